Context: an optimization exercise on an open-source flow, tuned for small area and a short achievable clock period. The choices shown serve that exercise and are no tape-out recipe. The RTL was checked by simulation tests, not by an equivalence proof against the original design. The runs stand in the order in which they began. Some may have run side by side, so a run need not build on the results above it, and the first need not be the original design. The series may have gaps, and a smaller design here may also do less where the tests do not look.

**design/flow/constraint.sdc**
```tcl
create_clock -name core_clock -period 10.0 [get_ports {clkRx}]
set_input_delay 2.0000 -clock core_clock [delete_from_list [all_inputs] [get_ports {clkRx}]]
set_output_delay 2.0000 -clock core_clock [all_outputs]
set_load 0.01 [all_outputs]
```
**design/flow/design.v**
```verilog
module udp_rx_payload_fifo #(
  parameter int ADDR_W      = 9,
  parameter int MAX_PAYLOAD = 470,
  parameter int PAYLOAD_OFS = 42
) (
  input  logic                   clkRx,
  input  logic                   rstn,
  input  logic                   rx_frame,
  input  logic                   rx_byte_valid,
  input  logic [7:0]             rx_byte,
  input  logic                   rx_frame_end,
  input  logic                   rx_frame_ok,
  input  logic                   rd_en,
  output logic [7:0]             rd_data,
  output logic                   rd_valid,
  output logic                   empty,
  output logic [ADDR_W:0]        fill,
  output logic [15:0]            pkt_count,
  output logic [15:0]            drop_count
);
  localparam int                DEPTH       = 1 << ADDR_W;
  localparam logic [ADDR_W:0]   DEPTH_V     = {1'b1, {ADDR_W{1'b0}}};
  localparam logic [15:0]       MAX_P       = 16'(MAX_PAYLOAD);
  localparam logic [10:0]       IDX_LEN_HI  = 11'(PAYLOAD_OFS - 4);
  localparam logic [10:0]       IDX_LEN_LO  = 11'(PAYLOAD_OFS - 3);
  localparam logic [10:0]       IDX_PLEN_HI = 11'(PAYLOAD_OFS - 2);
  localparam logic [10:0]       IDX_PLEN_LO = 11'(PAYLOAD_OFS - 1);
  localparam logic [10:0]       BIDX_MAX    = 11'd2047;
  typedef enum logic [2:0] {
    ST_IDLE    = 3'd0,
    ST_HDR     = 3'd1,
    ST_PAYLOAD = 3'd2,
    ST_WAITEND = 3'd3,
    ST_DROP    = 3'd4
  } state_t;
  logic [7:0]       mem [DEPTH];
  state_t           state_r;
  logic [10:0]      bidx_r;
  logic [15:0]      udp_len_r;
  logic [15:0]      remaining_r;
  logic [ADDR_W:0]  wr_ptr_r;
  logic [ADDR_W:0]  spec_ptr_r;
  logic [ADDR_W:0]  rd_ptr_r;
  logic [ADDR_W:0]  fill_r;
  logic             empty_r;
  logic [7:0]       rd_data_r;
  logic             rd_valid_r;
  logic [15:0]      pkt_count_r;
  logic [15:0]      drop_count_r;
  logic             skip_r;
  logic             byte_s;
  logic [15:0]      plen_s;
  logic [ADDR_W:0]  free_s;
  logic [16:0]      need_s;
  logic             hdr_drop_s;
  logic             we_s;
  logic [7:0]       wdata_s;
  logic             commit_s;
  logic             rd_acc_s;
  logic [ADDR_W:0]  wr_ptr_nxt_s;
  logic [ADDR_W:0]  rd_ptr_nxt_s;
  assign byte_s       = rx_byte_valid & rx_frame & ~rx_frame_end;
  assign plen_s       = udp_len_r - 16'd8;
  assign free_s       = DEPTH_V - (spec_ptr_r - rd_ptr_r);
  assign need_s       = {1'b0, plen_s} + 17'd2;
  assign hdr_drop_s   = (udp_len_r < 16'd8) | (plen_s > MAX_P) | (need_s > 17'(free_s));
  assign commit_s     = rx_frame_end & rx_frame_ok & ~skip_r & (state_r == ST_WAITEND);
  assign rd_acc_s     = rd_en & ~empty_r;
  assign wr_ptr_nxt_s = commit_s ? spec_ptr_r : wr_ptr_r;
  assign rd_ptr_nxt_s = rd_acc_s ? (rd_ptr_r + {{ADDR_W{1'b0}}, 1'b1}) : rd_ptr_r;
  always_comb begin
    we_s    = 1'b0;
    wdata_s = 8'h00;
    case (state_r)
      ST_HDR: begin
        if (byte_s && (bidx_r == IDX_PLEN_HI) && !hdr_drop_s) begin
          we_s    = 1'b1;
          wdata_s = plen_s[15:8];
        end else if (byte_s && (bidx_r == IDX_PLEN_LO)) begin
          we_s    = 1'b1;
          wdata_s = plen_s[7:0];
        end else begin
          we_s    = 1'b0;
          wdata_s = 8'h00;
        end
      end
      ST_PAYLOAD: begin
        if (byte_s) begin
          we_s    = 1'b1;
          wdata_s = rx_byte;
        end else begin
          we_s    = 1'b0;
          wdata_s = 8'h00;
        end
      end
      default: begin
        we_s    = 1'b0;
        wdata_s = 8'h00;
      end
    endcase
  end
  always_ff @(posedge clkRx) begin
    if (we_s) begin
      mem[spec_ptr_r[ADDR_W-1:0]] <= wdata_s;
    end
  end
  always_ff @(posedge clkRx or negedge rstn) begin
    if (!rstn) begin
      rd_ptr_r   <= '0;
      wr_ptr_r   <= '0;
      fill_r     <= '0;
      empty_r    <= 1'b1;
      rd_data_r  <= 8'h00;
      rd_valid_r <= 1'b0;
    end else begin
      if (rd_acc_s) begin
        rd_data_r  <= mem[rd_ptr_r[ADDR_W-1:0]];
        rd_valid_r <= 1'b1;
      end else begin
        rd_valid_r <= 1'b0;
      end
      rd_ptr_r <= rd_ptr_nxt_s;
      wr_ptr_r <= wr_ptr_nxt_s;
      fill_r   <= wr_ptr_nxt_s - rd_ptr_nxt_s;
      empty_r  <= (wr_ptr_nxt_s == rd_ptr_nxt_s);
    end
  end
  always_ff @(posedge clkRx or negedge rstn) begin
    if (!rstn) begin
      state_r      <= ST_IDLE;
      bidx_r       <= 11'd0;
      udp_len_r    <= 16'd0;
      remaining_r  <= 16'd0;
      spec_ptr_r   <= '0;
      pkt_count_r  <= 16'd0;
      drop_count_r <= 16'd0;
      skip_r       <= 1'b1;
    end else begin
      if (!rx_frame) begin
        bidx_r <= 11'd0;
      end else if (rx_byte_valid && (bidx_r != BIDX_MAX)) begin
        bidx_r <= bidx_r + 11'd1;
      end else begin
        bidx_r <= bidx_r;
      end
      if (we_s) begin
        spec_ptr_r <= spec_ptr_r + {{ADDR_W{1'b0}}, 1'b1};
      end
      if (rx_frame_end) begin
        skip_r  <= 1'b0;
        state_r <= ST_IDLE;
        if (!skip_r) begin
          if (commit_s) begin
            pkt_count_r <= pkt_count_r + 16'd1;
          end else begin
            spec_ptr_r   <= wr_ptr_r;
            drop_count_r <= drop_count_r + 16'd1;
          end
        end
      end else begin
        if (!rx_frame) begin
          skip_r <= 1'b0;
        end
        case (state_r)
          ST_IDLE: begin
            if (byte_s && !skip_r) begin
              state_r <= ST_HDR;
            end
          end
          ST_HDR: begin
            if (byte_s) begin
              if (bidx_r == IDX_LEN_HI) begin
                udp_len_r[15:8] <= rx_byte;
              end else if (bidx_r == IDX_LEN_LO) begin
                udp_len_r[7:0] <= rx_byte;
              end else if (bidx_r == IDX_PLEN_HI) begin
                if (hdr_drop_s) begin
                  state_r <= ST_DROP;
                end
              end else if (bidx_r == IDX_PLEN_LO) begin
                remaining_r <= plen_s;
                state_r     <= (plen_s == 16'd0) ? ST_WAITEND : ST_PAYLOAD;
              end
            end
          end
          ST_PAYLOAD: begin
            if (byte_s) begin
              remaining_r <= remaining_r - 16'd1;
              if (remaining_r == 16'd1) begin
                state_r <= ST_WAITEND;
              end
            end
          end
          ST_WAITEND: begin
            state_r <= ST_WAITEND;
          end
          ST_DROP: begin
            spec_ptr_r <= wr_ptr_r;
          end
          default: begin
            state_r <= ST_IDLE;
          end
        endcase
      end
    end
  end
  assign rd_data    = rd_data_r;
  assign rd_valid   = rd_valid_r;
  assign empty      = empty_r;
  assign fill       = fill_r;
  assign pkt_count  = pkt_count_r;
  assign drop_count = drop_count_r;
endmodule
```
**design/flow/run.sh**
```bash
#!/bin/bash
# synth_recipe.tcl (not shown) runs the flow's synth.tcl, then flattens the netlist and writes it again
# the make line also repeats each setting of config.mk as NAME=value (left out here)
make -C /OpenROAD-flow-scripts/flow DESIGN_CONFIG=/design/flow/config.mk WORK_HOME=/design/flow/orfs CLKGATE_MAP_FILE= SYNTH_SCRIPT=/design/flow/synth_recipe.tcl finish
```
**design/flow/config.mk**
```make
export PLATFORM = sky130hd
export DESIGN_NAME = udp_rx_payload_fifo
export DESIGN_NICKNAME = udp_rx_payload_fifo
export VERILOG_FILES = /design/flow/design.v
export SDC_FILE = /design/flow/constraint.sdc
export NUM_CORES = 4
export LEC_CHECK = 0
export CAP_MARGIN = 20
export CORE_MARGIN = 2
export CORE_UTILIZATION = 40
export SLEW_MARGIN = 20
```
==> results of run 1 <==
==> sequential cells by signal, indices dropped and copies added, names as in the netlist, 8 cells and up <==
| name | cells |
|---|---|
| fill_r | 10 |
| spec_ptr_r | 10 |
| pkt_count_r | 16 |
| rd_data_r | 8 |
| bidx_r | 11 |
| udp_len_r | 16 |
| rd_ptr_r | 10 |
| mem | 4096 |
| remaining_r | 16 |
| wr_ptr_r | 10 |
| drop_count_r | 16 |
==> cell families after synthesis <==
group / synth area share [%]
buffers and inverters: 1.381
multiplexers: 15.14
XOR/XNOR: 0.4405
AO/OA/AOI/OAI: 3.144
flip-flops: 76.49
adder cells (fa/ha/maj): 0.4109
AND/OR/NAND/NOR: 2.988
==> layout make-up <==
class	count	area [um^2]
diodes	11	27.53
clock buffers	505	11010
clock inverters	267	2869
fillers	33780	223200
inverters	53	203.9
multi-input cells	3176	36970
flip-flops and latches	4225	126300
well taps	5451	6820
repair buffers	280	2860
==> path summary, 6_finish.rpt <==
check | slack, ns | cells past startpoint | endpoint
setup / recovery | 2.25 | 21 | mem[459][1]
hold / removal | 0.45 | 2 | spec_ptr_r[1]
setup reg to reg | 2.25 | 21 | mem[459][1]
hold reg to reg | 0.45 | 2 | spec_ptr_r[1]
max in group asynchronous | 7.43 | 2 | rd_ptr_r[6]
min in group asynchronous | 1.06 | 1 | drop_count_r[5]
==> worst max-delay path, stage by stage (launching register included) <==
cell and delay [ns]:
dfrtp_4 0.74, ha_1 0.38, ha_1 0.29, a21o_1 0.17, a21oi_2 0.18, nor2_1 0.08
o21a_1 0.18, o21ai_0 0.24, nand2b_1 0.10, a21oi_1 0.17, xor2_1 0.18, ha_1 0.27
o21ai_0 0.12, o21ai_1 0.13, nor4_1 0.34, nor3_2 0.15, o31ai_4 0.39, and2_2 0.73
buf_4 0.39, nand3_4 0.83, buf_4 0.63, nor2_1 0.58
==> per-stage QoR <==
stage          hold WS, ns  cell area (um^2)
2_1_floorplan       0.4460            165200
3_3_place_gp        0.4569            173100
3_5_place_dp        0.4574            173100
4_1_cts             0.4588            187000
5_1_grt             0.4853            187000
6_report            0.4507            187000
==> synth_stat cells, types with 5 or more instances <==
library cell / n / area, um^2
mux2_2: 30 / 337.8
a21oi_1: 130 / 650.6
nand2_1: 192 / 720.7
xor2_1: 27 / 236.5
buf_1: 38 / 142.6
and4_1: 5 / 43.79
xnor2_1: 56 / 490.5
nand3_1: 68 / 340.3
o22ai_1: 54 / 337.8
dfrtp_1: 127 / 3178
nor4_1: 26 / 162.7
nor2_1: 607 / 2278
o31ai_1: 9 / 67.56
o21ai_0: 73 / 365.4
a31oi_1: 19 / 118.9
o221ai_1: 7 / 61.31
o21bai_1: 6 / 45.04
buf_2: 157 / 785.8
nand2b_1: 25 / 156.4
a211oi_1: 14 / 105.1
a22oi_1: 209 / 1569
inv_1: 52 / 195.2
mux2i_1: 114 / 1141
or4_1: 5 / 37.54
nor2b_1: 23 / 143.9
nand4_1: 25 / 156.4
or2_2: 6 / 37.54
buf_4: 15 / 112.6
clkbuf_1: 261 / 979.7
and3_1: 17 / 106.4
o211ai_1: 18 / 135.1
a22o_1: 69 / 604.3
ha_1: 51 / 638.1
a32oi_1: 8 / 70.07
mux4_2: 1044 / 23510
or3_1: 13 / 81.33
and2_1: 14 / 87.58
edfxtp_1: 4096 / 123000
nor3_1: 60 / 300.3
a221oi_1: 63 / 551.8
nand3_2: 14 / 140.1
o2111ai_1: 9 / 78.83
==> layer usage <==
| metal | routed length [um] | vias to the layer above |
|---|---|---|
| met2 | 223000 | 5448 |
| met1 | 190200 | 45140 |
| met3 | 56020 | 796 |
| met5 | 185 | - |
| li1 | - | 33530 |
| met4 | 16960 | 30 |
==> results.toml, run 1 <==
[detailed_routing]
drc = 0
drt-total-wl_um = 486400
routedWlPerCell_um = 34.82
vias = 84940
drtAntennaViolNets = 0
routed_via_density = 6.081
drtIter0Drc = 12710
drtPass1Iterations = 6

[global_routing]
met2_usage_pct = 35.04
grt_max_degree = 155
gr-usage-met1_pct = 32.34
grt_pass1_wl_um = 681900
grt_pass1_vias = 84730
busiest_layer = "met2"
antenna_found_initial = 33
track_usage_pct = 23.03
overflow = 0
grtUsageMet3_pct = 6.096

[critical_path]
arrival_ns = 8.34
required_ns = 10.59
worstSetupPathType = "register to register"
path_max_fanout = 20
cp-end-kind = "register"
timing.rr.start = "rd_ptr_r[2]"
crit_start = "rd_ptr_r[2]"
critPathLaunchType = "register"

[cts]
cts_buffers = 420
clkLatencyLatePin_ns = 1.01
clkTransAtPathRegs_ns = 0.06
clock_tree.buffer_depth = 4
clock_sinks = 4225
htreeDepth = 5
cts_resized = 0
hold_buffers = 0
cts_root_buffer = "clkbuf_16"
cts_tree = "done"
post_cts_buffers = 0

[final_layout]
final_core_util_pct = 45.59
area_growth_pct = 13.32
num-nets-final = 8224
final_cell_mix = "edfxtp_1, mux4_2, nor2_1"
layout-drive-gt1-share_pct = 23.42
final_cells = 13970
layout_commonest_cell = "edfxtp_1"

[sta]
maxSlewViolCount = 0
slew-limit-headroom_pct = 16.18
finalSetupTns_ns = 0
layout_setup_ws_ns = 2.254
clock_skew_ns = 0.07874
period_share_pct = 77.46
rsz0062_at_grt = "no"
finalHoldViolCount = 0
tightest_slew_ns = 1.246
finalCriticalPeriod_ns = 7.746
clock.fmax_mhz = 129.1
final-setup-viol-count = 0

[placement]
dp_slack_ns = 2.385
portBuffers = 66
gp_congestion = 0.9123
dp_hpwl_um = 296600
dpl.cell_count = 13180

[floorplan]
ios = 67
core-area_mm2 = 0.4102
design.die.area_mm2 = 0.4177
num_rows = 235
die_height_um = 646.3
dieWidth_um = 646.3
start_util_pct = 40.23

[yosys]
synth.avg_cell_area_um2 = 20.81
synth_cell_types = 74
synth_warnings = 1
seq_area_frac_synth_pct = 76.49
syn_area_mm2 = 0.1650
synth_nets = 7998
ys.flop_type = "edfxtp_1"
synth_edf_count = 4096
ys_async_sr_fraction_pct = 3.053
ys_seq_elements = 4225
netlist_instances = 7930

[status]
status = "no timing/DRC/antenna violations"

[min_path]
holdCritStartpoint = "wr_ptr_r[1]"
min_path_type = "register to register"

[run]
max-cap-violations = 0
Power of run 1 is not shown: the default activity estimate is doubtful for this run.
==> inputs of run 2 (changes only) <==
==> design/flow/design.v (replaced) <==
module udp_rx_payload_fifo #(
  parameter int ADDR_W      = 9,
  parameter int MAX_PAYLOAD = 470,
  parameter int PAYLOAD_OFS = 42
) (
  input  logic                   clkRx,
  input  logic                   rstn,
  input  logic                   rx_frame,
  input  logic                   rx_byte_valid,
  input  logic [7:0]             rx_byte,
  input  logic                   rx_frame_end,
  input  logic                   rx_frame_ok,
  input  logic                   rd_en,
  output logic [7:0]             rd_data,
  output logic                   rd_valid,
  output logic                   empty,
  output logic [ADDR_W:0]        fill,
  output logic [15:0]            pkt_count,
  output logic [15:0]            drop_count
);
  localparam int                DEPTH      = 1 << ADDR_W;
  localparam logic [ADDR_W:0]   DEPTH_V    = {1'b1, {ADDR_W{1'b0}}};
  localparam int                BIDX_W     = 6;
  localparam logic [BIDX_W-1:0] BIDX_MAX   = '1;
  localparam logic [BIDX_W-1:0] IDX_LEN_HI = BIDX_W'(PAYLOAD_OFS - 4);
  localparam logic [BIDX_W-1:0] IDX_LEN_LO = BIDX_W'(PAYLOAD_OFS - 3);
  localparam logic [BIDX_W-1:0] IDX_HDR_HI = BIDX_W'(PAYLOAD_OFS - 2);
  localparam logic [BIDX_W-1:0] IDX_HDR_LO = BIDX_W'(PAYLOAD_OFS - 1);
  logic [7:0]        mem [DEPTH];
  logic              st_hdr_r, st_pay_r, st_wait_r, st_drop_r;
  logic              skip_r;
  logic [BIDX_W-1:0] bidx_r;
  logic [7:0]        len_hi_r, len_lo_r;
  logic [ADDR_W-1:0] rem_r;
  logic [ADDR_W-1:0] spec_ptr_r, wr_ptr_r, rd_ptr_r;
  logic [ADDR_W:0]   fill_r;
  logic              empty_r;
  logic [7:0]        rd_data_r;
  logic              rd_valid_r;
  logic [15:0]       pkt_count_r, drop_count_r;
  logic              we_q;
  logic [ADDR_W-1:0] wa_q;
  logic [7:0]        wd_q;
  logic              byte_s, commit_s, drop_s, rd_acc_s, we_s;
  logic              is_len_hi, is_len_lo, is_hdr_hi, is_hdr_lo;
  logic [15:0]       udp_len_s;
  logic [ADDR_W:0]   plen_s;       
  logic              len_bad_s, no_space_s, hdr_drop_s;
  logic [ADDR_W-1:0] pend_s;
  logic [ADDR_W:0]   fill_add_s;
  logic [ADDR_W:0]   fill_nxt_s;
  logic              empty_nxt_s;
  assign byte_s    = rx_byte_valid & rx_frame & ~rx_frame_end;
  assign commit_s  = rx_frame_end & rx_frame_ok & st_wait_r;
  assign drop_s    = rx_frame_end & ~skip_r & ~commit_s;
  assign rd_acc_s  = rd_en & ~empty_r;
  assign is_len_hi = (bidx_r == IDX_LEN_HI);
  assign is_len_lo = (bidx_r == IDX_LEN_LO);
  assign is_hdr_hi = (bidx_r == IDX_HDR_HI);
  assign is_hdr_lo = (bidx_r == IDX_HDR_LO);
  assign udp_len_s  = {len_hi_r, len_lo_r};
  assign plen_s     = {1'b0, len_hi_r[0], len_lo_r} - 10'd8;
  assign len_bad_s  = (len_hi_r[7:1] != 7'd0) | (udp_len_s < 16'd8) |
                      (udp_len_s > 16'(MAX_PAYLOAD + 8));
  assign no_space_s = ({1'b0, plen_s} + 11'd2 + {1'b0, fill_r}) > 11'(DEPTH);
  assign hdr_drop_s = len_bad_s | no_space_s;
  assign we_s = byte_s & ((st_pay_r) |
                          (st_hdr_r & is_hdr_lo) |
                          (st_hdr_r & is_hdr_hi & ~hdr_drop_s));
  assign pend_s      = spec_ptr_r - wr_ptr_r;
  assign fill_add_s  = fill_r + {1'b0, pend_s};
  always_comb begin
    case ({commit_s, rd_acc_s})
      2'b00:   fill_nxt_s = fill_r;
      2'b01:   fill_nxt_s = fill_r - 10'd1;
      2'b10:   fill_nxt_s = fill_add_s;
      default: fill_nxt_s = fill_add_s - 10'd1;
    endcase
  end
  assign empty_nxt_s = ~commit_s & (empty_r | (rd_en & (fill_r == 10'd1)));
  always_ff @(posedge clkRx) begin
    if (we_q) begin
      mem[wa_q] <= wd_q;
    end
  end
  always_ff @(posedge clkRx) begin
    wa_q <= spec_ptr_r;
    if (st_pay_r) begin
      wd_q <= rx_byte;
    end else if (is_hdr_hi) begin
      wd_q <= {7'd0, plen_s[8]};
    end else begin
      wd_q <= plen_s[7:0];
    end
  end
  always_ff @(posedge clkRx or negedge rstn) begin
    if (!rstn) begin
      we_q         <= 1'b0;
      rd_ptr_r     <= '0;
      wr_ptr_r     <= '0;
      fill_r       <= '0;
      empty_r      <= 1'b1;
      rd_data_r    <= 8'h00;
      rd_valid_r   <= 1'b0;
      pkt_count_r  <= 16'd0;
      drop_count_r <= 16'd0;
    end else begin
      we_q       <= we_s;
      rd_valid_r <= rd_acc_s;
      if (rd_acc_s) begin
        rd_data_r <= mem[rd_ptr_r];
        rd_ptr_r  <= rd_ptr_r + 1'b1;
      end
      if (commit_s) begin
        wr_ptr_r    <= spec_ptr_r;
        pkt_count_r <= pkt_count_r + 16'd1;
      end
      if (drop_s) begin
        drop_count_r <= drop_count_r + 16'd1;
      end
      fill_r  <= fill_nxt_s;
      empty_r <= empty_nxt_s;
    end
  end
  always_ff @(posedge clkRx or negedge rstn) begin
    if (!rstn) begin
      st_hdr_r   <= 1'b0;
      st_pay_r   <= 1'b0;
      st_wait_r  <= 1'b0;
      st_drop_r  <= 1'b0;
      skip_r     <= 1'b1;
      bidx_r     <= '0;
      len_hi_r   <= 8'd0;
      len_lo_r   <= 8'd0;
      rem_r      <= '0;
      spec_ptr_r <= '0;
    end else begin
      if (!rx_frame) begin
        bidx_r <= '0;
      end else if (rx_byte_valid && (bidx_r != BIDX_MAX)) begin
        bidx_r <= bidx_r + 1'b1;
      end
      if (we_s) begin
        spec_ptr_r <= spec_ptr_r + 1'b1;
      end else if ((rx_frame_end & ~commit_s) | st_drop_r) begin
        spec_ptr_r <= wr_ptr_r;
      end
      if (rx_frame_end || !rx_frame) begin
        skip_r <= 1'b0;
      end
      if (rx_frame_end) begin
        st_hdr_r  <= 1'b0;
        st_pay_r  <= 1'b0;
        st_wait_r <= 1'b0;
        st_drop_r <= 1'b0;
      end else if (byte_s) begin
        if (!st_hdr_r && !st_pay_r && !st_wait_r && !st_drop_r && !skip_r) begin
          st_hdr_r <= 1'b1;
        end
        if (st_hdr_r) begin
          if (is_len_hi) begin
            len_hi_r <= rx_byte;
          end
          if (is_len_lo) begin
            len_lo_r <= rx_byte;
          end
          if (is_hdr_hi && hdr_drop_s) begin
            st_hdr_r  <= 1'b0;
            st_drop_r <= 1'b1;
          end
          if (is_hdr_lo) begin
            rem_r     <= plen_s[ADDR_W-1:0];
            st_hdr_r  <= 1'b0;
            st_wait_r <= (plen_s == 10'd0);
            st_pay_r  <= (plen_s != 10'd0);
          end
        end
        if (st_pay_r) begin
          rem_r <= rem_r - 1'b1;
          if (rem_r == 9'd1) begin
            st_pay_r  <= 1'b0;
            st_wait_r <= 1'b1;
          end
        end
      end
    end
  end
  assign rd_data    = rd_data_r;
  assign rd_valid   = rd_valid_r;
  assign empty      = empty_r;
  assign fill       = fill_r;
  assign pkt_count  = pkt_count_r;
  assign drop_count = drop_count_r;
endmodule
--- a/design/flow/config.mk
+++ b/design/flow/config.mk
@@ -7,5 +7,7 @@
 export LEC_CHECK = 0
+export ABC_CLOCK_PERIOD_IN_PS = 4000
 export CAP_MARGIN = 20
 export CORE_MARGIN = 2
-export CORE_UTILIZATION = 40
+export CORE_UTILIZATION = 55
+export SETUP_SLACK_MARGIN = 5
 export SLEW_MARGIN = 20
==> results.toml, run 2 <==
[status]
status = "no timing/DRC/antenna violations"

[floorplan]
start_util_pct = 55.17
dieWidth_um = 554.6
num_rows = 202
die_height_um = 554.6
core-area_mm2 = 0.3023
design.die.area_mm2 = 0.3076
ios = 67

[sta]
slew-limit-headroom_pct = 16.31
finalSetupTns_ns = 0
finalCriticalPeriod_ns = 5.067
clock.fmax_mhz = 197.4
period_share_pct = 50.67
maxSlewViolCount = 0
clock_skew_ns = 0.05917
rsz0062_at_grt = "no"
final-setup-viol-count = 0
finalHoldViolCount = 0
tightest_slew_ns = 1.255

[yosys]
synth_edf_count = 4096
ys.flop_type = "edfxtp_1"
yosys-top-cells-count = "edfxtp_1, mux4_2, nor2_1"
ys_async_sr_fraction_pct = 2.743
synth_cell_types = 93
synth.area.top_cells = "edfxtp_1, mux4_2, mux2i_1, dfrtp_1, nor2_1"
seq_area_frac_synth_pct = 75.70
synth.top_cell.area_share_pct = 73.76
ys_seq_elements = 4229
synth_nets = 8354
syn_area_mm2 = 0.1668
synth.avg_cell_area_um2 = 20.14
netlist_instances = 8282
synth_warnings = 1
yosysMostFrequentCell = "edfxtp_1"
synth_top_area_cell = "edfxtp_1"

[global_routing]
antenna_found_initial = 29
overflow = 0
grt_pass1_vias = 85020
track_usage_pct = 31.11
grt_max_degree = 211
grt_pass1_wl_um = 668200

[critical_path]
worstSetupPathType = "register to register"
arrival_ns = 5.94
critPathLaunchType = "register"
r2r_slack_ns = 4.93
path_cells = "buf_6 -> inv_8 -> buf_12 -> nand2_1 -> o41ai_1 -> a221oi_1 -> nor3_1 -> a2111oi_0 -> a311oi_1"
crit_path_top_delay_cell = "nor3_1"
crit_family = "simple AND/OR/NAND/NOR gates"
required_ns = 10.88
cp-end-kind = "register"
cp_num_buf_inv = 3
cpPeakStageDelay_ns = 0.86
reg2reg_to = "rd_data_r[4]"
r2r_cells = 9
path_max_fanout = 53
timing.rr.start = "rd_ptr_r[2]"

[final_layout]
largest_reg_flops = 4096
layout_commonest_cell = "edfxtp_1"
layout-drive-gt1-share_pct = 20.74
top_regs = "mem (4096), drop_count_r (16), pkt_count_r (16)"
final_cell_mix = "edfxtp_1, mux4_2, nor2_1"
final_cells = 12830
area_growth_pct = 11.40
num-nets-final = 8551

[cts]
cts_root_buffer = "clkbuf_16"
hold_buffers = 0
clock_tree.buffer_depth = 4
htreeDepth = 5
clkLatencyLatePin_ns = 0.98
clkTransAtPathRegs_ns = 0.07
clock_sinks = 4229
cts_tree = "done"
cts_buffers = 429

[detailed_routing]
drt-total-wl_um = 478400
drtIter0Drc = 12380
routedWlPerCell_um = 37.29
vias = 86370
drtAntennaViolNets = 0
routed_via_density = 6.732
drc = 0
drtPass1Iterations = 7

[placement]
dpl.cell_count = 12020
gp_congestion = 0.8646
dp_hpwl_um = 279500
portBuffers = 66

[min_path]
holdCritStartpoint = "skip_r"
hold-path-cell-count = 2
min_path_type = "register to register"
min_to = "skip_r"

[run]
max-cap-violations = 0
[run 2: cell types whose count changed in the layout (fill, tap and decap cells not counted), sizes merged, moves of 18 or more]
cell     delta
mux2i     +249
mux4      -128
a22oi     -116
o21ai      +70
nand2      +64
a22o       -44
o221ai     +38
o22ai      +37
a21oi      +35
a2111oi    +31
a211oi     +31
nor2       +29
clkbuf     +28
buf        -18
[run 2: repair_timing]
action | CTS | global route
pin swaps | 0 | 0
gates resized for setup | 12 | 9
endpoints found under the setup margin | 7 | 3
setup buffers | 3 | 0
[run 2: worst max-delay path by stage]
| stage | from | end | cells past startpoint |
|---|---|---|---|
| after floorplan | wd_q[0] | mem[0][0] | 0 |
| after global placement | rd_ptr_r[0] | rd_data_r[5] | 12 |
| after detailed placement | rd_ptr_r[0] | rd_data_r[5] | 11 |
| after CTS | rd_ptr_r[2] | rd_data_r[5] | 12 |
| after global routing | len_lo_r[3] | spec_ptr_r[5] | 14 |
| final | rd_ptr_r[2] | rd_data_r[4] | 9 |
[run 2: kinds of logic after synthesis]
logic type	after synthesis	share of synthesized area, %
DFF	4229	75.70
AOI/OAI and AO/OA	867	3.585
muxes	1319	14.88
adders and majority gates	57	0.4412
buffers and inverters	541	1.906
xor gates and xnor gates	73	0.3834
and+or+nand+nor	1196	3.103
[run 2: worst min-delay path, cell delays in order (launching register included)]
cell and delay (ns):
dfstp_2 0.37, nand2_1 0.06, nor2_1 0.04
[run 2: per-stage QoR]
step | area [um^2] | util, % | setup slack [ns] | hold WS (ns)
2_1_floorplan | 166800 | - | 5.521 | 0.4188
3_3_place_gp | 171500 | 56.72 | 3.949 | 0.4549
3_5_place_dp | 171500 | 56.73 | 4.275 | 0.4575
4_1_cts | 185600 | 61.41 | 4.927 | 0.4681
5_1_grt | 185800 | 61.45 | 5.016 | 0.4905
6_report | 185800 | 61.46 | 4.933 | 0.4681
[run 2: area by class of cell]
class / count / area, um^2
Fill cell: 21270 / 116500
Antenna cell: 10 / 25.02
Clock inverter: 260 / 2514
Timing Repair Buffer: 261 / 2567
Inverter: 46 / 181.4
Clock buffer: 534 / 11510
Tap cell: 3978 / 4977
Sequential cell: 4229 / 126300
Multi-Input combinational cell: 3512 / 37700
[run 2: per-layer routing]
layer	GRT usage [%]	vias to the layer above	wire length (um)
li1	-	34660	-
met1	44.96	46060	186700
met3	6.561	879	49420
met4	11.26	14	19980
met2	47.39	4757	222300
met5	0	-	81
Power of run 2 is not shown: the default activity estimate is doubtful for this run.
==> inputs of run 3 (changes only) <==
--- a/design/flow/design.v
+++ b/design/flow/design.v
@@ -34,3 +34,3 @@
   logic [ADDR_W-1:0] rem_r;
-  logic [ADDR_W-1:0] spec_ptr_r, wr_ptr_r, rd_ptr_r;
+  logic [ADDR_W-1:0] spec_ptr_r, wr_ptr_r;
   logic [ADDR_W:0]   fill_r;
@@ -40,5 +40,5 @@
   logic [15:0]       pkt_count_r, drop_count_r;
-  logic              we_q;
-  logic [ADDR_W-1:0] wa_q;
+  logic [7:0]        wpa_q, wpb_q, wpc_q;
   logic [7:0]        wd_q;
+  logic [7:0]        rpa_r, rpb_r, rpc_r;
   logic              byte_s, commit_s, drop_s, rd_acc_s, we_s;
@@ -80,9 +80,25 @@
   assign empty_nxt_s = ~commit_s & (empty_r | (rd_en & (fill_r == 10'd1)));
+  for (genvar w = 0; w < DEPTH; w++) begin : g_word
+    always_ff @(posedge clkRx) begin
+      if (wpa_q[w % 8] && wpb_q[(w / 8) % 8] && wpc_q[w / 64]) begin
+        mem[w] <= wd_q;
+      end
+    end
+  end
+  logic [DEPTH-1:0] rsel_s;
+  logic [7:0]       rmux_s;
+  always_comb begin
+    for (int w = 0; w < DEPTH; w++) begin
+      rsel_s[w] = rpa_r[w % 8] & rpb_r[(w / 8) % 8] & rpc_r[w / 64];
+    end
+    rmux_s = 8'h00;
+    for (int w = 0; w < DEPTH; w++) begin
+      rmux_s = rmux_s | (mem[w] & {8{rsel_s[w]}});
+    end
+  end
   always_ff @(posedge clkRx) begin
-    if (we_q) begin
-      mem[wa_q] <= wd_q;
-    end
-  end
-  always_ff @(posedge clkRx) begin
-    wa_q <= spec_ptr_r;
+    for (int i = 0; i < 8; i++) begin
+      wpa_q[i] <= (spec_ptr_r[2:0] == 3'(i));
+      wpb_q[i] <= (spec_ptr_r[5:3] == 3'(i));
+    end
     if (st_pay_r) begin
@@ -97,4 +113,6 @@
     if (!rstn) begin
-      we_q         <= 1'b0;
-      rd_ptr_r     <= '0;
+      wpc_q        <= 8'd0;
+      rpa_r        <= 8'd1;
+      rpb_r        <= 8'd1;
+      rpc_r        <= 8'd1;
       wr_ptr_r     <= '0;
@@ -107,7 +125,15 @@
     end else begin
-      we_q       <= we_s;
+      for (int i = 0; i < 8; i++) begin
+        wpc_q[i] <= we_s & (spec_ptr_r[8:6] == 3'(i));
+      end
       rd_valid_r <= rd_acc_s;
       if (rd_acc_s) begin
-        rd_data_r <= mem[rd_ptr_r];
-        rd_ptr_r  <= rd_ptr_r + 1'b1;
+        rd_data_r <= rmux_s;
+        rpa_r     <= {rpa_r[6:0], rpa_r[7]};
+        if (rpa_r[7]) begin
+          rpb_r <= {rpb_r[6:0], rpb_r[7]};
+          if (rpb_r[7]) begin
+            rpc_r <= {rpc_r[6:0], rpc_r[7]};
+          end
+        end
       end
@@ -132,5 +158,2 @@
       bidx_r     <= '0;
-      len_hi_r   <= 8'd0;
-      len_lo_r   <= 8'd0;
-      rem_r      <= '0;
       spec_ptr_r <= '0;
@@ -160,8 +183,2 @@
         if (st_hdr_r) begin
-          if (is_len_hi) begin
-            len_hi_r <= rx_byte;
-          end
-          if (is_len_lo) begin
-            len_lo_r <= rx_byte;
-          end
           if (is_hdr_hi && hdr_drop_s) begin
@@ -171,3 +188,2 @@
           if (is_hdr_lo) begin
-            rem_r     <= plen_s[ADDR_W-1:0];
             st_hdr_r  <= 1'b0;
@@ -178,3 +194,2 @@
         if (st_pay_r) begin
-          rem_r <= rem_r - 1'b1;
           if (rem_r == 9'd1) begin
@@ -185,2 +200,15 @@
       end
+    end
+  end
+  always_ff @(posedge clkRx) begin
+    if (rx_byte_valid && is_len_hi) begin
+      len_hi_r <= rx_byte;
+    end
+    if (rx_byte_valid && is_len_lo) begin
+      len_lo_r <= rx_byte;
+    end
+    if (st_hdr_r) begin
+      rem_r <= plen_s[ADDR_W-1:0];
+    end else if (byte_s) begin
+      rem_r <= rem_r - 1'b1;
     end
--- a/design/flow/config.mk
+++ b/design/flow/config.mk
@@ -10,3 +10,5 @@
 export CORE_MARGIN = 2
-export CORE_UTILIZATION = 55
+export CORE_UTILIZATION = 60
+export CTS_CLUSTER_DIAMETER = 100
+export CTS_CLUSTER_SIZE = 30
 export SETUP_SLACK_MARGIN = 5
==> results.toml, run 3 <==
[cts]
cts_root_buffer = "clkbuf_16"
hold_buffers = 0
cts_buffers = 161
clock_tree.buffer_depth = 3
htreeDepth = 4
clock_sinks = 4258

[yosys]
netlist_instances = 9596
synth_warnings = 2
syn_area_mm2 = 0.1622
synth.avg_cell_area_um2 = 16.91
yosysMostFrequentCell = "edfxtp_1"
synth_cell_types = 82
synth.area.top_cells = "edfxtp_1, a22oi_1, and3_1, a22o_1, a221oi_1"
seq_area_frac_synth_pct = 78.32
synth_nets = 9672
ys_seq_elements = 4258
ys_async_sr_fraction_pct = 2.654
yosys-top-cells-count = "edfxtp_1, and3_1, a22oi_1"
synth_edf_count = 4121
synth_top_area_cell = "edfxtp_1"
ys.flop_type = "edfxtp_1"
synth.top_cell.area_share_pct = 76.28

[global_routing]
grt_pass1_vias = 144300
track_usage_pct = 97.88
grt_pass1_wl_um = 1732000
grt_max_degree = 208
overflow = 11970

[status]
error = "[ERROR GRT-0116] Global routing finished with congestion. Check the congestion regions in the DRC Viewer."
lastStage = "global routing"
status = "aborted with a tool error"

[floorplan]
num_rows = 190
dieWidth_um = 524.0
start_util_pct = 60.45
ios = 67
die_height_um = 524.0

[placement]
dp_hpwl_um = 850400
gp_congestion = 1.552
portBuffers = 66
## run 3: logic make-up after synthesis
group / synth area share [%]
flops: 78.32
fa+ha+maj: 0.4843
buf+inv: 2.339
compound gates: 11.21
simple gates: 7.098
xor+xnor: 0.3995
mux: 0.1496
## run 3: how the worst max path moves through the flow
stage                  start      endpoint  slack (ns)  cells after the start
detailed placement     rd_en  rd_data_r[4]        3.78                      8
floorplan            wd_q[0]     mem[0][0]        5.52                      0
CTS                 rpb_r[6]  rd_data_r[7]        4.87                      9
global placement    rpa_r[2]  rd_data_r[4]        3.64                      8
## run 3: repair_timing
action	CTS
pin swaps	3
setup buffers	0
gates resized for setup	23
endpoints found under the setup margin	7
## run 3: through the flow
| stage | instances | hold slack, ns | util, % | setup slack, ns | area [um^2] |
|---|---|---|---|---|---|
| after floorplan | 9596 | 0.4843 | - | 5.521 | 162200 |
| after global placement | 12980 | 0.4593 | 63.23 | 3.642 | 169700 |
| after detailed placement | 13030 | 0.4625 | 63.46 | 3.775 | 170300 |
| after CTS | 13270 | 0.4867 | 65.19 | 4.870 | 175000 |
## run 3: per-layer routing
| metal | overflow | GRT usage [%] |
|---|---|---|
| met1 | 2281 | 96.79 |
| met2 | 5585 | 105.3 |
| met3 | 1828 | 93.80 |
| met4 | 2017 | 93.70 |
| met5 | 261 | 85.85 |
==> inputs of run 4 (changes only) <==
--- a/design/flow/design.v
+++ b/design/flow/design.v
@@ -87,11 +87,16 @@
   end
-  logic [DEPTH-1:0] rsel_s;
-  logic [7:0]       rmux_s;
+  logic [DEPTH/8-1:0] rrow_s;
+  logic [7:0]         rbyte_s [DEPTH/8];
+  logic [7:0]         rmux_s;
   always_comb begin
-    for (int w = 0; w < DEPTH; w++) begin
-      rsel_s[w] = rpa_r[w % 8] & rpb_r[(w / 8) % 8] & rpc_r[w / 64];
+    for (int r = 0; r < DEPTH / 8; r++) begin
+      rrow_s[r]  = rpb_r[r % 8] & rpc_r[r / 8];
+      rbyte_s[r] = 8'h00;
+      for (int c = 0; c < 8; c++) begin
+        rbyte_s[r] = rbyte_s[r] | (mem[r * 8 + c] & {8{rpa_r[c]}});
+      end
     end
     rmux_s = 8'h00;
-    for (int w = 0; w < DEPTH; w++) begin
-      rmux_s = rmux_s | (mem[w] & {8{rsel_s[w]}});
+    for (int r = 0; r < DEPTH / 8; r++) begin
+      rmux_s = rmux_s | (rbyte_s[r] & {8{rrow_s[r]}});
     end
==> design/flow/flow/run.sh (new file) <==
#!/bin/bash
# Standard ORFS layout with a tighter timing-repair target: repair_timing aims
# for SETUP_SLACK_MARGIN ns of setup slack at the design's own clock period
# and constraints (constraint.sdc is used unchanged).
set -euo pipefail
bash standard.sh SETUP_SLACK_MARGIN=6 finish > flow_standard.log 2>&1
==> design/flow/standard.sh (new file) <==
#!/bin/bash
# synth_recipe.tcl (not shown) runs the flow's synth.tcl, then flattens the netlist and writes it again
# the make line also repeats each setting of config.mk as NAME=value (left out here)
make -C /OpenROAD-flow-scripts/flow DESIGN_CONFIG=/design/flow/config.mk WORK_HOME=/design/flow/orfs CLKGATE_MAP_FILE= SYNTH_SCRIPT=/design/flow/synth_recipe.tcl "${@:-finish}"
--- a/design/flow/config.mk
+++ b/design/flow/config.mk
@@ -10,6 +10,5 @@
 export CORE_MARGIN = 2
-export CORE_UTILIZATION = 60
-export CTS_CLUSTER_DIAMETER = 100
-export CTS_CLUSTER_SIZE = 30
-export SETUP_SLACK_MARGIN = 5
+export CORE_UTILIZATION = 52
+export CTS_CLUSTER_DIAMETER = 60
+export CTS_CLUSTER_SIZE = 20
 export SLEW_MARGIN = 20
removed: design/flow/run.sh
==> results.toml, run 4 <==
[sta]
rsz0062_at_grt = "yes"
finalCriticalPeriod_ns = 4.215
finalSetupTns_ns = 0
tightest_slew_ns = 1.388
final-setup-viol-count = 0
maxSlewViolCount = 0
clock.fmax_mhz = 237.2
clock_skew_ns = 0.07146
finalHoldViolCount = 0
period_share_pct = 42.15
slew-limit-headroom_pct = 6.588

[critical_path]
required_ns = 10.84
crit_path_top_delay_cell = "nor4_1"
arrival_ns = 5.06
critPathLaunchType = "register"
crit_family = "simple AND/OR/NAND/NOR gates"
r2r_cells = 8
worstSetupPathType = "register to register"
path_max_fanout = 99
cpMostUsedCell = "buf_12"
cp_num_buf_inv = 2
path_cells = "buf_12 -> buf_12 -> a22oi_1 -> a41oi_1 -> nor4_1 -> nand4_1 -> nor3_1 -> a21oi_1"
cp_num_cells = 8
r2r_slack_ns = 5.78
cpPeakStageDelay_ns = 1.18
cp-end-kind = "register"

[yosys]
seq_area_frac_synth_pct = 80.27
yosysMostFrequentCell = "edfxtp_1"
ys_async_sr_fraction_pct = 2.654
netlist_instances = 8906
yosys-top-cells-count = "edfxtp_1, a22oi_1, and3_1"
synth_warnings = 3
ys.flop_type = "edfxtp_1"
synth_cell_types = 67
ys_seq_elements = 4258
synth_top_area_cell = "edfxtp_1"
synth.avg_cell_area_um2 = 17.77
synth.top_cell.area_share_pct = 78.17
synth.area.top_cells = "edfxtp_1, a22oi_1, a41oi_1, and3_1, dfrtp_1"
synth_edf_count = 4121
syn_area_mm2 = 0.1583
synth_nets = 8982

[detailed_routing]
routed.top_layer = "met5"
met3_length_um = 58990
drtPass1Iterations = 8
drt-total-wl_um = 498300
routed_via_density = 7.068
met2_wirelength_um = 226500
vias = 91740
drc = 0
drtAntennaViolNets = 0
routedWlPerCell_um = 38.39
drtIter0Drc = 14540
wl_met1_um = 187900

[final_layout]
num-nets-final = 8893
area_growth_pct = 9.527
final_cell_mix = "edfxtp_1, a22oi_1, and3_1"
n_fill_cell = 22620
layout-drive-gt1-share_pct = 9.174
largest_reg_flops = 4096
top_regs = "mem (4096), drop_count_r (16), pkt_count_r (16)"
regArea_mm2 = 0.1272
layout_commonest_cell = "edfxtp_1"
final_core_util_pct = 57.26
multi_input_area_mm2 = 0.02949

[cts]
clkLatencyLatePin_ns = 0.97
hold_buffers = 0
clkTransAtPathRegs_ns = 0.09
clock_sinks = 4258
clock_tree.buffer_depth = 4
cts_tree = "done"
cts_buffers = 279
htreeDepth = 5
cts_root_buffer = "clkbuf_16"

[floorplan]
start_util_pct = 52.28
die_height_um = 555.7
num_rows = 202
core-area_mm2 = 0.3028
dieWidth_um = 555.7
ios = 67
design.die.area_mm2 = 0.3089

[global_routing]
antenna_found_initial = 33
track_usage_pct = 31.75
grt_pass1_vias = 86850
overflow = 0
grt_max_degree = 214
grt_pass1_wl_um = 692000

[min_path]
hold-path-cell-count = 1
min_path_type = "register to register"

[placement]
portBuffers = 66
gp_congestion = 0.9320
dp_hpwl_um = 290600

[run]
max-cap-violations = 0

[status]
status = "no timing/DRC/antenna violations"
## run 4: changes by cell type after synthesis, moves of 25 or more
cell,previous run,this run
a221oi_1,481,2
a222oi_1,48,2
a22o_1,495,7
a22oi_1,934,2051
a32o_1,25,0
a32oi_1,43,0
a41oi_1,3,499
and3_1,1037,522
buf_1,36,151
buf_2,26,0
clkbuf_1,815,513
nand3_1,141,25
nand4_1,304,53
nor4_1,81,129
## run 4: path summary, 6_finish.rpt
kind                                       start                to
worst min register to register  drop_count_r[15]  drop_count_r[15]
worst min-delay path            drop_count_r[15]  drop_count_r[15]
worst max-delay path                    rpa_r[1]      rd_data_r[0]
min in group asynchronous                   rstn  drop_count_r[11]
worst max register to register          rpa_r[1]      rd_data_r[0]
max in group asynchronous                   rstn          wpc_q[3]
## run 4: logic make-up (layout without fill, tap and decap cells)
family	count (synthesis)	in the layout	share of synthesized area, %
compound gates	2708	2708	13.14
xor+xnor	71	71	0.3928
fa+ha+maj	61	61	0.4964
buf+inv	714	779	1.695
flops	4258	4258	80.27
mux	23	23	0.1589
other cells	0	31	0
simple gates	1071	1071	3.845
## run 4: through the flow
step                      hold slack, ns  std cells  worst slack, ns  area (um^2)
after global placement            0.4670      12490            5.259       163800
final                             0.4861      12980            5.785       173400
after global routing              0.5118      12950            5.867       173300
after detailed placement          0.4676      12490            5.221       163900
after CTS                         0.4862      12940            5.708       172700
after floorplan                   0.4706       8906            6.253       158300
## run 4: layout make-up
cell class	instances	area share [%]
Multi-Input combinational cell	3934	17.01
Antenna cell	31	0.04474
Sequential cell	4258	73.37
Timing Repair Buffer	295	1.699
Clock buffer	320	4.213
Clock inverter	115	0.6870
Tap cell	3978	2.871
Inverter	49	0.1068
## run 4: per-layer routing
metal	up-vias	track usage, %
met5	-	0.2657
met4	14	13.74
met3	850	7.160
met2	6027	47.71
met1	47550	44.78
li1	37300	-
## run 4: repair_timing
item	in CTS	in global routing
pin swaps	2	7
setup buffers	11	8
setup endpoints to repair	49	34
cloned	0	0
gates resized for setup	61	57
hold endpoints to repair	0	0
Power of run 4 is not shown: the default activity estimate is doubtful for this run.
==> inputs of run 5 (changes only) <==
--- a/design/flow/design.v
+++ b/design/flow/design.v
@@ -40,5 +40,7 @@
   logic [15:0]       pkt_count_r, drop_count_r;
-  logic [7:0]        wpa_q, wpb_q, wpc_q;
-  logic [7:0]        wd_q;
-  logic [7:0]        rpa_r, rpb_r, rpc_r;
+  logic [7:0]        epa_r, epb_r, opa_r, opb_r;
+  logic [3:0]        epc_r, opc_r;
+  logic              rpar_r;
+  logic [7:0]        head_e_r, head_o_r;
+  logic [7:0]        wdata_s;
   logic              byte_s, commit_s, drop_s, rd_acc_s, we_s;
@@ -80,5 +82,43 @@
   assign empty_nxt_s = ~commit_s & (empty_r | (rd_en & (fill_r == 10'd1)));
+  logic              wpar_q;
+  logic [7:0]        wia_q, wib_q;
+  logic [3:0]        wic_q;
+  logic [7:0]        wd_q;
+  always_comb begin
+    if (st_pay_r) begin
+      wdata_s = rx_byte;
+    end else if (is_hdr_hi) begin
+      wdata_s = {7'd0, plen_s[8]};
+    end else begin
+      wdata_s = plen_s[7:0];
+    end
+  end
+  always_ff @(posedge clkRx) begin
+    wd_q   <= wdata_s;
+    wpar_q <= spec_ptr_r[0];
+    for (int i = 0; i < 8; i++) begin
+      wia_q[i] <= (spec_ptr_r[3:1] == 3'(i));
+      wib_q[i] <= (spec_ptr_r[6:4] == 3'(i));
+    end
+  end
+  always_ff @(posedge clkRx or negedge rstn) begin
+    if (!rstn) begin
+      wic_q <= 4'd0;
+    end else begin
+      for (int i = 0; i < 4; i++) begin
+        wic_q[i] <= we_s & (spec_ptr_r[8:7] == 2'(i));
+      end
+    end
+  end
+  logic [DEPTH/8-1:0] wrow_s;
+  always_comb begin
+    for (int p = 0; p < 2; p++) begin
+      for (int r = 0; r < DEPTH / 16; r++) begin
+        wrow_s[p * (DEPTH / 16) + r] = (wpar_q == 1'(p)) & wib_q[r % 8] & wic_q[r / 8];
+      end
+    end
+  end
   for (genvar w = 0; w < DEPTH; w++) begin : g_word
     always_ff @(posedge clkRx) begin
-      if (wpa_q[w % 8] && wpb_q[(w / 8) % 8] && wpc_q[w / 64]) begin
+      if (wia_q[(w / 2) % 8] && wrow_s[(w % 2) * (DEPTH / 16) + (w / 16)]) begin
         mem[w] <= wd_q;
@@ -87,16 +127,22 @@
   end
-  logic [DEPTH/8-1:0] rrow_s;
-  logic [7:0]         rbyte_s [DEPTH/8];
-  logic [7:0]         rmux_s;
-  always_comb begin
-    for (int r = 0; r < DEPTH / 8; r++) begin
-      rrow_s[r]  = rpb_r[r % 8] & rpc_r[r / 8];
-      rbyte_s[r] = 8'h00;
+  logic [DEPTH/16-1:0] erow_s, orow_s;
+  logic [7:0]          ebyte_s [DEPTH/16];
+  logic [7:0]          obyte_s [DEPTH/16];
+  logic [7:0]          emux_s, omux_s;
+  always_comb begin
+    for (int r = 0; r < DEPTH / 16; r++) begin
+      erow_s[r]  = epb_r[r % 8] & epc_r[r / 8];
+      orow_s[r]  = opb_r[r % 8] & opc_r[r / 8];
+      ebyte_s[r] = 8'h00;
+      obyte_s[r] = 8'h00;
       for (int c = 0; c < 8; c++) begin
-        rbyte_s[r] = rbyte_s[r] | (mem[r * 8 + c] & {8{rpa_r[c]}});
-      end
-    end
-    rmux_s = 8'h00;
-    for (int r = 0; r < DEPTH / 8; r++) begin
-      rmux_s = rmux_s | (rbyte_s[r] & {8{rrow_s[r]}});
+        ebyte_s[r] = ebyte_s[r] | (mem[2 * (r * 8 + c)] & {8{epa_r[c]}});
+        obyte_s[r] = obyte_s[r] | (mem[2 * (r * 8 + c) + 1] & {8{opa_r[c]}});
+      end
+    end
+    emux_s = 8'h00;
+    omux_s = 8'h00;
+    for (int r = 0; r < DEPTH / 16; r++) begin
+      emux_s = emux_s | (ebyte_s[r] & {8{erow_s[r]}});
+      omux_s = omux_s | (obyte_s[r] & {8{orow_s[r]}});
     end
@@ -104,13 +150,4 @@
   always_ff @(posedge clkRx) begin
-    for (int i = 0; i < 8; i++) begin
-      wpa_q[i] <= (spec_ptr_r[2:0] == 3'(i));
-      wpb_q[i] <= (spec_ptr_r[5:3] == 3'(i));
-    end
-    if (st_pay_r) begin
-      wd_q <= rx_byte;
-    end else if (is_hdr_hi) begin
-      wd_q <= {7'd0, plen_s[8]};
-    end else begin
-      wd_q <= plen_s[7:0];
-    end
+    head_e_r <= emux_s;
+    head_o_r <= omux_s;
   end
@@ -118,6 +155,9 @@
     if (!rstn) begin
-      wpc_q        <= 8'd0;
-      rpa_r        <= 8'd1;
-      rpb_r        <= 8'd1;
-      rpc_r        <= 8'd1;
+      epa_r        <= 8'd1;
+      epb_r        <= 8'd1;
+      epc_r        <= 4'd1;
+      opa_r        <= 8'd1;
+      opb_r        <= 8'd1;
+      opc_r        <= 4'd1;
+      rpar_r       <= 1'b0;
       wr_ptr_r     <= '0;
@@ -130,13 +170,21 @@
     end else begin
-      for (int i = 0; i < 8; i++) begin
-        wpc_q[i] <= we_s & (spec_ptr_r[8:6] == 3'(i));
-      end
       rd_valid_r <= rd_acc_s;
       if (rd_acc_s) begin
-        rd_data_r <= rmux_s;
-        rpa_r     <= {rpa_r[6:0], rpa_r[7]};
-        if (rpa_r[7]) begin
-          rpb_r <= {rpb_r[6:0], rpb_r[7]};
-          if (rpb_r[7]) begin
-            rpc_r <= {rpc_r[6:0], rpc_r[7]};
+        rd_data_r <= rpar_r ? head_o_r : head_e_r;
+        rpar_r    <= ~rpar_r;
+        if (!rpar_r) begin
+          epa_r <= {epa_r[6:0], epa_r[7]};
+          if (epa_r[7]) begin
+            epb_r <= {epb_r[6:0], epb_r[7]};
+            if (epb_r[7]) begin
+              epc_r <= {epc_r[2:0], epc_r[3]};
+            end
+          end
+        end else begin
+          opa_r <= {opa_r[6:0], opa_r[7]};
+          if (opa_r[7]) begin
+            opb_r <= {opb_r[6:0], opb_r[7]};
+            if (opb_r[7]) begin
+              opc_r <= {opc_r[2:0], opc_r[3]};
+            end
           end
--- a/design/flow/config.mk
+++ b/design/flow/config.mk
@@ -11,4 +11,4 @@
 export CORE_UTILIZATION = 52
-export CTS_CLUSTER_DIAMETER = 60
-export CTS_CLUSTER_SIZE = 20
+export CTS_CLUSTER_DIAMETER = 80
+export CTS_CLUSTER_SIZE = 25
 export SLEW_MARGIN = 20
==> results.toml, run 5 <==
[status]
status = "no timing/DRC/antenna violations"

[critical_path]
timing.rr.start = "epa_r[3]"
r2r_slack_ns = 6.01
required_ns = 10.75
path_max_fanout = 66
r2r_cells = 7
cp-end-kind = "register"
worstSetupPathType = "register to register"
critPathLaunchType = "register"
reg2reg_to = "head_e_r[2]"
arrival_ns = 4.74

[floorplan]
dieWidth_um = 558.0
design.die.area_mm2 = 0.3114
ios = 67
die_height_um = 558.0
start_util_pct = 52.24
core-area_mm2 = 0.3056
num_rows = 203

[final_layout]
final_cell_mix = "edfxtp_1, a22oi_1, and3_1"
n_fill_cell = 23160
area_growth_pct = 7.118
top_regs = "mem (4096), drop_count_r (16), pkt_count_r (16)"
regArea_mm2 = 0.1279
layout-drive-gt1-share_pct = 6.495
largest_reg_flops = 4096
num-nets-final = 8931
multi_input_area_mm2 = 0.02944
layout_commonest_cell = "edfxtp_1"

[yosys]
netlist_instances = 9046
synth.avg_cell_area_um2 = 17.64
ys.flop_type = "edfxtp_1"
synth_comb_area_leader = "compound AO/OA/AOI/OAI gates"
synth.area.top_cells = "edfxtp_1, a22oi_1, dfrtp_1, a41oi_1, clkbuf_1"
synth_compound_area_share_pct = 12.59
synth.top_cell.area_share_pct = 77.53
synthAdderAreaFrac_pct = 0.4531
syn_area_mm2 = 0.1596
synth_edf_count = 4121
synth_nets = 9117
synth_top_area_cell = "edfxtp_1"
synth-simple-area-share_pct = 4.485
synth_warnings = 4
yosys-top-cells-count = "edfxtp_1, a22oi_1, clkbuf_1"
synth_cell_types = 71
ys_seq_elements = 4288
ys_async_sr_fraction_pct = 2.938
yosysMostFrequentCell = "edfxtp_1"
seq_area_frac_synth_pct = 80.03
synth.area.mux_share_pct = 0.3904
synthXorXnorAreaFrac_pct = 0.4115

[cts]
cts_buffers = 201
htreeDepth = 4
clkLatencyLatePin_ns = 0.94
clkTransAtPathRegs_ns = 0.10
cts_tree = "done"
clock_tree.buffer_depth = 4
hold_buffers = 0
cts_root_buffer = "clkbuf_16"
clock_sinks = 4288

[detailed_routing]
drtAntennaViolNets = 0
drtIter0Drc = 13580
drt-total-wl_um = 445500
routed_via_density = 6.848
vias = 89690
routedWlPerCell_um = 34.01
drtPass1Iterations = 9
drc = 0

[sta]
finalSetupTns_ns = 0
finalHoldViolCount = 0
maxSlewViolCount = 0
clock.fmax_mhz = 250.9
period_share_pct = 39.85
rsz0062_at_grt = "yes"
tightest_slew_ns = 1.247
layout_setup_ws_ns = 6.015
slew-limit-headroom_pct = 16.88
finalCriticalPeriod_ns = 3.985
final-setup-viol-count = 0
clock_skew_ns = 0.06346

[min_path]
holdCritStartpoint = "skip_r"
min_path_type = "register to register"
hold-path-cell-count = 2
min_to = "skip_r"

[placement]
gp_congestion = 0.8641
dp_hpwl_um = 250800
dp_slack_ns = 5.227
portBuffers = 66

[global_routing]
overflow = 0
grt_pass1_vias = 84920
antenna_found_initial = 41
track_usage_pct = 28.17
grt_pass1_wl_um = 633200
grt_max_degree = 210

[run]
max-cap-violations = 0
==> run 5: changes by cell type after synthesis, sizes merged, moves of 46 or more <==
cell	change
a22o	+64
nor4	-83
and2	+248
and3	-220
a22oi	+46
a41oi	-227
nand4	+219
==> run 5: worst max-delay path, cell delays in order, from the launching register on <==
cell and delay (ns):
dfrtp_4 0.75, buf_4 0.53, a22oi_1 0.31, a41oi_1 0.27, nor4_1 0.78, nand3_1 0.25, a221oi_1 0.63, nand4_1 0.17
==> run 5: worst max-delay path by stage <==
stage | end | from | slack (ns) | depth (start not counted)
floorplan | fill_r[0] | rx_frame_end | 6.22 | 9
global placement | pkt_count_r[13] | rx_frame_end | 5.19 | 8
detailed placement | pkt_count_r[15] | rx_frame_end | 5.23 | 8
CTS | spec_ptr_r[6] | fill_r[1] | 6.00 | 15
global route | pkt_count_r[13] | rx_frame_end | 5.93 | 8
finish | head_e_r[2] | epa_r[3] | 6.01 | 7
==> run 5: cell families after synthesis <==
group / count (synthesis)
AO/OA/AOI/OAI: 2642
XOR/XNOR: 75
adder cells (fa/ha/maj): 56
buffers and inverters: 695
flip-flops: 4288
multiplexers: 57
AND/OR/NAND/NOR: 1233
==> run 5: layout make-up <==
| cell class | instances | share of cell area (%) |
|---|---|---|
| diodes | 36 | 0.05269 |
| clock inverters | 36 | 0.2708 |
| clock buffers | 268 | 3.157 |
| flip-flops and latches | 4288 | 74.79 |
| well taps | 4100 | 3.000 |
| multi-input cells | 4064 | 17.22 |
| repair buffers | 261 | 1.412 |
| inverters | 44 | 0.09660 |
==> run 5: metrics by stage <==
step / instance area [um^2] / instances / util, % / hold WS, ns
after floorplan: 159600 / 9046 / - / 0.4250
after global placement: 164600 / 12720 / 53.86 / 0.4612
after detailed placement: 164600 / 12720 / 53.88 / 0.4618
after CTS: 170700 / 13050 / 55.85 / 0.4769
after global routing: 170900 / 13070 / 55.94 / 0.4890
final: 171000 / 13100 / 55.96 / 0.4729
==> run 5: timing repair <==
action                     4_1_cts  5_1_grt
setup endpoints to repair       42       35
pin swaps                        3        6
gates cloned                     1        0
setup buffers                   17       12
resized for setup               36       27
==> run 5: metal layers <==
layer | up-vias | part of all wire, % | global-route usage [%]
li1 | 37230 | - | -
met1 | 46860 | 42 | 42.97
met2 | 5078 | 46 | 42.53
met3 | 516 | 11 | 5.075
met4 | 4 | 2.2 | 6.242
met5 | - | 0.0061 | 0
Power of run 5 is not shown: the default activity estimate is doubtful for this run.
==> inputs of run 6 (changes only) <==
--- a/design/flow/flow/run.sh
+++ b/design/flow/flow/run.sh
@@ -5,2 +5,2 @@
 set -euo pipefail
-bash standard.sh SETUP_SLACK_MARGIN=6 finish > flow_standard.log 2>&1
+bash standard.sh SETUP_SLACK_MARGIN=6.5 finish > flow_standard.log 2>&1
==> results.toml, run 6 <==
[placement]
portBuffers = 66
gp_congestion = 0.8424
dp_hpwl_um = 245500
dp_slack_ns = 5.377

[critical_path]
required_ns = 10.82
timing.rr.start = "len_lo_r[3]"
worstSetupPathType = "register to register"
cp-end-kind = "register"
crit_start = "len_lo_r[3]"
path_max_fanout = 8
r2r_slack_ns = 6.35
arrival_ns = 4.48
critPathLaunchType = "register"

[global_routing]
track_usage_pct = 28.18
grt_pass1_wl_um = 633300
overflow = 0
grt_pass1_vias = 85510
antenna_found_initial = 30
grt_max_degree = 220

[detailed_routing]
drtPass1Iterations = 8
vias = 90280
drt-total-wl_um = 454000
routed.top_layer = "met5"
routed_via_density = 6.838
met2_wirelength_um = 210900
drtAntennaViolNets = 0
drtIter0Drc = 12720
wl_met1_um = 186200
routedWlPerCell_um = 34.38
drc = 0
met3_length_um = 46930

[sta]
finalCriticalPeriod_ns = 3.654
finalHoldViolCount = 0
slew-limit-headroom_pct = 14.61
layout_setup_ws_ns = 6.346
maxSlewViolCount = 0
period_share_pct = 36.54
rsz0062_at_grt = "yes"
clock.fmax_mhz = 273.7
final-setup-viol-count = 0
clock_skew_ns = 0.06233
tightest_slew_ns = 1.281
finalSetupTns_ns = 0

[yosys]
ys.flop_type = "edfxtp_1"
yosys-top-cells-count = "edfxtp_1, a22oi_1, clkbuf_1"
seq_area_frac_synth_pct = 80.03
syn_area_mm2 = 0.1596
synth_edf_count = 4121
ys_seq_elements = 4288
yosysMostFrequentCell = "edfxtp_1"
synth.top_cell.area_share_pct = 77.53
synth.area.top_cells = "edfxtp_1, a22oi_1, dfrtp_1, a41oi_1, clkbuf_1"
netlist_instances = 9046
synth_warnings = 4
synth.avg_cell_area_um2 = 17.64
synth_nets = 9117
synth_cell_types = 71
synth_top_area_cell = "edfxtp_1"
ys_async_sr_fraction_pct = 2.938

[final_layout]
layout-drive-gt1-share_pct = 8.637
regArea_mm2 = 0.1279
final_cell_mix = "edfxtp_1, a22oi_1, and3_1"
n_fill_cell = 23100
area_growth_pct = 8.095
top_regs = "mem (4096), drop_count_r (16), pkt_count_r (16)"
layout_commonest_cell = "edfxtp_1"
largest_reg_flops = 4096
final_core_util_pct = 56.47
num-nets-final = 9027
multi_input_area_mm2 = 0.02981

[floorplan]
ios = 67
num_rows = 203
core-area_mm2 = 0.3056
design.die.area_mm2 = 0.3114
die_height_um = 558.0
start_util_pct = 52.24
dieWidth_um = 558.0

[cts]
clock_tree.buffer_depth = 4
cts_buffers = 197
cts_root_buffer = "clkbuf_16"
cts_tree = "done"
clkLatencyLatePin_ns = 0.96
clock_sinks = 4288
hold_buffers = 0
htreeDepth = 4
clkTransAtPathRegs_ns = 0.10

[run]
max-cap-violations = 0

[min_path]
holdCritStartpoint = "skip_r"
min_path_type = "register to register"

[status]
status = "no timing/DRC/antenna violations"
-- run 6: cell counts after synthesis --
Identical to the previous run, type by type.
-- run 6: cell type report --
cell class                      count  area share [%]
Tap cell                         4100           2.973
Clock inverter                     25          0.1835
Clock buffer                      272           3.081
Antenna cell                       49         0.07107
Sequential cell                  4288           74.12
Timing Repair Buffer              360           2.189
Inverter                           44         0.09935
Multi-Input combinational cell   4064           17.28
Timing Repair inverter              1        0.002901
-- run 6: final timing paths --
check / end / cells past startpoint
worst min register to register: skip_r / 2
max in group asynchronous: fill_r[1] / 2
worst max register to register: spec_ptr_r[6] / 14
worst max-delay path: spec_ptr_r[6] / 14
min in group asynchronous: drop_count_r[13] / 1
worst min-delay path: skip_r / 2
-- run 6: worst max-delay path: stages (launching register included) --
cell and delay (ns):
edfxtp_1 0.47, inv_2 0.09, ha_4 0.30, inv_1 0.05
ha_1 0.27, ha_2 0.34, a21oi_1 0.19, o211ai_1 0.15
a21bo_2 0.21, a31o_2 0.23, xnor2_1 0.12, o211a_1 0.15
o31a_4 0.42, mux2_4 0.33, o221a_4 0.23
-- run 6: metrics by stage --
step / area, um^2 / cells / hold WS, ns
floorplan: 159700 / 9046 / 0.4250
global placement: 164700 / 12720 / 0.4535
detailed placement: 164700 / 12720 / 0.4556
CTS: 171200 / 13080 / 0.4711
global route: 172400 / 13160 / 0.4796
finish: 172500 / 13200 / 0.4676
-- run 6: cell families after synthesis --
group,share of synthesized area [%]
DFF,80.03
AOI/OAI and AO/OA,12.59
and+or+nand+nor,4.485
buffers and inverters,1.645
xor gates and xnor gates,0.4115
muxes,0.3904
adders and majority gates,0.4531
-- run 6: repair_timing --
| item | in CTS | in global routing |
|---|---|---|
| pin swaps | 22 | 48 |
| gates resized for setup | 331 | 91 |
| endpoints found under the setup margin | 93 | 88 |
| cloned | 2 | 10 |
| setup buffers | 62 | 64 |
-- run 6: routing by layer --
layer | vias to the layer above | track usage [%]
met5 | - | 0
met4 | 8 | 6.509
met3 | 542 | 5.208
met2 | 4910 | 43.42
met1 | 47340 | 41.97
li1 | 37470 | -
Power of run 6 is not shown: the default activity estimate is doubtful for this run.
==> inputs of run 7 (changes only) <==
--- a/design/flow/flow/run.sh
+++ b/design/flow/flow/run.sh
@@ -5,2 +5,2 @@
 set -euo pipefail
-bash standard.sh SETUP_SLACK_MARGIN=6.5 finish > flow_standard.log 2>&1
+bash standard.sh SETUP_SLACK_MARGIN=7 finish > flow_standard.log 2>&1
==> results.toml, run 7 <==
[sta]
finalCriticalPeriod_ns = 3.623
final-setup-viol-count = 0
maxSlewViolCount = 0
tightest_slew_ns = 1.231
layout_setup_ws_ns = 6.377
clock.fmax_mhz = 276.0
finalSetupTns_ns = 0
rsz0062_at_grt = "yes"
period_share_pct = 36.23
slew-limit-headroom_pct = 17.78
clock_skew_ns = 0.04333
finalHoldViolCount = 0

[detailed_routing]
drtPass1Iterations = 7
routed_via_density = 6.959
drt-total-wl_um = 486000
routedWlPerCell_um = 36.46
drtAntennaViolNets = 0
drc = 0
vias = 92770
drtIter0Drc = 14340

[cts]
cts_buffers = 202
hold_buffers = 0
clkTransAtPathRegs_ns = 0.10
clkLatencyLatePin_ns = 0.93
clock_tree.buffer_depth = 4
cts_root_buffer = "clkbuf_16"
clock_sinks = 4288
cts_tree = "done"
htreeDepth = 4

[global_routing]
track_usage_pct = 30.55
grt_pass1_vias = 87360
overflow = 0
grt_pass1_wl_um = 676500
antenna_found_initial = 32
grt_max_degree = 214

[yosys]
synth_nets = 9117
netlist_instances = 9046
synth_top_area_cell = "edfxtp_1"
seq_area_frac_synth_pct = 80.03
ys.flop_type = "edfxtp_1"
synth_warnings = 4
yosysMostFrequentCell = "edfxtp_1"
synth_edf_count = 4121
yosys-top-cells-count = "edfxtp_1, a22oi_1, clkbuf_1"
ys_seq_elements = 4288
synth.avg_cell_area_um2 = 17.64
syn_area_mm2 = 0.1596
synth.top_cell.area_share_pct = 77.53
ys_async_sr_fraction_pct = 2.938
synth_cell_types = 71
synth.area.top_cells = "edfxtp_1, a22oi_1, dfrtp_1, a41oi_1, clkbuf_1"

[final_layout]
top_regs = "mem (4096), drop_count_r (16), pkt_count_r (16)"
multi_input_area_mm2 = 0.03090
layout_commonest_cell = "edfxtp_1"
area_growth_pct = 10.31
num-nets-final = 9156
largest_reg_flops = 4096
n_fill_cell = 22860
layout-drive-gt1-share_pct = 11.48
final_cell_mix = "edfxtp_1, a22oi_1, and3_1"
regArea_mm2 = 0.1279

[floorplan]
num_rows = 203
dieWidth_um = 558.0
start_util_pct = 52.24
ios = 67
die_height_um = 558.0
design.die.area_mm2 = 0.3114
core-area_mm2 = 0.3056

[critical_path]
cp-end-kind = "register"
critPathLaunchType = "register"
path_max_fanout = 8
required_ns = 10.79
worstSetupPathType = "register to register"
arrival_ns = 4.42

[placement]
dp_hpwl_um = 249000
dp_slack_ns = 5.561
portBuffers = 66
gp_congestion = 0.8493

[status]
status = "no timing/DRC/antenna violations"

[min_path]
min_path_type = "register to register"

[run]
max-cap-violations = 0
==> run 7: routing by layer <==
layer	wire [um]	global-route usage, %
met5	34	0
met4	12410	7.612
met3	58230	5.901
met2	222500	46.26
met1	192800	45.83
==> run 7: final cells by class <==
class                      count  area share, %
sequential                  4288          72.64
inverter                      44         0.1038
clock inverter                19         0.1244
clock buffer                 290          3.149
antenna                       41        0.05827
timing repair inverter         1       0.003553
tap                         4100          2.914
timing repair buffer         482          3.462
multi-input combinational   4066          17.55
==> run 7: cells by family (layout without fill, tap and decap cells) <==
family          after synthesis  after routing  synth area share [%]
fa+ha+maj                    56             56                0.4531
mux                          57             57                0.3904
other cells                   0             41                     0
flops                      4288           4288                 80.03
compound gates             2642           2644                 12.59
xor+xnor                     75             75                0.4115
buf+inv                     695            836                 1.645
simple gates               1233           1234                 4.485
==> run 7: final timing paths <==
path | from | end | slack (ns) | depth (start not counted)
max | len_lo_r[4] | spec_ptr_r[6] | 6.38 | 14
min | skip_r | skip_r | 0.48 | 2
max reg2reg | len_lo_r[4] | spec_ptr_r[6] | 6.38 | 14
min reg2reg | skip_r | skip_r | 0.48 | 2
max in group asynchronous | rstn | epa_r[7] | 7.43 | 2
min in group asynchronous | rstn | fill_r[5] | 1.12 | 1
==> run 7: repair_timing <==
item / 4_1_cts / 5_1_grt
pin swaps: 55 / 64
hold endpoints to repair: 0 / 0
gates resized for setup: 503 / 161
gates cloned: 38 / 8
setup buffers: 169 / 49
setup endpoints to repair: 535 / 530
==> run 7: stage by stage <==
step / cell area, um^2 / hold WS [ns] / utilization, % / cells
6_report: 176100 / 0.4826 / 57.62 / 13330
2_1_floorplan: 160000 / 0.4250 / - / 9046
4_1_cts: 174700 / 0.4848 / 57.16 / 13230
3_3_place_gp: 164800 / 0.4594 / 53.94 / 12720
3_5_place_dp: 164900 / 0.4565 / 53.96 / 12720
5_1_grt: 176000 / 0.5119 / 57.59 / 13290
==> run 7: critical path: stages (launching register included) <==
cell and delay (ns):
edfxtp_1 0.44, buf_6 0.15, nor3_4 0.27, xor2_2 0.23
ha_1 0.30, ha_4 0.33, nor2_4 0.05, or3_4 0.32
nand4_1 0.12, a2111oi_2 0.06, o211a_1 0.28, o31a_4 0.36
buf_6 0.14, nand2b_4 0.17, o221a_4 0.30
Power of run 7 is not shown: the default activity estimate is doubtful for this run.
==> inputs of run 8 (changes only) <==
--- a/design/flow/design.v
+++ b/design/flow/design.v
@@ -32,3 +32,6 @@
   logic [BIDX_W-1:0] bidx_r;
-  logic [7:0]        len_hi_r, len_lo_r;
+  logic [7:0]        len_hi_r;
+  logic              len_ok_r;
+  logic [ADDR_W-1:0] plen_r;
+  logic [ADDR_W:0]   lim_r;
   logic [ADDR_W-1:0] rem_r;
@@ -49,3 +52,3 @@
   logic [ADDR_W:0]   plen_s;       
-  logic              len_bad_s, no_space_s, hdr_drop_s;
+  logic              hdr_drop_s;
   logic [ADDR_W-1:0] pend_s;
@@ -62,8 +65,5 @@
   assign is_hdr_lo = (bidx_r == IDX_HDR_LO);
-  assign udp_len_s  = {len_hi_r, len_lo_r};
-  assign plen_s     = {1'b0, len_hi_r[0], len_lo_r} - 10'd8;
-  assign len_bad_s  = (len_hi_r[7:1] != 7'd0) | (udp_len_s < 16'd8) |
-                      (udp_len_s > 16'(MAX_PAYLOAD + 8));
-  assign no_space_s = ({1'b0, plen_s} + 11'd2 + {1'b0, fill_r}) > 11'(DEPTH);
-  assign hdr_drop_s = len_bad_s | no_space_s;
+  assign udp_len_s  = {len_hi_r, rx_byte};
+  assign plen_s     = {1'b0, plen_r};
+  assign hdr_drop_s = ~len_ok_r | (fill_r > lim_r);
   assign we_s = byte_s & ((st_pay_r) |
@@ -260,3 +260,5 @@
     if (rx_byte_valid && is_len_lo) begin
-      len_lo_r <= rx_byte;
+      len_ok_r <= (udp_len_s >= 16'd8) && (udp_len_s <= 16'(MAX_PAYLOAD + 8));
+      plen_r   <= udp_len_s[ADDR_W-1:0] - ADDR_W'(8);
+      lim_r    <= (ADDR_W + 1)'(DEPTH + 6) - udp_len_s[ADDR_W:0];
     end
==> results.toml, run 8 <==
[floorplan]
design.die.area_mm2 = 0.3119
num_rows = 203
ios = 67
start_util_pct = 52.28
dieWidth_um = 558.5
core-area_mm2 = 0.3058
die_height_um = 558.5

[critical_path]
cp_num_buf_inv = 3
path_max_fanout = 2
path_cells = "inv_2 -> ha_4 -> inv_2 -> fa_2 -> a21o_1 -> a21oi_2 -> buf_4 -> xnor2_1 -> ha_1 -> nand3_1 -> o22ai_1 -> o41ai_2 -> o21ba_1 -> nor2b_2 -> nor2_1 -> xnor3_1 -> o311a_1"
required_ns = 10.80
crit_family = "compound AO/OA/AOI/OAI gates"
worstSetupPathType = "register to register"
critPathLaunchType = "register"
crit_path_top_delay_cell = "dfrtp_2"
cpMostUsedCell = "inv_2"
cp-end-kind = "register"
arrival_ns = 4.45
cpPeakStageDelay_ns = 0.42

[global_routing]
grt_pass1_wl_um = 666400
track_usage_pct = 29.94
antenna_found_initial = 38
grt_pass1_vias = 87530
grt_max_degree = 178
overflow = 0

[cts]
clock_sinks = 4299
cts_root_buffer = "clkbuf_16"
htreeDepth = 4
cts_tree = "done"
clkTransAtPathRegs_ns = 0.09
clkLatencyLatePin_ns = 0.93
clock_tree.buffer_depth = 4
cts_buffers = 201

[yosys]
yosys-top-cells-count = "edfxtp_1, a22oi_1, clkbuf_1"
synth_nets = 9111
netlist_instances = 9047
synth_cell_types = 78
synth_top_area_cell = "edfxtp_1"
syn_area_mm2 = 0.1599
yosysMostFrequentCell = "edfxtp_1"
ys_seq_elements = 4299
synth_warnings = 4
synth_edf_count = 4132
ys.flop_type = "edfxtp_1"
synth.area.top_cells = "edfxtp_1, a22oi_1, dfrtp_1, a41oi_1, clkbuf_1"
synth.avg_cell_area_um2 = 17.67
seq_area_frac_synth_pct = 80.10
synth.top_cell.area_share_pct = 77.61
ys_async_sr_fraction_pct = 2.931

[detailed_routing]
drtIter0Drc = 14280
drt-total-wl_um = 481400
routedWlPerCell_um = 36.33
drtPass1Iterations = 8
drtAntennaViolNets = 0
drc = 0
routed_via_density = 6.953
vias = 92130

[final_layout]
layout_commonest_cell = "edfxtp_1"
top_regs = "mem (4096), drop_count_r (16), pkt_count_r (16)"
num-nets-final = 9086
layout-drive-gt1-share_pct = 10.42
final_cell_mix = "edfxtp_1, a22oi_1, and3_1"
largest_reg_flops = 4096
area_growth_pct = 9.472

[placement]
portBuffers = 66
dp_hpwl_um = 255600
gp_congestion = 0.8548

[min_path]
min_path_type = "register to register"

[sta]
final-setup-viol-count = 0
finalCriticalPeriod_ns = 3.649
period_share_pct = 36.49
slew-limit-headroom_pct = 15.44
finalHoldViolCount = 0
finalSetupTns_ns = 0
maxSlewViolCount = 0
clock_skew_ns = 0.03198
rsz0062_at_grt = "yes"
tightest_slew_ns = 1.268
clock.fmax_mhz = 274.0

[status]
status = "no timing/DRC/antenna violations"

[run]
max-cap-violations = 0
run 8: final cells by class:
class,count,area [um^2]
repair buffers,420,5157
inverters,53,214.0
fillers,22930,130800
clock buffers,261,5414
flip-flops and latches,4299,128200
multi-input cells,4047,30460
diodes,41,102.6
well taps,4100,5130
clock inverters,30,324.1
run 8: metal layers:
layer / up-vias / global-route usage [%] / part of all wire (%)
met5: - / 0 / 0.010
met4: 8 / 9.563 / 3.4
met3: 734 / 6.400 / 12
met2: 5721 / 45.15 / 45
met1: 48110 / 43.80 / 39
li1: 37560 / - / -
run 8: kinds of logic (layout without fill, tap and decap cells):
| kind of cell | count (synthesis) | after routing | share of synthesized area (%) |
|---|---|---|---|
| DFF | 4299 | 4299 | 80.10 |
| AOI/OAI and AO/OA | 2630 | 2630 | 12.56 |
| and+or+nand+nor | 1230 | 1232 | 4.445 |
| buffers and inverters | 703 | 764 | 1.676 |
| xor gates and xnor gates | 83 | 83 | 0.4633 |
| muxes | 53 | 53 | 0.3631 |
| adders and majority gates | 49 | 49 | 0.3929 |
| other | 0 | 41 | 0 |
run 8: worst register-to-register path: cells and delay by family (launching register included):
kind                       cells  cell delay [ns]
AOI/OAI and AO/OA              6             1.38
xor gates and xnor gates       2             0.45
adders and majority gates      3             0.75
buffers and inverters          3             0.25
DFF                            1             0.42
and+or+nand+nor                3             0.30
run 8: path summary, 6_finish.rpt:
path | from | endpoint | slack, ns | cells past startpoint
worst max-delay path | spec_ptr_r[0] | fill_r[9] | 6.35 | 17
worst min-delay path | epb_r[7] | epb_r[7] | 0.52 | 1
worst max register to register | spec_ptr_r[0] | fill_r[9] | 6.35 | 17
worst min register to register | epb_r[7] | epb_r[7] | 0.52 | 1
max in group asynchronous | rstn | spec_ptr_r[1] | 7.67 | 2
min in group asynchronous | rstn | opb_r[3] | 1.04 | 1
run 8: per-stage QoR:
step	instance area, um^2	utilization, %	instances	setup slack [ns]	hold slack [ns]
floorplan	160200	-	9047	6.477	0.4493
global placement	165000	53.95	12720	5.683	0.4704
detailed placement	165000	53.95	12720	5.690	0.4671
CTS	173300	56.68	13150	6.309	0.4935
global route	174900	57.20	13210	6.200	0.5424
finish	175000	57.23	13250	6.351	0.5236
run 8: what timing repair did:
action	CTS	global route
cloned	18	19
resized for setup	435	152
setup buffers	118	46
setup endpoints to repair	395	426
pin swaps	50	60
hold buffers	0	0
Power of run 8 is not shown: the default activity estimate is doubtful for this run.
==> inputs of run 9 (changes only) <==
--- a/design/flow/flow/run.sh
+++ b/design/flow/flow/run.sh
@@ -5,2 +5,2 @@
 set -euo pipefail
-bash standard.sh SETUP_SLACK_MARGIN=7 finish > flow_standard.log 2>&1
+bash standard.sh SETUP_SLACK_MARGIN=6.5 finish > flow_standard.log 2>&1
==> results.toml, run 9 <==
[final_layout]
layout-drive-gt1-share_pct = 7.820
regArea_mm2 = 0.1282
top_regs = "mem (4096), drop_count_r (16), pkt_count_r (16)"
final_core_util_pct = 56.34
area_growth_pct = 7.759
layout_commonest_cell = "edfxtp_1"
final_cell_mix = "edfxtp_1, a22oi_1, and3_1"
largest_reg_flops = 4096
num-nets-final = 8977
multi_input_area_mm2 = 0.02957
n_fill_cell = 23260

[floorplan]
ios = 67
start_util_pct = 52.28
core-area_mm2 = 0.3058
dieWidth_um = 558.5
design.die.area_mm2 = 0.3119
num_rows = 203
die_height_um = 558.5

[critical_path]
cp-end-kind = "register"
path_max_fanout = 4
cpPeakStageDelay_ns = 0.50
crit_path_top_delay_cell = "or4_4"
arrival_ns = 4.40
critPathLaunchType = "register"
required_ns = 10.80
worstSetupPathType = "register to register"
path_cells = "inv_2 -> ha_4 -> inv_2 -> fa_2 -> a21o_1 -> a21oi_2 -> o21bai_1 -> a21oi_2 -> xnor2_1 -> ha_2 -> or4_4 -> o311ai_4 -> nand3_2 -> nor3_2 -> xnor3_1 -> o311a_1"

[yosys]
ys_seq_elements = 4299
syn_area_mm2 = 0.1599
synth_nets = 9111
seq_area_frac_synth_pct = 80.10
synth_comb_area_leader = "compound AO/OA/AOI/OAI gates"
synth_top_area_cell = "edfxtp_1"
yosys-top-cells-count = "edfxtp_1, a22oi_1, clkbuf_1"
synthAdderAreaFrac_pct = 0.3929
synth.area.mux_share_pct = 0.3631
synth-simple-area-share_pct = 4.445
synth.avg_cell_area_um2 = 17.67
synth_compound_area_share_pct = 12.56
yosysMostFrequentCell = "edfxtp_1"
synth.top_cell.area_share_pct = 77.61
synth.area.top_cells = "edfxtp_1, a22oi_1, dfrtp_1, a41oi_1, clkbuf_1"
synthXorXnorAreaFrac_pct = 0.4633
netlist_instances = 9047
synth_warnings = 4
ys.flop_type = "edfxtp_1"
synth_edf_count = 4132
ys_async_sr_fraction_pct = 2.931
synth_cell_types = 78

[cts]
hold_buffers = 0
clkTransAtPathRegs_ns = 0.10
clock_tree.buffer_depth = 4
htreeDepth = 4
cts_buffers = 200
cts_root_buffer = "clkbuf_16"
clock_sinks = 4299
clkLatencyLatePin_ns = 0.93
cts_tree = "done"

[sta]
slew-limit-headroom_pct = 17.60
maxSlewViolCount = 0
tightest_slew_ns = 1.236
rsz0062_at_grt = "yes"
clock.fmax_mhz = 277.5
finalCriticalPeriod_ns = 3.604
finalHoldViolCount = 0
clock_skew_ns = 0.03582
period_share_pct = 36.04
final-setup-viol-count = 0
finalSetupTns_ns = 0

[global_routing]
overflow = 0
antenna_found_initial = 35
grt_pass1_vias = 86070
track_usage_pct = 28.65
grt_max_degree = 227
grt_pass1_wl_um = 643300

[detailed_routing]
drt-total-wl_um = 457400
vias = 90260
routedWlPerCell_um = 34.71
drtAntennaViolNets = 0
routed_via_density = 6.850
drtPass1Iterations = 6
drc = 0
drtIter0Drc = 13340

[min_path]
min_path_type = "register to register"

[status]
status = "no timing/DRC/antenna violations"

[placement]
dp_hpwl_um = 252500
gp_congestion = 0.8450
portBuffers = 66

[run]
max-cap-violations = 0
-- run 9: worst paths after layout --
kind | from | to | slack [ns] | cells past startpoint
max | spec_ptr_r[0] | fill_r[9] | 6.40 | 16
min | pkt_count_r[15] | pkt_count_r[15] | 0.54 | 2
max reg2reg | spec_ptr_r[0] | fill_r[9] | 6.40 | 16
min reg2reg | pkt_count_r[15] | pkt_count_r[15] | 0.54 | 2
max in group asynchronous | rstn | epa_r[4] | 7.37 | 2
min in group asynchronous | rstn | opa_r[2] | 1.07 | 1
-- run 9: logic make-up after synthesis --
kind of cell               after synthesis
muxes                                   53
xor gates and xnor gates                83
DFF                                   4299
AOI/OAI and AO/OA                     2630
adders and majority gates               49
buffers and inverters                  703
and+or+nand+nor                       1230
-- run 9: metal layers --
layer	wire length (um)	vias up	track usage, %	part of all wire (%)
met2	211400	5133	43.89	46
met1	185200	47220	42.27	40
met4	11580	12	7.408	2.5
met3	49170	569	5.751	11
met5	82	-	0	0.018
li1	-	37330	-	-
-- run 9: critical path: cells and delay by family (launching register included) --
kind,cells,cell delay (ns)
flops,1,0.43
fa+ha+maj,3,0.80
buf+inv,2,0.12
xor+xnor,2,0.39
simple gates,3,0.77
compound gates,6,1.00
-- run 9: cell type report --
cell class	instances	area share, %
antenna	49	0.07117
clock buffer	285	3.166
clock inverter	32	0.1801
inverter	53	0.1162
multi-input combinational	4045	17.17
sequential	4299	74.42
tap	4100	2.978
timing repair buffer	314	1.900
-- run 9: stage by stage --
stage                     instance area, um^2  instances  hold slack, ns  setup slack (ns)
after floorplan                        160000       9047          0.4493             6.476
after CTS                              171600      13100          0.5435             6.378
after global placement                 164800      12720          0.4654             5.481
after detailed placement               164900      12720          0.4563             5.407
final                                  172300      13180          0.5389             6.396
after global routing                   172200      13130          0.5585             6.234
-- run 9: what timing repair did --
action                                  CTS  global route
endpoints found under the setup margin   75            82
resized for setup                       340            47
setup buffers                            61            23
pin swaps                                12            22
gates cloned                              3             4
Power of run 9 is not shown: the default activity estimate is doubtful for this run.
==> inputs of run 10 (changes only) <==
--- a/design/flow/config.mk
+++ b/design/flow/config.mk
@@ -8,3 +8,3 @@
 export ABC_CLOCK_PERIOD_IN_PS = 4000
-export CAP_MARGIN = 20
+export CAP_MARGIN = 10
 export CORE_MARGIN = 2
@@ -13,2 +13,2 @@
 export CTS_CLUSTER_SIZE = 25
-export SLEW_MARGIN = 20
+export SLEW_MARGIN = 10
==> results.toml, run 10 <==
[status]
status = "no timing/DRC/antenna violations"

[yosys]
synth.area.mux_share_pct = 0.3631
synth.area.top_cells = "edfxtp_1, a22oi_1, dfrtp_1, a41oi_1, clkbuf_1"
ys_seq_elements = 4299
synth.avg_cell_area_um2 = 17.67
yosys-top-cells-count = "edfxtp_1, a22oi_1, clkbuf_1"
synth_warnings = 4
synthAdderAreaFrac_pct = 0.3929
ys.flop_type = "edfxtp_1"
ys_async_sr_fraction_pct = 2.931
synth.top_cell.area_share_pct = 77.61
synthXorXnorAreaFrac_pct = 0.4633
syn_area_mm2 = 0.1599
seq_area_frac_synth_pct = 80.10
synth_top_area_cell = "edfxtp_1"
netlist_instances = 9047
synth_nets = 9111
synth-simple-area-share_pct = 4.445
yosysMostFrequentCell = "edfxtp_1"
synth_compound_area_share_pct = 12.56
synth_comb_area_leader = "compound AO/OA/AOI/OAI gates"
synth_cell_types = 78
synth_edf_count = 4132

[detailed_routing]
drtPass1Iterations = 8
drt-total-wl_um = 458300
drtIter0Drc = 12830
routed_via_density = 6.863
drtAntennaViolNets = 0
drc = 0
vias = 90660
routedWlPerCell_um = 34.69

[final_layout]
num-nets-final = 9003
layout-drive-gt1-share_pct = 8.088
final_cell_mix = "edfxtp_1, a22oi_1, and3_1"
layout_commonest_cell = "edfxtp_1"
largest_reg_flops = 4096
area_growth_pct = 8.082
top_regs = "mem (4096), drop_count_r (16), pkt_count_r (16)"

[placement]
dp_hpwl_um = 252300
gp_congestion = 0.8450
portBuffers = 66

[global_routing]
track_usage_pct = 28.61
overflow = 0
grt_pass1_vias = 85640
grt_max_degree = 227
grt_pass1_wl_um = 642100
antenna_found_initial = 41

[cts]
cts_buffers = 201
clkTransAtPathRegs_ns = 0.09
cts_root_buffer = "clkbuf_16"
cts_tree = "done"
clkLatencyLatePin_ns = 0.93
clock_sinks = 4299
hold_buffers = 0
clock_tree.buffer_depth = 4
htreeDepth = 4

[floorplan]
num_rows = 203
start_util_pct = 52.28
design.die.area_mm2 = 0.3119
core-area_mm2 = 0.3058
dieWidth_um = 558.5
die_height_um = 558.5
ios = 67

[run]
max-cap-violations = 0

[critical_path]
critPathLaunchType = "register"
required_ns = 10.80
worstSetupPathType = "register to register"
r2r_cells = 16
reg2reg_to = "fill_r[9]"
cp-end-kind = "register"
r2r_slack_ns = 6.38
path_max_fanout = 4
arrival_ns = 4.43
timing.rr.start = "spec_ptr_r[0]"

[sta]
period_share_pct = 36.25
finalHoldViolCount = 0
final-setup-viol-count = 0
rsz0062_at_grt = "yes"
maxSlewViolCount = 0
slew-limit-headroom_pct = 13.17
clock_skew_ns = 0.04812
clock.fmax_mhz = 275.9
tightest_slew_ns = 1.303
finalSetupTns_ns = 0
finalCriticalPeriod_ns = 3.625

[min_path]
hold-path-cell-count = 2
holdCritStartpoint = "wr_ptr_r[8]"
min_to = "wr_ptr_r[8]"
min_path_type = "register to register"
==> run 10: timing repair <==
| action | CTS | global route |
|---|---|---|
| gates cloned | 3 | 9 |
| setup endpoints to repair | 75 | 85 |
| resized for setup | 339 | 59 |
| pin swaps | 12 | 16 |
| setup buffers | 57 | 48 |
==> run 10: through the flow <==
step / hold slack, ns / worst slack, ns / instances / area [um^2] / utilization (%)
global placement: 0.4654 / 5.481 / 12720 / 164800 / 53.90
CTS: 0.4985 / 6.355 / 13090 / 171700 / 56.15
detailed placement: 0.4563 / 5.405 / 12720 / 164800 / 53.90
global route: 0.5552 / 6.145 / 13150 / 172700 / 56.46
floorplan: 0.4493 / 6.476 / 9047 / 160000 / -
finish: 0.5376 / 6.375 / 13210 / 172800 / 56.51
==> run 10: cell families after synthesis <==
| group | count (synthesis) |
|---|---|
| flops | 4299 |
| compound gates | 2630 |
| simple gates | 1230 |
| buf+inv | 703 |
| xor+xnor | 83 |
| mux | 53 |
| fa+ha+maj | 49 |
==> run 10: final cells by class <==
cell class / instances / area (um^2)
diodes: 61 / 152.6
flip-flops and latches: 4299 / 128200
fillers: 23230 / 133000
well taps: 4100 / 5130
inverters: 53 / 202.7
multi-input cells: 4045 / 29540
clock buffers: 277 / 5440
clock inverters: 37 / 450.4
repair buffers: 339 / 3661
==> run 10: how the worst max path moves through the flow <==
stage                        from  slack [ns]  depth (start not counted)   endpoint
CTS                       empty_r        6.35                          1      empty
floorplan           spec_ptr_r[0]        6.48                         16  fill_r[9]
global route        spec_ptr_r[0]        6.15                         17  fill_r[8]
finish              spec_ptr_r[0]        6.38                         16  fill_r[9]
detailed placement          rd_en        5.40                          7   epc_r[2]
global placement            rd_en        5.48                          7   epc_r[3]
==> run 10: metal layers <==
layer	wire length, um	global-route usage (%)
met1	186200	42.44
met2	210900	43.81
met3	49530	5.453
met4	11610	7.353
met5	53	0
==> run 10: worst max-delay path, stage by stage, from the launching register on <==
cell and delay (ns):
dfrtp_2 0.42, inv_2 0.08, ha_4 0.14, inv_4 0.03, fa_2 0.34, a21o_1 0.18, a21oi_2 0.14, o21bai_1 0.09
a21oi_2 0.16, xnor2_1 0.09, ha_1 0.37, or4_4 0.55, o311ai_4 0.10, nand3_2 0.14, nor3_2 0.14, xnor3_1 0.24
o311a_1 0.29
Power of run 10 is not shown: the default activity estimate is doubtful for this run.
==> inputs of run 11 (changes only) <==
--- a/design/flow/config.mk
+++ b/design/flow/config.mk
@@ -8,7 +8,7 @@
 export ABC_CLOCK_PERIOD_IN_PS = 4000
-export CAP_MARGIN = 10
+export CAP_MARGIN = 20
 export CORE_MARGIN = 2
 export CORE_UTILIZATION = 52
-export CTS_CLUSTER_DIAMETER = 80
-export CTS_CLUSTER_SIZE = 25
-export SLEW_MARGIN = 10
+export CTS_CLUSTER_DIAMETER = 90
+export CTS_CLUSTER_SIZE = 28
+export SLEW_MARGIN = 20
==> results.toml, run 11 <==
[status]
status = "no timing/DRC/antenna violations"

[critical_path]
path_max_fanout = 4
worstSetupPathType = "register to register"
arrival_ns = 4.44
required_ns = 10.79
cp-end-kind = "register"
r2r_slack_ns = 6.34
critPathLaunchType = "register"

[detailed_routing]
vias = 90280
drtIter0Drc = 13690
drtAntennaViolNets = 0
drt-total-wl_um = 457400
drtPass1Iterations = 8
drc = 0
routed_via_density = 6.864
routedWlPerCell_um = 34.77

[sta]
finalCriticalPeriod_ns = 3.656
clock.fmax_mhz = 273.5
rsz0062_at_grt = "yes"
slew-limit-headroom_pct = 15.16
tightest_slew_ns = 1.237
whs_ns = 0.5400
period_share_pct = 36.56
final-setup-viol-count = 0
layout_setup_ws_ns = 6.344
finalHoldViolCount = 0
finalSetupTns_ns = 0
clock_skew_ns = 0.06572
maxSlewViolCount = 0

[yosys]
seq_area_frac_synth_pct = 80.10
netlist_instances = 9047
synth_top_area_cell = "edfxtp_1"
yosysMostFrequentCell = "edfxtp_1"
synth.top_cell.area_share_pct = 77.61
ys_seq_elements = 4299
synth_nets = 9111
synth_warnings = 4
synth_edf_count = 4132
yosys-top-cells-count = "edfxtp_1, a22oi_1, clkbuf_1"
synth.avg_cell_area_um2 = 17.67
ys_async_sr_fraction_pct = 2.931
synth_cell_types = 78
synth.area.top_cells = "edfxtp_1, a22oi_1, dfrtp_1, a41oi_1, clkbuf_1"
ys.flop_type = "edfxtp_1"
syn_area_mm2 = 0.1599

[global_routing]
grt_max_degree = 227
track_usage_pct = 28.57
grt_pass1_wl_um = 641400
grt_pass1_vias = 85770
overflow = 0
antenna_found_initial = 42

[final_layout]
num-nets-final = 8971
area_growth_pct = 7.542
layout_commonest_cell = "edfxtp_1"
layout-drive-gt1-share_pct = 7.665
final_cell_mix = "edfxtp_1, a22oi_1, and3_1"
design_area_mm2 = 0.1719
largest_reg_flops = 4096
top_regs = "mem (4096), drop_count_r (16), pkt_count_r (16)"

[floorplan]
die_height_um = 558.5
design.die.area_mm2 = 0.3119
start_util_pct = 52.28
core-area_mm2 = 0.3058
dieWidth_um = 558.5
ios = 67
num_rows = 203

[run]
max-cap-violations = 0

[min_path]
min_path_type = "register to register"

[cts]
cts_buffers = 180
cts_root_buffer = "clkbuf_16"
clock_tree.buffer_depth = 4
clkLatencyLatePin_ns = 0.94
htreeDepth = 4
clkTransAtPathRegs_ns = 0.10
cts_tree = "done"
clock_sinks = 4299
hold_buffers = 0

[placement]
placed_area_mm2 = 0.1649
dp_hpwl_um = 252500
portBuffers = 66
gp_congestion = 0.8450
dp_slack_ns = 5.407
==> run 11: cell counts after synthesis <==
No cell type changed its count.
==> run 11: path summary, 6_finish.rpt <==
check	cells past startpoint	from	endpoint
max reg2reg	16	spec_ptr_r[0]	fill_r[9]
max in group asynchronous	2	rstn	epa_r[4]
max	16	spec_ptr_r[0]	fill_r[9]
min in group asynchronous	1	rstn	opa_r[4]
min reg2reg	2	pkt_count_r[15]	pkt_count_r[15]
min	2	pkt_count_r[15]	pkt_count_r[15]
==> run 11: logic make-up after synthesis <==
| kind of cell | Yosys count | synth area share (%) |
|---|---|---|
| DFF | 4299 | 80.10 |
| AOI/OAI and AO/OA | 2630 | 12.56 |
| and+or+nand+nor | 1230 | 4.445 |
| buffers and inverters | 703 | 1.676 |
| xor gates and xnor gates | 83 | 0.4633 |
| muxes | 53 | 0.3631 |
| adders and majority gates | 49 | 0.3929 |
==> run 11: per-layer routing <==
layer | part of all wire [%] | wire length, um | vias up | track usage (%)
met3 | 11 | 50100 | 552 | 5.490
li1 | - | - | 37290 | -
met2 | 46 | 211900 | 5317 | 43.81
met1 | 40 | 184400 | 47120 | 42.34
met4 | 2.4 | 10930 | 8 | 7.277
met5 | 0.013 | 60 | - | 0
==> run 11: area by class of cell <==
type,instances,area [um^2]
Antenna cell,52,130.1
Clock buffer,251,4876
Clock inverter,26,366.6
Fill cell,23270,133900
Inverter,53,200.2
Multi-Input combinational cell,4045,29530
Sequential cell,4299,128200
Tap cell,4100,5130
Timing Repair Buffer,328,3480
==> run 11: worst max-delay path, cell delays in order (launching register included) <==
cell	delay, ns
dfrtp_2	0.43
inv_2	0.08
ha_4	0.13
inv_2	0.04
fa_2	0.34
a21o_1	0.18
a21oi_2	0.17
o21bai_1	0.10
a21oi_2	0.17
xnor2_1	0.15
ha_2	0.33
or4_4	0.50
o311ai_4	0.10
nand3_2	0.14
nor3_2	0.18
xnor3_1	0.23
o311a_1	0.29
==> run 11: timing repair <==
item / in CTS / in global routing
setup buffers: 60 / 36
pin swaps: 15 / 17
endpoints found under the hold margin: 0 / 0
cloned: 3 / 6
gates resized for setup: 329 / 59
endpoints found under the setup margin: 75 / 77
==> run 11: per-stage QoR <==
step | util (%) | instances
after detailed placement | 53.91 | 12720
after floorplan | - | 9047
after CTS | 55.94 | 13060
after global placement | 53.90 | 12720
final | 56.22 | 13150
after global routing | 56.18 | 13100
Power of run 11 is not shown: the default activity estimate is doubtful for this run.

re-timing with driven ports:
Ports are ideal in the flow. The routed layouts listed here were re-timed in OpenROAD. Step 1, drivers: a clkbuf_16 drives clkRx and a buf_2 each remaining input, both assumed. Step 2 times the ports against the registers' clock, not the clock port: input delays grow and output delays shrink by t, the midpoint of the rising clock arrivals with the driver on. Slacks: ideal / step 1 / step 2; pairs: ideal / step 1.
| run | shift t [ns] | slack for setup (ns) | worst setup path at the end | worst data-port slew with drivers (ns) | cell pins on the clock port's net |
|---|---|---|---|---|---|
| run 1 | 1.079 | 2.254 / 2.254 / 2.254 | register to register | 0.06 | 1 |
| run 2 | 1.051 | 4.933 / 4.933 / 4.303 | input to register | 0.06 | 1 |
| run 4 | 1.038 | 5.785 / 5.785 / 5.251 | input to register | 0.04 | 1 |
| run 5 | 1.005 | 6.015 / 5.952 / 5.197 | input to register | 0.13 | 1 |
| run 6 | 1.024 | 6.346 / 6.274 / 5.548 | input to register | 0.09 | 1 |
| run 7 | 1.000 | 6.377 / 6.330 / 5.617 | input to register | 0.14 | 1 |
| run 8 | 1.014 | 6.351 / 6.287 / 6.085 | input to register | 0.06 | 1 |
| run 9 | 1.014 | 6.396 / 6.338 / 5.772 | input to register | 0.05 | 1 |
| run 10 | 1.009 | 6.375 / 6.338 / 5.684 | input to register | 0.06 | 1 |
| run 11 | 1.004 | 6.344 / 6.344 / 5.715 | input to register | 0.05 | 1 |
After both steps every run listed still meets setup and hold. The setup slack of run 5, which loses most, moves by -0.063 ns with the drivers and by -0.818 ns with both steps.
